Source: an optimization exercise on an open RTL-to-GDS flow (aim: small area). Production flows keep margins and buffers that such runs may drop.
At most, simulation tests tie the RTL to the original design; equivalence was not proved.
The runs stand in the order in which they began. Some may have run side by side, so a run need not build on the results above it, and the first need not be the original design.
Some runs may be left out. An edit can pass the tests and still lose a function that they never use.
Only the layout flow was run in runs 1 and 2; the RTL was not checked for function there.
No activity file was given, so power comes from the tool's default toggle rates.

==> design/flow/design.v <==
`timescale 1ns/10ps
`default_nettype none
package bitstream_pkg;
    typedef logic [32-1:0] code_word_t;
    typedef logic [6-1:0] bit_count_t;
    typedef logic [5-1:0] fill_t;
endpackage
`default_nettype wire
`timescale 1ns/10ps
`default_nettype none
package component_pkg;
    typedef enum logic [1:0] {
        COMP_Y  = 2'd0,
        COMP_CB = 2'd1,
        COMP_CR = 2'd2
    } component_e;
    function automatic component_e next_component(input component_e comp);
        case (comp)
            component_pkg::COMP_Y:  next_component = component_pkg::COMP_CB;
            component_pkg::COMP_CB: next_component = component_pkg::COMP_CR;
            default:                next_component = component_pkg::COMP_Y;
        endcase
    endfunction
endpackage
`default_nettype wire
`timescale 1ns/10ps
`default_nettype none
module segment_fifo #(
    parameter int DEPTH = 16
) (
    input  wire                       clk,
    input  wire                       rst,
    input  wire                       wr,
    input  wire bitstream_pkg::code_word_t wr_data,
    input  wire bitstream_pkg::bit_count_t wr_length,
    input  wire                       wr_eob,
    input  wire                       pop,
    output bitstream_pkg::code_word_t head_data,
    output bitstream_pkg::bit_count_t head_length,
    output logic                      head_eob,
    output logic                      empty
);
    localparam int ADDR_BITS = $clog2(DEPTH);
    bitstream_pkg::code_word_t           data_mem [DEPTH];
    bitstream_pkg::bit_count_t           length_mem [DEPTH];
    logic [DEPTH-1:0]     eob_mem;
    logic [ADDR_BITS-1:0] wr_ptr;
    logic [ADDR_BITS-1:0] rd_ptr;
    logic [ADDR_BITS:0]   count;
    logic                 full;
    assign empty = (count == '0);
    assign full  = (count == (ADDR_BITS + 1)'(DEPTH));
    assign head_data   = data_mem[rd_ptr];
    assign head_length = length_mem[rd_ptr];
    assign head_eob    = eob_mem[rd_ptr];
    always_ff @(posedge clk) begin
        if (rst) begin
            wr_ptr <= '0;
            rd_ptr <= '0;
            count  <= '0;
        end else begin
            if (wr) begin
                wr_ptr <= wr_ptr + 1'b1;
            end
            if (pop) begin
                rd_ptr <= rd_ptr + 1'b1;
            end
            case ({wr, pop})
                2'b10:   count <= count + 1'b1;
                2'b01:   count <= count - 1'b1;
                default: count <= count;
            endcase
        end
    end
    always_ff @(posedge clk) begin
        if (wr) begin
            data_mem[wr_ptr]   <= wr_data;
            length_mem[wr_ptr] <= wr_length;
            eob_mem[wr_ptr]    <= wr_eob;
        end
    end
endmodule
`default_nettype wire
`timescale 1ns/10ps
`default_nettype none
module block_sequencer (
    input  wire                            clk,
    input  wire                            rst,
    input  wire                            empty_y,
    input  wire                            empty_cb,
    input  wire                            empty_cr,
    input  wire bitstream_pkg::code_word_t head_data_y,
    input  wire bitstream_pkg::code_word_t head_data_cb,
    input  wire bitstream_pkg::code_word_t head_data_cr,
    input  wire bitstream_pkg::bit_count_t head_length_y,
    input  wire bitstream_pkg::bit_count_t head_length_cb,
    input  wire bitstream_pkg::bit_count_t head_length_cr,
    input  wire                            head_eob_y,
    input  wire                            head_eob_cb,
    input  wire                            head_eob_cr,
    output logic                           pop_y,
    output logic                           pop_cb,
    output logic                           pop_cr,
    output logic                           in_valid,
    output bitstream_pkg::code_word_t      in_data,
    output bitstream_pkg::bit_count_t      in_length,
    output logic                           in_eob
);
    component_pkg::component_e cur;
    bitstream_pkg::code_word_t sel_data;
    bitstream_pkg::bit_count_t sel_length;
    logic       sel_eob;
    logic       sel_empty;
    logic       take;
    always_comb begin
        case (cur)
            component_pkg::COMP_CB: begin
                sel_data   = head_data_cb;
                sel_length = head_length_cb;
                sel_eob    = head_eob_cb;
                sel_empty  = empty_cb;
            end
            component_pkg::COMP_CR: begin
                sel_data   = head_data_cr;
                sel_length = head_length_cr;
                sel_eob    = head_eob_cr;
                sel_empty  = empty_cr;
            end
            default: begin
                sel_data   = head_data_y;
                sel_length = head_length_y;
                sel_eob    = head_eob_y;
                sel_empty  = empty_y;
            end
        endcase
    end
    assign take   = !sel_empty;
    assign pop_y  = take && (cur == component_pkg::COMP_Y);
    assign pop_cb = take && (cur == component_pkg::COMP_CB);
    assign pop_cr = take && (cur == component_pkg::COMP_CR);
    always_ff @(posedge clk) begin
        if (rst) begin
            cur      <= component_pkg::COMP_Y;
            in_valid <= 1'b0;
        end else begin
            in_valid <= take;
            if (take && sel_eob) begin
                case (cur)
                    component_pkg::COMP_Y:  cur <= component_pkg::COMP_CB;
                    component_pkg::COMP_CB: cur <= component_pkg::COMP_CR;
                    default:                cur <= component_pkg::COMP_Y;
                endcase
            end
        end
    end
    always_ff @(posedge clk) begin
        if (take) begin
            in_data   <= sel_data;
            in_length <= sel_length;
            in_eob    <= sel_eob;
        end
    end
endmodule
`default_nettype wire
`timescale 1ns/10ps
`default_nettype none
module segment_aligner (
    input  wire                            clk,
    input  wire                            rst,
    input  wire                            in_valid,
    input  wire bitstream_pkg::code_word_t in_data,
    input  wire bitstream_pkg::bit_count_t in_length,
    output logic                           al_valid,
    output bitstream_pkg::code_word_t      hi_part,
    output bitstream_pkg::code_word_t      lo_part,
    output logic                           wrap,
    output bitstream_pkg::fill_t           fill_count
);
    localparam int STAGES = 5;
    bitstream_pkg::fill_t            fill;
    bitstream_pkg::bit_count_t       sum;
    bitstream_pkg::code_word_t       masked;
    bitstream_pkg::code_word_t [1:0] pair_in;
    bitstream_pkg::code_word_t [1:0] pair_q [STAGES];
    bitstream_pkg::fill_t            off_q [STAGES-1];
    logic [STAGES-1:0] valid_q;
    logic [STAGES-1:0] wrap_q;
    assign masked  = in_data & ~(bitstream_pkg::code_word_t'('1) >> in_length);
    assign pair_in = {masked, bitstream_pkg::code_word_t'('0)};
    assign sum     = bitstream_pkg::bit_count_t'(fill) + in_length;
    always_ff @(posedge clk) begin
        if (rst) begin
            fill    <= '0;
            valid_q <= '0;
        end else begin
            valid_q <= {valid_q[STAGES-2:0], in_valid};
            if (in_valid) begin
                fill <= bitstream_pkg::fill_t'(sum);
            end
        end
    end
    always_ff @(posedge clk) begin
        pair_q[0] <= fill[STAGES-1] ? pair_in >> (32 / 2) : pair_in;
        wrap_q[0] <= (sum >= 32);
        off_q[0]  <= fill;
        for (int k = 1; k < STAGES; k++) begin
            pair_q[k] <= off_q[k-1][STAGES-1-k] ?
                         pair_q[k-1] >> ((32 / 2) >> k) : pair_q[k-1];
            wrap_q[k] <= wrap_q[k-1];
        end
        for (int k = 1; k < STAGES - 1; k++) begin
            off_q[k] <= off_q[k-1];
        end
    end
    assign al_valid   = valid_q[STAGES-1];
    assign hi_part    = pair_q[STAGES-1][1];
    assign lo_part    = pair_q[STAGES-1][0];
    assign wrap       = wrap_q[STAGES-1];
    assign fill_count = fill;
endmodule
`default_nettype wire
`timescale 1ns/10ps
`default_nettype none
module word_assembler (
    input  wire                            clk,
    input  wire                            rst,
    input  wire                            al_valid,
    input  wire bitstream_pkg::code_word_t hi_part,
    input  wire bitstream_pkg::code_word_t lo_part,
    input  wire                            wrap,
    output bitstream_pkg::code_word_t      word,
    output logic                           word_valid
);
    bitstream_pkg::code_word_t acc;
    bitstream_pkg::code_word_t merged;
    assign merged = acc | hi_part;
    always_ff @(posedge clk) begin
        if (rst) begin
            acc        <= '0;
            word_valid <= 1'b0;
        end else begin
            word_valid <= al_valid && wrap;
            if (al_valid) begin
                acc <= wrap ? lo_part : merged;
            end
        end
    end
    always_ff @(posedge clk) begin
        if (al_valid && wrap) begin
            word <= merged;
        end
    end
endmodule
`default_nettype wire
`timescale 1ns/10ps
`default_nettype none
module jpeg_stream_packer (
    input  wire                              clk,
    input  wire                              rst,
    input  wire                              seg_valid,
    input  wire component_pkg::component_e   seg_component,
    input  wire bitstream_pkg::code_word_t   seg_data,
    input  wire bitstream_pkg::bit_count_t   seg_length,
    input  wire                              seg_eob,
    output bitstream_pkg::code_word_t        word,
    output logic                             word_valid,
    output bitstream_pkg::fill_t             fill_count
);
    localparam int SEG_FIFO_DEPTH = 1 << 4;
    logic       wr_y, wr_cb, wr_cr;
    logic       pop_y, pop_cb, pop_cr;
    logic       empty_y, empty_cb, empty_cr;
    bitstream_pkg::code_word_t head_data_y, head_data_cb, head_data_cr;
    bitstream_pkg::bit_count_t head_length_y, head_length_cb, head_length_cr;
    logic       head_eob_y, head_eob_cb, head_eob_cr;
    logic       in_valid;
    bitstream_pkg::code_word_t in_data;
    bitstream_pkg::bit_count_t in_length;
    logic       al_valid;
    bitstream_pkg::code_word_t hi_part;
    bitstream_pkg::code_word_t lo_part;
    logic       wrap;
    assign wr_y  = seg_valid && (seg_component == component_pkg::COMP_Y);
    assign wr_cb = seg_valid && (seg_component == component_pkg::COMP_CB);
    assign wr_cr = seg_valid && (seg_component == component_pkg::COMP_CR);
    segment_fifo #(.DEPTH(SEG_FIFO_DEPTH)) fifo_y (
        .clk(clk), .rst(rst),
        .wr(wr_y), .wr_data(seg_data), .wr_length(seg_length), .wr_eob(seg_eob),
        .pop(pop_y),
        .head_data(head_data_y), .head_length(head_length_y), .head_eob(head_eob_y),
        .empty(empty_y)
    );
    segment_fifo #(.DEPTH(SEG_FIFO_DEPTH)) fifo_cb (
        .clk(clk), .rst(rst),
        .wr(wr_cb), .wr_data(seg_data), .wr_length(seg_length), .wr_eob(seg_eob),
        .pop(pop_cb),
        .head_data(head_data_cb), .head_length(head_length_cb), .head_eob(head_eob_cb),
        .empty(empty_cb)
    );
    segment_fifo #(.DEPTH(SEG_FIFO_DEPTH)) fifo_cr (
        .clk(clk), .rst(rst),
        .wr(wr_cr), .wr_data(seg_data), .wr_length(seg_length), .wr_eob(seg_eob),
        .pop(pop_cr),
        .head_data(head_data_cr), .head_length(head_length_cr), .head_eob(head_eob_cr),
        .empty(empty_cr)
    );
    block_sequencer u_sequencer (
        .clk(clk), .rst(rst),
        .empty_y(empty_y), .empty_cb(empty_cb), .empty_cr(empty_cr),
        .head_data_y(head_data_y), .head_data_cb(head_data_cb),
        .head_data_cr(head_data_cr),
        .head_length_y(head_length_y), .head_length_cb(head_length_cb),
        .head_length_cr(head_length_cr),
        .head_eob_y(head_eob_y), .head_eob_cb(head_eob_cb), .head_eob_cr(head_eob_cr),
        .pop_y(pop_y), .pop_cb(pop_cb), .pop_cr(pop_cr),
        .in_valid(in_valid), .in_data(in_data), .in_length(in_length),
        .in_eob()
    );
    segment_aligner u_aligner (
        .clk(clk), .rst(rst),
        .in_valid(in_valid), .in_data(in_data), .in_length(in_length),
        .al_valid(al_valid), .hi_part(hi_part), .lo_part(lo_part), .wrap(wrap),
        .fill_count(fill_count)
    );
    word_assembler u_assembler (
        .clk(clk), .rst(rst),
        .al_valid(al_valid), .hi_part(hi_part), .lo_part(lo_part), .wrap(wrap),
        .word(word), .word_valid(word_valid)
    );
endmodule
`default_nettype wire
==> design/flow/run.sh <==
#!/bin/bash
# synth_recipe.tcl (not shown) runs the flow's synth.tcl, then flattens the netlist and writes it again
# the make line also repeats each setting of config.mk as NAME=value (left out here)
make -C /OpenROAD-flow-scripts/flow DESIGN_CONFIG=/design/flow/config.mk WORK_HOME=/design/flow/orfs CLKGATE_MAP_FILE= SYNTH_SCRIPT=/design/flow/synth_recipe.tcl finish
==> design/flow/config.mk <==
export PLATFORM = sky130hd
export DESIGN_NAME = jpeg_stream_packer
export DESIGN_NICKNAME = jpeg_stream_packer
export VERILOG_FILES = /design/flow/design.v
export SDC_FILE = /design/flow/constraint.sdc
export NUM_CORES = 4
export LEC_CHECK = 0
export CAP_MARGIN = 20
export CORE_MARGIN = 2
export CORE_UTILIZATION = 45
export SLEW_MARGIN = 20
==> design/flow/constraint.sdc <==
create_clock -name core_clock -period 4.5 [get_ports {clk}]
set_input_delay 0.9000 -clock core_clock [delete_from_list [all_inputs] [get_ports {clk}]]
set_output_delay 0.9000 -clock core_clock [all_outputs]
set_load 0.01 [all_outputs]
==> results.toml, run 1 <==
[run_status]
status = "no timing/DRC/antenna violations"

[place]
dp_cells = 7226
hpwl_um = 119000
io_buffers = 81
globalplace.congestion = 0.814

[floorplanning]
chipWidth_um = 449
ios = 82
die_h_um = 449
num_rows = 163
die-area_mm2 = 0.202
start_util_pct = 45.2
fp.coreArea_mm2 = 0.197

[timing]
final.setup.tns_ns = 0
min_period_ns = 3.70
fmax_mhz = 270
setup_viol = 0
hold_viol_final = 0
hold_ws_ns = 0.324
rsz0062_at_grt = "false"
slew_viol_final = 0
relSlewSlack_pct = 27.5
tightest_slew_ns = 1.09
skew_ns = 0.0309
finalCritPeriodShare_pct = 82.3

[synthesis]
yosysTopAreaCell = "edfxtp_1"
synthCells = 4621
yosysSeqAreaShare_pct = 74.4
ys.warnings.count = 6
async_reset_ff_share_pct = 0
postSynthAreaPerCell_um2 = 19.3
synth_area_leaders = "edfxtp_1 (65%), mux4_2 (13%), dfxtp_1 (9.0%)"
synthTopCellsByCount = "edfxtp_1 (1942), mux4_2 (503), dfxtp_1 (401)"
syn_area_mm2 = 0.0891
synth_top_area_share_pct = 65.4
syn-num-nets = 4705
synth_seq_cells = 2343
synth_most_common_cell = "edfxtp_1"
synth_edf_count = 1942
ys.flop_type = "edfxtp_1"
synth_cell_types = 67

[detailed_routing]
wl_um = 205000
wire_per_inst_um = 26.8
antenna_left = 0
drtIter0Drc = 3975
vias = 43363
drc = 0
dr.pass1.iters = 6
vias_per_cell = 5.66

[job]
cap_violations = 0

[setup_path]
end_kind = "flop"
cp_slowest_cell = "nor3_1"
crit_path_start_kind = "flop"
cp_num_buf_inv = 1
path_cells = "inv_1 -> ha_4 -> or4_1 -> nor3_2 -> a31o_4 -> nor3_1 -> ha_1 -> xor2_1 -> ha_1 -> a31o_2 -> a21oi_1 -> mux2i_1 -> or3_1 -> a21oi_1"
r2r-start = "u_sequencer.cur[0]"
critPathKind = "reg2reg"
cp_slowest_stage_delay_ns = 0.59
critPathMaxFanout = 11
worstPathRequired_ns = 5.26
cp_top_family = "simple AND/OR/NAND/NOR gates"
crit_start = "u_sequencer.cur[0]"
critPathArrivalTime_ns = 4.47

[pwr]
irDropWorstVdd_mv = 0.494
cellPowerDensity_mw_per_mm2 = 529
leakagePower_nw = 32.1

[min_path]
worstHoldStart = "u_aligner.off_q[0][0]"
worstHoldPathType = "reg2reg"

[global_route]
grt.total_usage_pct = 20.3
grt_remaining_overflow = 0
grt_pass1_vias = 44350
grt_first_pass_wirelength_um = 303000
grt_max_degree = 62
antenna_found_initial = 4

[clocking]
cts_max_path_buffers = 3
cts_buffers = 229
hold_buffers = 0
cts-root-buf = "clkbuf_16"
tritoncts = "built"
cts.reportedPaths.clkPinSlew_ns = 0.06
ctsResizeCount = 0
cts_setup_buffers = 0
cts.htree.levels = 4
insertion_delay_ns = 0.86
clock_sinks = 2343

[finish]
final-instance-count-excl-fill = 7657
area_delta_synth_final_pct = 13.9
drive_above_1_share_pct = 26.9
layout.nets = 4902
stage by stage:
step | power, mW | setup WS (ns) | instance area [um2] | utilization [%]
3_5_place_dp | 35.7 | 0.785 | 94100 | 47.8
6_report | 53.7 | 0.798 | 101000 | 51.5
2_1_floorplan | 32.5 | 0.430 | 89200 | -
5_1_grt | 55.9 | 0.499 | 101000 | 51.5
4_1_cts | 54.2 | 0.785 | 101000 | 51.5
3_3_place_gp | 35.7 | 0.807 | 94100 | 47.8
metal layers:
metal / part of all wire, % / vias to the layer above / global-route usage, %
met3: 6.2 / 257 / 3.44
met4: 2.3 / 2 / 5.62
li1: - / 18943 / -
met2: 48 / 1336 / 32.9
met5: 0.0063 / - / 0
met1: 43 / 22825 / 28.6
kinds of logic (layout without fill, tap and decap cells):
logic type	after synthesis	in the layout	synth area share, %
AOI/OAI and AO/OA	433	433	3.06
xor gates and xnor gates	30	30	0.295
adders and majority gates	43	43	0.604
buffers and inverters	291	686	1.33
DFF	2343	2343	74.4
muxes	839	839	16.8
other	0	1	0
and+or+nand+nor	642	642	3.48
worst paths after layout:
check | end | slack (ns) | depth (start not counted)
max | fifo_cr.count[4] | 0.80 | 14
min | u_aligner.off_q[1][0] | 0.32 | 0
max reg2reg | fifo_cr.count[4] | 0.80 | 14
min reg2reg | u_aligner.off_q[1][0] | 0.32 | 0
flip-flops by register name, indices dropped and copies added (netlist names), 5 cells and up, named ones only:
name / count
u_sequencer.in_data: 32
fifo_y.data_mem: 512
u_aligner.wrap_q: 5
fifo_cb.length_mem: 96
u_assembler.acc: 32
fifo_y.length_mem: 96
u_sequencer.in_length: 6
fifo_cb.eob_mem: 16
fifo_cr.count: 5
fifo_y.eob_mem: 16
fifo_cb.data_mem: 512
fifo_cr.length_mem: 96
fifo_cr.eob_mem: 16
u_aligner.valid_q: 5
u_aligner.off_q: 10
u_aligner.fill: 5
fifo_y.count: 5
u_assembler.word: 32
fifo_cr.data_mem: 512
u_aligner.pair_q: 289
fifo_cb.count: 5
worst register-to-register path, cell delays in order, from the launching register on:
cell and delay [ns]:
dfxtp_1 0.38, inv_1 0.12, ha_4 0.31, or4_1 0.13
nor3_2 0.06, a31o_4 0.23, nor3_1 0.59, ha_1 0.51
xor2_1 0.12, ha_1 0.26, a31o_2 0.26, a21oi_1 0.11
mux2i_1 0.09, or3_1 0.32, a21oi_1 0.14
area by class of cell:
type                            instances  area [um2]
Fill cell                           15690       95500
Sequential cell                      2343       66400
Multi-Input combinational cell       1987       22000
Clock buffer                          307        6250
Tap cell                             2640        3300
Timing Repair Buffer                  226        2340
Clock inverter                        122        1070
Inverter                               31         116
Antenna cell                            1        2.50
cell usage in the layout (no fill, tap or decap), types with 13 or more instances in the layout:
cell type,Yosys,routed
edfxtp_1,1942,1942
nand3_1,18,18
a22oi_1,39,39
clkinv_2,0,41
bufinv_16,0,13
dfxtp_1,401,385
ha_1,39,36
buf_2,69,22
clkbuf_8,0,17
or2_2,37,37
buf_4,3,104
inv_1,27,26
clkdlybuf4s50_1,0,55
and2_1,19,19
xnor2_1,13,13
o21ai_0,89,89
xor2_1,17,17
mux4_2,503,503
nor2_1,255,216
mux2_2,227,227
nor3_1,54,45
nand2_1,101,101
clkbuf_16,0,231
o21a_1,37,37
clkbuf_1,166,55
nor2b_1,104,104
a211oi_1,79,79
buf_12,0,45
clkinv_1,2,46
nor2_4,0,39
a21oi_1,140,140
mux2i_1,109,109
where the power goes:
part	switching (mW)	internal, mW	leakage, nW
sequential	1.33	25.1	20.8
clock	8.07	10.5	3.60
combinational	4.49	4.28	7.70
total	13.9	39.8	32.1
==> run 2, diff against run 1 <==
==> design/flow/design.v (replaced) <==
`timescale 1ns/10ps
`default_nettype none
package bitstream_pkg;
    typedef logic [32-1:0] code_word_t;
    typedef logic [6-1:0] bit_count_t;
    typedef logic [5-1:0] fill_t;
endpackage
`default_nettype wire
`timescale 1ns/10ps
`default_nettype none
package component_pkg;
    typedef enum logic [1:0] {
        COMP_Y  = 2'd0,
        COMP_CB = 2'd1,
        COMP_CR = 2'd2
    } component_e;
    function automatic component_e next_component(input component_e comp);
        case (comp)
            component_pkg::COMP_Y:  next_component = component_pkg::COMP_CB;
            component_pkg::COMP_CB: next_component = component_pkg::COMP_CR;
            default:                next_component = component_pkg::COMP_Y;
        endcase
    endfunction
endpackage
`default_nettype wire
`timescale 1ns/10ps
`default_nettype none
module jpeg_stream_packer (
    input  wire                              clk,
    input  wire                              rst,
    input  wire                              seg_valid,
    input  wire component_pkg::component_e   seg_component,
    input  wire bitstream_pkg::code_word_t   seg_data,
    input  wire bitstream_pkg::bit_count_t   seg_length,
    input  wire                              seg_eob,
    output bitstream_pkg::code_word_t        word,
    output logic                             word_valid,
    output bitstream_pkg::fill_t             fill_count
);
    localparam int SLOTS = 32;
    localparam int AW    = 5;
    localparam int PW    = 34;    
    logic [4:0]    kpos;          
    logic [32:0]   enc;
    logic [PW-1:0] in_pay;
    assign kpos = 5'(~seg_length[4:0] + 5'd1);
    always_comb begin
        enc[0] = (kpos == 5'd0);
        for (int j = 1; j <= 32; j++) begin
            enc[j] = (j > kpos) ? seg_data[j-1] : (j == kpos);
        end
    end
    assign in_pay = {seg_eob, enc};
    logic [PW-1:0]    pay [SLOTS];
    logic [AW-1:0]    nxt [SLOTS];
    logic [SLOTS-1:0] freev;
    logic [AW-1:0]    head [3];
    logic [AW-1:0]    tail [3];
    logic [2:0]       ne;         
    logic [1:0]       cur;
    logic             rv;
    logic [PW-1:0]    r;
    logic [31:0]      acc;
    logic [4:0]       fill;
    logic [1:0]    cur_succ, curn, c;
    logic          adv, wv, bypass, pop, last, wr, c_ne_after;
    logic          ne_curn;
    logic [AW-1:0] h, tail_curn, tail_c, ff, f;
    always_comb begin
        case (cur)
            2'd0:    cur_succ = 2'd1;
            2'd1:    cur_succ = 2'd2;
            default: cur_succ = 2'd0;
        endcase
    end
    assign adv  = rv && r[PW-1];
    assign curn = adv ? cur_succ : cur;
    always_comb begin
        case (curn)
            2'd1:    begin ne_curn = ne[1]; h = head[1]; tail_curn = tail[1]; end
            2'd2:    begin ne_curn = ne[2]; h = head[2]; tail_curn = tail[2]; end
            default: begin ne_curn = ne[0]; h = head[0]; tail_curn = tail[0]; end
        endcase
    end
    assign c      = seg_component;
    assign wv     = seg_valid && (c != 2'd3);
    assign pop    = ne_curn;
    assign last   = (h == tail_curn);
    assign bypass = wv && (c == curn) && !ne_curn;
    assign wr     = wv && !bypass;
    always_comb begin
        case (c)
            2'd1:    tail_c = tail[1];
            2'd2:    tail_c = tail[2];
            default: tail_c = tail[0];
        endcase
    end
    always_comb begin
        case (c)
            2'd1:    c_ne_after = ne[1];
            2'd2:    c_ne_after = ne[2];
            default: c_ne_after = ne[0];
        endcase
        if (pop && (c == curn) && last) c_ne_after = 1'b0;
    end
    logic [PW-1:0] rd_pay;
    always_comb begin
        rd_pay = '0;
        for (int i = 0; i < SLOTS; i++) begin
            rd_pay = rd_pay | (pay[i] & {PW{h == AW'(i)}});
        end
    end
    logic [AW-1:0] rd_nxt;
    always_comb begin
        rd_nxt = '0;
        for (int i = 0; i < SLOTS; i++) begin
            rd_nxt = rd_nxt | (nxt[i] & {AW{h == AW'(i)}});
        end
    end
    always_comb begin
        ff = '0;
        for (int i = SLOTS - 1; i >= 0; i--) begin
            if (freev[i]) ff = AW'(i);
        end
    end
    assign f = pop ? h : ff;
    always_ff @(posedge clk) begin
        if (rst) begin
            cur   <= 2'd0;
            rv    <= 1'b0;
            ne    <= '0;
            freev <= '1;
        end else begin
            cur <= curn;
            rv  <= pop || bypass;
            for (int q = 0; q < 3; q++) begin
                if (pop && (curn == 2'(q))) begin
                    if (last) ne[q] <= 1'b0;
                    else      head[q] <= rd_nxt;
                end
                if (wr && (c == 2'(q))) begin
                    if (!c_ne_after) begin
                        head[q] <= f;
                        ne[q]   <= 1'b1;
                    end
                    tail[q] <= f;
                end
            end
            if (wr && !pop) freev[ff] <= 1'b0;
            if (pop && !wr) freev[h]  <= 1'b1;
        end
    end
    always_ff @(posedge clk) begin
        if (wr) pay[f] <= in_pay;
        if (wr && c_ne_after) nxt[tail_c] <= f;
        r <= pop ? rd_pay : in_pay;
    end
    logic [4:0]  tz;              
    logic        wrap;
    logic [31:0] rdat, rot, m;
    always_comb begin
        tz = '0;
        for (int i = 31; i >= 0; i--) begin
            if (r[i]) tz = 5'(i);
        end
    end
    assign rdat = r[32:1];
    assign rot  = 32'({rdat, rdat} >> fill);
    assign m    = 32'hffff_ffff >> fill;
    assign wrap = (fill >= tz);
    always_comb begin
        for (int i = 0; i < 32; i++) word[i] = m[i] ? rot[i] : acc[i];
    end
    assign word_valid = rv && wrap;
    assign fill_count = fill;
    always_ff @(posedge clk) begin
        if (rst) begin
            fill <= '0;
        end else if (rv) begin
            fill <= fill - tz;
        end
    end
    always_ff @(posedge clk) begin
        for (int i = 0; i < 32; i++) begin
            if (rv && (wrap || m[i])) acc[i] <= rot[i];
        end
    end
endmodule
`default_nettype wire
--- a/design/flow/config.mk
+++ b/design/flow/config.mk
@@ -8,4 +8,6 @@
 export CAP_MARGIN = 20
 export CORE_MARGIN = 2
 export CORE_UTILIZATION = 45
+export CTS_BUF_LIST = sky130_fd_sc_hd__clkbuf_8
+export CTS_CLUSTER_SIZE = 30
 export SLEW_MARGIN = 20
==> run 2 against run 1 <==
Effect of this change:
- the layout now fails its checks (negative setup slack)
- critical path depth increased by 5
- count of clock-buffer cells in the layout down 81
- non-clock buffer count increased by 236
- via count is 12% lower
- critical path type is now reg2out
==> results.toml, run 2 <==
[floorplanning]
num_rows = 129
ios = 82
die_h_um = 356
fp.coreArea_mm2 = 0.123
chipWidth_um = 356
start_util_pct = 45.2
die-area_mm2 = 0.127

[clocking]
hold_buffers = 0
insertion_delay_ns = 0.97
cts.reportedPaths.clkPinSlew_ns = 0.07
cts.htree.levels = 4
cts_max_path_buffers = 3
clock_sinks = 1386
tritoncts = "built"
cts-root-buf = "clkbuf_8"
cts_buffers = 215

[setup_path]
ff2ff_path_depth = 16
r2r-end = "r[21]"
worstPathRequired_ns = 3.60
critPathArrivalTime_ns = 3.71
r2r-start = "cur[1]"
critPathKind = "reg2out"
crit_path_start_kind = "flop"
r2r_setup_slack_ns = 0.17
end_kind = "output pin"
critPathMaxFanout = 3

[run_status]
status = "failed layout checks"
so_faults = "negative setup slack"

[detailed_routing]
drtIter0Drc = 6028
vias_per_cell = 6.40
antenna_left = 0
vias = 38364
dr.pass1.iters = 7
wire_per_inst_um = 32.5
drc = 0
wl_um = 195000

[pwr]
cellPowerDensity_mw_per_mm2 = 430
irDropWorstVdd_mv = 0.325
p_total_mw = 28.5
leakagePower_nw = 22.2

[synthesis]
synthTopCellsByCount = "edfxtp_1 (1309), a22oi_1 (460), nand2_1 (251)"
yosysSeqAreaShare_pct = 73.3
synth_seq_cells = 1386
syn-num-nets = 3772
syn_area_mm2 = 0.0557
synth_cell_types = 95
synthCells = 3703
ys.warnings.count = 3
yosysTopAreaCell = "edfxtp_1"
synth_top_area_share_pct = 70.6
postSynthAreaPerCell_um2 = 15.0
synth_most_common_cell = "edfxtp_1"
async_reset_ff_share_pct = 0
synth_area_leaders = "edfxtp_1 (71%), a22oi_1 (6.2%), dfxtp_1 (2.8%)"
ys.flop_type = "edfxtp_1"
synth_edf_count = 1309

[finish]
final_common_cell = "edfxtp_1"
drive_above_1_share_pct = 20.8
area_delta_synth_final_pct = 18.9
final_cell_mix = "edfxtp_1 (1309), a22oi_1 (460), buf_4 (316), nand2_1 (251), clkbuf_8 (226)"
top_register = "pay"
multiInputGateArea_mm2 = 0.0145
register_area_mm2 = 0.0409
layout.nets = 4248
fin_util_pct = 53.7
reg_top3 = "pay (1088), nxt (160), r (34)"
fillers = 10157
largest_reg_flops = 1088
final_cell_area_mm2 = 0.0662

[timing]
finalCritPeriodShare_pct = 102
relSlewSlack_pct = 29.2
hold_viol_final = 0
final.setup.tns_ns = -0.110
min_period_ns = 4.61
slew_viol_final = 0
setup_viol = 1
rsz0062_at_grt = "true"
fmax_mhz = 217
worst_slack_ns = -0.110
tightest_slew_ns = 1.06
skew_ns = 0.0404

[global_route]
antenna_found_initial = 7
grt.total_usage_pct = 30.4
grt_max_degree = 40
grt_first_pass_wirelength_um = 272000
grt_remaining_overflow = 0
grt_pass1_vias = 36575

[min_path]
hold_depth = 2
worstHoldStart = "ne[2]"
min_to = "ne[2]"
worstHoldPathType = "reg2reg"

[place]
globalplace.congestion = 0.912
hpwl_um = 116000
placed_area_mm2 = 0.0615
io_buffers = 80

[job]
cap_violations = 0
==> run 2: changes by cell type in the layout (fill, tap and decap cells not counted), moves of 117 or more <==
cell and delta:
mux4_2 -475, a22oi_1 +421, clkbuf_8 +209, buf_4 +212, nand2_1 +150, edfxtp_1 -633
mux2_2 -189, inv_1 +117, clkbuf_16 -230, dfxtp_1 -321
==> run 2: critical path, cell delays in order, from the launching register on <==
cell and delay, ns:
dfxtp_2 0.35, buf_6 0.11, nand2b_4 0.05, a21oi_2 0.10, o21bai_1 0.07, a21oi_1 0.15
nor2_1 0.05, o21bai_1 0.15, a21oi_1 0.09, a2111oi_2 0.33, buf_4 0.19, ha_4 0.12
inv_1 0.04, a21o_1 0.17, a21oi_2 0.16, a21boi_1 0.08, o21ai_1 0.13, nand2b_1 0.11
and2_1 0.17, buf_2 0.13
==> run 2: what timing repair did <==
action | 4_1_cts | 5_1_grt
setup endpoints to repair | 30 | 219
setup buffers | 20 | 18
pin swaps | 15 | 19
resized for setup | 53 | 50
gates cloned | 0 | 2
==> run 2: final cells by class <==
cell class | instances | share of cell area (%)
Multi-Input combinational cell | 2052 | 22.0
Sequential cell | 1386 | 61.7
Tap cell | 1637 | 3.09
Inverter | 61 | 0.355
Timing Repair Buffer | 462 | 6.76
Clock buffer | 226 | 4.70
Timing Repair inverter | 1 | 0.0113
Clock inverter | 169 | 1.35
Antenna cell | 4 | 0.0151
==> run 2: how the worst max path moves through the flow <==
| stage | slack (ns) | from | cells past startpoint | end |
|---|---|---|---|---|
| 6_report | -0.11 | r[31] | 19 | word_valid |
| 5_1_grt | -0.33 | r[31] | 19 | word_valid |
| 4_1_cts | -0.26 | r[26] | 16 | word_valid |
| 3_5_place_dp | -0.43 | cur[1] | 13 | r[9] |
| 3_3_place_gp | -0.40 | cur[1] | 13 | r[9] |
| 2_1_floorplan | -0.45 | rv | 14 | pay[12][0] |
==> run 2: kinds of logic after synthesis <==
kind of cell	Yosys count	share of synthesized area, %
AOI/OAI and AO/OA	992	13.1
xor gates and xnor gates	18	0.310
adders and majority gates	25	0.575
buffers and inverters	265	1.99
DFF	1386	73.3
muxes	136	3.16
and+or+nand+nor	881	7.49
==> run 2: power by group <==
group	switching [mW]	leakage [nW]	internal [mW]
Combinational	2.53	7.32	1.49
Sequential	0.151	12.5	14.4
Clock	5.06	2.36	4.90
==> run 2: through the flow <==
step	std cells	hold slack, ns	worst slack, ns
after floorplan	3703	0.449	-0.446
after global placement	5559	0.479	-0.396
after detailed placement	5559	0.482	-0.434
after CTS	5974	0.490	-0.256
after global routing	5996	0.515	-0.335
final	5998	0.489	-0.110
==> run 2: routing by layer <==
| metal | part of all wire [%] | vias up | track usage, % |
|---|---|---|---|
| met1 | 39 | 19393 | 42.7 |
| li1 | - | 15909 | - |
| met5 | 0.022 | - | 0 |
| met3 | 12 | 395 | 6.45 |
| met4 | 3.4 | 6 | 10.6 |
| met2 | 46 | 2661 | 47.0 |
==> run 3, diff against run 2 <==
--- a/design/flow/design.v
+++ b/design/flow/design.v
@@ -62,10 +62,11 @@
     logic [PW-1:0]    r;
     logic [31:0]      acc;
     logic [4:0]       fill;
-    logic [1:0]    cur_succ, curn, c;
-    logic          adv, wv, bypass, pop, last, wr, c_ne_after;
-    logic          ne_curn;
-    logic [AW-1:0] h, tail_curn, tail_c, ff, f;
+    logic [1:0]       cur_succ, c;
+    logic             adv, wv, bypass, pop, last, wr, c_ne_after, c_is_curn;
+    logic             ne_cur, ne_succ, ne_c;
+    logic [AW-1:0]    h_cur, h_succ, t_cur, t_succ, h, tail_curn, tail_c, ff, f;
+    logic [SLOTS-1:0] sel_cur, sel_succ, sel, ffoh, wsel;
     always_comb begin
         case (cur)
             2'd0:    cur_succ = 2'd1;
@@ -73,48 +74,55 @@
             default: cur_succ = 2'd0;
         endcase
     end
-    assign adv  = rv && r[PW-1];
-    assign curn = adv ? cur_succ : cur;
-    always_comb begin
-        case (curn)
-            2'd1:    begin ne_curn = ne[1]; h = head[1]; tail_curn = tail[1]; end
-            2'd2:    begin ne_curn = ne[2]; h = head[2]; tail_curn = tail[2]; end
-            default: begin ne_curn = ne[0]; h = head[0]; tail_curn = tail[0]; end
-        endcase
-    end
-    assign c      = seg_component;
-    assign wv     = seg_valid && (c != 2'd3);
-    assign pop    = ne_curn;
-    assign last   = (h == tail_curn);
-    assign bypass = wv && (c == curn) && !ne_curn;
-    assign wr     = wv && !bypass;
+    always_comb begin
+        case (cur)
+            2'd1: begin
+                ne_cur = ne[1]; h_cur = head[1]; t_cur = tail[1];
+                ne_succ = ne[2]; h_succ = head[2]; t_succ = tail[2];
+            end
+            2'd2: begin
+                ne_cur = ne[2]; h_cur = head[2]; t_cur = tail[2];
+                ne_succ = ne[0]; h_succ = head[0]; t_succ = tail[0];
+            end
+            default: begin
+                ne_cur = ne[0]; h_cur = head[0]; t_cur = tail[0];
+                ne_succ = ne[1]; h_succ = head[1]; t_succ = tail[1];
+            end
+        endcase
+    end
+    assign adv = rv && r[PW-1];
+    always_comb begin
+        for (int i = 0; i < SLOTS; i++) begin
+            sel_cur[i]  = (h_cur == AW'(i));
+            sel_succ[i] = (h_succ == AW'(i));
+        end
+    end
+    assign sel       = adv ? sel_succ : sel_cur;
+    assign h         = adv ? h_succ : h_cur;
+    assign tail_curn = adv ? t_succ : t_cur;
+    assign pop       = adv ? ne_succ : ne_cur;
+    assign last      = (h == tail_curn);
+    assign c         = seg_component;
+    assign wv        = seg_valid && (c != 2'd3);
+    assign c_is_curn = adv ? (c == cur_succ) : (c == cur);
+    assign bypass    = wv && c_is_curn && !pop;
+    assign wr        = wv && !bypass;
     always_comb begin
         case (c)
-            2'd1:    tail_c = tail[1];
-            2'd2:    tail_c = tail[2];
-            default: tail_c = tail[0];
-        endcase
-    end
-    always_comb begin
-        case (c)
-            2'd1:    c_ne_after = ne[1];
-            2'd2:    c_ne_after = ne[2];
-            default: c_ne_after = ne[0];
-        endcase
-        if (pop && (c == curn) && last) c_ne_after = 1'b0;
-    end
+            2'd1:    begin tail_c = tail[1]; ne_c = ne[1]; end
+            2'd2:    begin tail_c = tail[2]; ne_c = ne[2]; end
+            default: begin tail_c = tail[0]; ne_c = ne[0]; end
+        endcase
+    end
+    assign c_ne_after = ne_c && !(pop && c_is_curn && last);
     logic [PW-1:0] rd_pay;
+    logic [AW-1:0] rd_nxt;
     always_comb begin
         rd_pay = '0;
-        for (int i = 0; i < SLOTS; i++) begin
-            rd_pay = rd_pay | (pay[i] & {PW{h == AW'(i)}});
-        end
-    end
-    logic [AW-1:0] rd_nxt;
-    always_comb begin
         rd_nxt = '0;
         for (int i = 0; i < SLOTS; i++) begin
-            rd_nxt = rd_nxt | (nxt[i] & {AW{h == AW'(i)}});
+            rd_pay = rd_pay | (pay[i] & {PW{sel[i]}});
+            rd_nxt = rd_nxt | (nxt[i] & {AW{sel[i]}});
         end
     end
     always_comb begin
@@ -123,7 +131,9 @@
             if (freev[i]) ff = AW'(i);
         end
     end
-    assign f = pop ? h : ff;
+    assign ffoh = freev & ~(freev - 1'b1);
+    assign f    = pop ? h : ff;
+    assign wsel = pop ? sel : ffoh;
     always_ff @(posedge clk) begin
         if (rst) begin
             cur   <= 2'd0;
@@ -131,10 +141,10 @@
             ne    <= '0;
             freev <= '1;
         end else begin
-            cur <= curn;
-            rv  <= pop || bypass;
+            if (adv) cur <= cur_succ;
+            rv <= pop || bypass;
             for (int q = 0; q < 3; q++) begin
-                if (pop && (curn == 2'(q))) begin
+                if (pop && (adv ? (cur_succ == 2'(q)) : (cur == 2'(q)))) begin
                     if (last) ne[q] <= 1'b0;
                     else      head[q] <= rd_nxt;
                 end
@@ -146,12 +156,14 @@
                     tail[q] <= f;
                 end
             end
-            if (wr && !pop) freev[ff] <= 1'b0;
-            if (pop && !wr) freev[h]  <= 1'b1;
-        end
-    end
-    always_ff @(posedge clk) begin
-        if (wr) pay[f] <= in_pay;
+            if (wr && !pop) freev <= freev & ~ffoh;
+            if (pop && !wr) freev <= freev | sel;
+        end
+    end
+    always_ff @(posedge clk) begin
+        for (int i = 0; i < SLOTS; i++) begin
+            if (wr && wsel[i]) pay[i] <= in_pay;
+        end
         if (wr && c_ne_after) nxt[tail_c] <= f;
         r <= pop ? rd_pay : in_pay;
     end
@@ -168,10 +180,14 @@
     assign rot  = 32'({rdat, rdat} >> fill);
     assign m    = 32'hffff_ffff >> fill;
     assign wrap = (fill >= tz);
-    always_comb begin
-        for (int i = 0; i < 32; i++) word[i] = m[i] ? rot[i] : acc[i];
-    end
-    assign word_valid = rv && wrap;
+    logic [31:0] merged;
+    always_comb begin
+        for (int i = 0; i < 32; i++) merged[i] = m[i] ? rot[i] : acc[i];
+    end
+    always_ff @(posedge clk) begin
+        word       <= merged;
+        word_valid <= !rst && rv && wrap;
+    end
     assign fill_count = fill;
     always_ff @(posedge clk) begin
         if (rst) begin
==> design/flow/config.mk (replaced) <==
export PLATFORM = sky130hd
export DESIGN_NAME = jpeg_stream_packer
export DESIGN_NICKNAME = jpeg_stream_packer
export VERILOG_FILES = /design/flow/design.v
export SDC_FILE = /design/flow/constraint.sdc
export NUM_CORES = 4
export LEC_CHECK = 0
export CAP_MARGIN = 10
export CORE_MARGIN = 2
export CORE_UTILIZATION = 60
export CTS_CLUSTER_DIAMETER = 120
export CTS_CLUSTER_SIZE = 24
export SLEW_MARGIN = 10
==> run 3 against run 2 <==
Effect of this change:
- utilization rose by 15 points
- sequential cell count rose by 33
- setup slack improved by 0.21 ns
- critical path type is now reg2reg
- clock skew fell by 0.0049 ns
- clock power fell by 28%
- area after synthesis rose by 2.0%
- critical path depth fell by 4
- now clean on timing, DRC and antenna
- largest power group unchanged
- worst hold slack got worse by 0.054 ns
- design area fell by 3.1%
- die area fell by 23%
==> results.toml, run 3 <==
[run_status]
status = "no timing/DRC/antenna violations"

[floorplanning]
ios = 82
die-area_mm2 = 0.0972
fp.coreArea_mm2 = 0.0936
chipWidth_um = 312
num_rows = 112
die_h_um = 312
start_util_pct = 60.7

[detailed_routing]
vias_per_cell = 7.31
drtIter0Drc = 7138
vias = 38614
drc = 0
wl_um = 193000
antenna_left = 0
wire_per_inst_um = 36.6
dr.pass1.iters = 6

[setup_path]
r2r-start = "cur[0]"
critPathMaxFanout = 31
r2r_setup_slack_ns = 0.1
critPathKind = "reg2reg"
cp_slowest_stage_delay_ns = 0.79
cp_top_family = "buffers and inverters"
worstPathRequired_ns = 5.10
cp_num_buf_inv = 6
cp_slowest_cell = "nor3_2"
r2r-end = "r[20]"
critPathArrivalTime_ns = 5.00
path_depth = 15
crit_path_start_kind = "flop"
cp_common_cell = "buf_4"
end_kind = "flop"
path_cells = "inv_1 -> ha_1 -> buf_12 -> nor2_1 -> a21oi_1 -> a32oi_2 -> buf_4 -> nor3_2 -> buf_12 -> a22oi_1 -> nand2_1 -> nor4_1 -> buf_4 -> a21oi_1 -> buf_4"
ff2ff_path_depth = 15

[timing]
finalCritPeriodShare_pct = 97.8
slew_viol_final = 0
min_period_ns = 4.40
hold_ws_ns = 0.435
setup_viol = 0
tightest_slew_ns = 1.10
final.setup.tns_ns = 0
rsz0062_at_grt = "true"
fmax_mhz = 227
relSlewSlack_pct = 26.3
skew_ns = 0.0354
hold_viol_final = 0

[min_path]
worstHoldPathType = "reg2reg"
worstHoldStart = "acc[16]"
min_to = "word[16]"
hold_depth = 2

[finish]
largest_reg_flops = 1088
final-instance-count-excl-fill = 5285
final_common_cell = "edfxtp_1"
area_delta_synth_final_pct = 12.8
top_register = "pay"
reg_top3 = "pay (1088), nxt (160), r (34)"
final_cell_mix = "edfxtp_1 (1309), a22oi_1 (468), buf_4 (214), nand2_1 (211), nor2_1 (175)"
layout.nets = 4047
drive_above_1_share_pct = 14.5

[synthesis]
synthTopCellsByCount = "edfxtp_1 (1309), a22oi_1 (468), nand2_1 (211)"
synth_edf_count = 1309
syn-num-nets = 3842
yosysSeqAreaShare_pct = 73.0
synth_cell_types = 82
yosysTopAreaCell = "edfxtp_1"
ys.warnings.count = 4
synth_most_common_cell = "edfxtp_1"
synthCells = 3778
synth_seq_cells = 1419
synth_top_area_share_pct = 69.2
ys.flop_type = "edfxtp_1"
postSynthAreaPerCell_um2 = 15.0
syn_area_mm2 = 0.0568
async_reset_ff_share_pct = 0
synth_area_leaders = "edfxtp_1 (69%), a22oi_1 (6.2%), dfxtp_1 (3.9%)"

[global_route]
grt.total_usage_pct = 39.3
grt_max_degree = 70
antenna_found_initial = 9
grt_remaining_overflow = 0
grt_first_pass_wirelength_um = 270000
grt_pass1_vias = 36234

[job]
cap_violations = 0

[clocking]
cts_setup_buffers = 0
ctsResizeCount = 0
cts_max_path_buffers = 3
tritoncts = "built"
cts-root-buf = "clkbuf_16"
cts_buffers = 69
hold_buffers = 0
insertion_delay_ns = 0.70
cts.htree.levels = 3
clock_sinks = 1419
cts.reportedPaths.clkPinSlew_ns = 0.10

[place]
globalplace.congestion = 0.931
hpwl_um = 110000
dp_cells = 5165
io_buffers = 80

[pwr]
leakagePower_nw = 20.6
irDropWorstVdd_mv = 0.398
cellPowerDensity_mw_per_mm2 = 403
==> run 3: worst register-to-register path, stage by stage (launching register included) <==
cell and delay, ns:
dfxtp_1 0.40, inv_1 0.10, ha_1 0.55, buf_12 0.24, nor2_1 0.09, a21oi_1 0.37
a32oi_2 0.17, buf_4 0.24, nor3_2 0.80, buf_12 0.38, a22oi_1 0.17, nand2_1 0.10
nor4_1 0.07, buf_4 0.14, a21oi_1 0.27, buf_4 0.27
==> run 3: per-stage QoR <==
step	utilization, %	setup slack [ns]	instance area, um2	total power [mW]
after floorplan	-	0.0990	57000	17.1
after global placement	66.3	0.223	62100	18.8
after detailed placement	66.3	0.150	62100	18.9
after CTS	68.5	0.136	64100	25.7
after global routing	68.5	-0.0666	64100	26.4
final	68.5	0.0994	64100	25.8
==> run 3: cells by family (layout without fill, tap and decap cells) <==
logic type / count (synthesis) / in the layout / synth area share [%]
AOI/OAI and AO/OA: 1074 / 1074 / 13.5
xor gates and xnor gates: 16 / 16 / 0.247
adders and majority gates: 20 / 20 / 0.453
buffers and inverters: 289 / 536 / 2.10
DFF: 1419 / 1419 / 73.0
muxes: 163 / 163 / 3.80
other: 0 / 6 / 0
and+or+nand+nor: 797 / 797 / 6.82
==> run 3: final cells by class <==
cell class,instances,area (um2)
sequential,1419,41500
fill,6431,29500
multi-input combinational,2070,14800
timing repair buffer,373,4000
clock buffer,107,1930
tap,1254,1570
inverter,50,189
clock inverter,6,95.1
antenna,6,15.0
==> run 3: per-layer routing <==
layer / GRT usage, % / vias to the layer above / share of wire [%]
met3: 9.14 / 543 / 15
li1: - / 15619 / -
met5: 0 / - / 0.021
met2: 60.6 / 3269 / 45
met1: 54.6 / 19177 / 35
met4: 16.0 / 6 / 4.7
==> run 3: worst max-delay path by stage <==
| stage | startpoint | to | slack, ns |
|---|---|---|---|
| 3_3_place_gp | cur[0] | head[2][2] | 0.22 |
| 5_1_grt | cur[1] | nxt[24][3] | -0.07 |
| 3_5_place_dp | cur[0] | head[2][2] | 0.15 |
| 2_1_floorplan | seg_length[0] | pay[0][9] | 0.1 |
| 6_report | cur[0] | r[20] | 0.1 |
| 4_1_cts | cur[0] | head[2][2] | 0.14 |
==> run 3: power breakdown <==
part / internal, mW / switching, mW
combinational: 1.31 / 2.37
clock: 3.08 / 4.07
sequential: 14.8 / 0.227
==> run 4, diff against run 3 <==
--- a/design/flow/design.v
+++ b/design/flow/design.v
@@ -57,15 +57,15 @@
     logic [AW-1:0]    head [3];
     logic [AW-1:0]    tail [3];
     logic [2:0]       ne;         
-    logic [1:0]       cur;
+    logic [1:0]       cur;        
     logic             rv;
     logic [PW-1:0]    r;
     logic [31:0]      acc;
     logic [4:0]       fill;
-    logic [1:0]       cur_succ, c;
+    logic [1:0]       cur_succ, c, rc;
     logic             adv, wv, bypass, pop, last, wr, c_ne_after, c_is_curn;
-    logic             ne_cur, ne_succ, ne_c;
-    logic [AW-1:0]    h_cur, h_succ, t_cur, t_succ, h, tail_curn, tail_c, ff, f;
+    logic             ne_c;
+    logic [AW-1:0]    h, tail_curn, tail_c, ff, f;
     logic [SLOTS-1:0] sel_cur, sel_succ, sel, ffoh, wsel;
     always_comb begin
         case (cur)
@@ -74,41 +74,32 @@
             default: cur_succ = 2'd0;
         endcase
     end
-    always_comb begin
-        case (cur)
-            2'd1: begin
-                ne_cur = ne[1]; h_cur = head[1]; t_cur = tail[1];
-                ne_succ = ne[2]; h_succ = head[2]; t_succ = tail[2];
-            end
-            2'd2: begin
-                ne_cur = ne[2]; h_cur = head[2]; t_cur = tail[2];
-                ne_succ = ne[0]; h_succ = head[0]; t_succ = tail[0];
-            end
-            default: begin
-                ne_cur = ne[0]; h_cur = head[0]; t_cur = tail[0];
-                ne_succ = ne[1]; h_succ = head[1]; t_succ = tail[1];
-            end
-        endcase
-    end
     assign adv = rv && r[PW-1];
     always_comb begin
         for (int i = 0; i < SLOTS; i++) begin
-            sel_cur[i]  = (h_cur == AW'(i));
-            sel_succ[i] = (h_succ == AW'(i));
+            sel_cur[i]  = (head[0] == AW'(i));
+            sel_succ[i] = (head[1] == AW'(i));
         end
     end
     assign sel       = adv ? sel_succ : sel_cur;
-    assign h         = adv ? h_succ : h_cur;
-    assign tail_curn = adv ? t_succ : t_cur;
-    assign pop       = adv ? ne_succ : ne_cur;
+    assign h         = adv ? head[1] : head[0];
+    assign tail_curn = adv ? tail[1] : tail[0];
+    assign pop       = adv ? ne[1] : ne[0];
     assign last      = (h == tail_curn);
-    assign c         = seg_component;
+    assign c = seg_component;
+    always_comb begin
+        case ({cur, c})
+            {2'd0, 2'd1}, {2'd1, 2'd2}, {2'd2, 2'd0}: rc = 2'd1;
+            {2'd0, 2'd2}, {2'd1, 2'd0}, {2'd2, 2'd1}: rc = 2'd2;
+            default:                                  rc = 2'd0;
+        endcase
+    end
     assign wv        = seg_valid && (c != 2'd3);
-    assign c_is_curn = adv ? (c == cur_succ) : (c == cur);
+    assign c_is_curn = adv ? (rc == 2'd1) : (rc == 2'd0);
     assign bypass    = wv && c_is_curn && !pop;
     assign wr        = wv && !bypass;
     always_comb begin
-        case (c)
+        case (rc)
             2'd1:    begin tail_c = tail[1]; ne_c = ne[1]; end
             2'd2:    begin tail_c = tail[2]; ne_c = ne[2]; end
             default: begin tail_c = tail[0]; ne_c = ne[0]; end
@@ -134,6 +125,33 @@
     assign ffoh = freev & ~(freev - 1'b1);
     assign f    = pop ? h : ff;
     assign wsel = pop ? sel : ffoh;
+    logic [AW-1:0] head_u [3];
+    logic [AW-1:0] tail_u [3];
+    logic [2:0]    ne_u;
+    always_comb begin
+        for (int k = 0; k < 3; k++) begin
+            head_u[k] = head[k];
+            tail_u[k] = tail[k];
+            ne_u[k]   = ne[k];
+            if (pop && ((k == 1) == adv) && (k != 2)) begin
+                if (last) ne_u[k]   = 1'b0;
+                else      head_u[k] = rd_nxt;
+            end
+            if (wr && (rc == 2'(k))) begin
+                if (!c_ne_after) begin
+                    head_u[k] = f;
+                    ne_u[k]   = 1'b1;
+                end
+                tail_u[k] = f;
+            end
+        end
+    end
+    always_ff @(posedge clk) begin
+        for (int k = 0; k < 3; k++) begin
+            head[k] <= adv ? head_u[(k + 1) % 3] : head_u[k];
+            tail[k] <= adv ? tail_u[(k + 1) % 3] : tail_u[k];
+        end
+    end
     always_ff @(posedge clk) begin
         if (rst) begin
             cur   <= 2'd0;
@@ -143,19 +161,7 @@
         end else begin
             if (adv) cur <= cur_succ;
             rv <= pop || bypass;
-            for (int q = 0; q < 3; q++) begin
-                if (pop && (adv ? (cur_succ == 2'(q)) : (cur == 2'(q)))) begin
-                    if (last) ne[q] <= 1'b0;
-                    else      head[q] <= rd_nxt;
-                end
-                if (wr && (c == 2'(q))) begin
-                    if (!c_ne_after) begin
-                        head[q] <= f;
-                        ne[q]   <= 1'b1;
-                    end
-                    tail[q] <= f;
-                end
-            end
+            ne <= adv ? {ne_u[0], ne_u[2], ne_u[1]} : ne_u;
             if (wr && !pop) freev <= freev & ~ffoh;
             if (pop && !wr) freev <= freev | sel;
         end
==> run 4 against run 3 <==
Effect of this change:
- area after synthesis is 1.7% lower
- still clean on timing, DRC and antenna
- highest routed layer unchanged
- sequential power is 5% higher
- die area is 1.7% lower
- count of clock-buffer cells in the layout is 9 lower
- register-to-register slack hardly changed
- critical path type unchanged
- power is 22% higher
- clock skew is 0.0069 ns lower
==> results.toml, run 4 <==
[finish]
drive_above_1_share_pct = 14.5
final_common_cell = "edfxtp_1"
final_cell_mix = "edfxtp_1 (1279), a22oi_1 (404), buf_4 (245), nor2_1 (173), nand2_1 (171)"
multiInputGateArea_mm2 = 0.0140
register_area_mm2 = 0.0412
largest_reg_flops = 1088
layout.nets = 3918
final_cell_area_mm2 = 0.0629
fillers = 6231
top_register = "pay"
area_delta_synth_final_pct = 12.6
fin_util_pct = 68.4
reg_top3 = "pay (1088), nxt (160), r (34)"

[setup_path]
critPathMaxFanout = 14
cp_slowest_stage_delay_ns = 0.88
cp_top_family = "simple AND/OR/NAND/NOR gates"
critPathArrivalTime_ns = 4.98
path_cells = "and2_1 -> o21a_1 -> nor3_2 -> buf_4 -> a221oi_1 -> nand3_1 -> nor4_1 -> a31oi_1 -> buf_4"
end_kind = "flop"
cp_common_cell = "buf_4"
crit_path_start_kind = "flop"
worstPathRequired_ns = 5.07
r2r_setup_slack_ns = 0.09
cp_num_buf_inv = 2
critPathKind = "reg2reg"
cp_slowest_cell = "nor4_1"

[clocking]
cts_buffers = 69
ctsResizeCount = 0
cts_max_path_buffers = 3
cts_setup_buffers = 0
cts.htree.levels = 3
clock_sinks = 1419
cts-root-buf = "clkbuf_16"
insertion_delay_ns = 0.70
hold_buffers = 0
tritoncts = "built"
cts.reportedPaths.clkPinSlew_ns = 0.11

[global_route]
grt_remaining_overflow = 0
grt.total_usage_pct = 38.9
grt_first_pass_wirelength_um = 261000
grt_max_degree = 51
grt_pass1_vias = 35531
antenna_found_initial = 5

[place]
placed_area_mm2 = 0.0609
hpwl_um = 113000
io_buffers = 80
globalplace.congestion = 0.939
pre_cts_ws_ns = -0.0917

[synthesis]
synth_edf_count = 1279
yosysSeqAreaShare_pct = 73.8
syn-num-nets = 3687
synth_cell_types = 82
yosysTopAreaCell = "edfxtp_1"
postSynthAreaPerCell_um2 = 15.4
syn_area_mm2 = 0.0559
synth_seq_cells = 1419
synth_top_area_share_pct = 68.7
synth_most_common_cell = "edfxtp_1"
synthTopCellsByCount = "edfxtp_1 (1279), a22oi_1 (404), nor2_1 (199)"
synthCells = 3630
async_reset_ff_share_pct = 0
ys.flop_type = "edfxtp_1"
ys.warnings.count = 6
synth_area_leaders = "edfxtp_1 (69%), a22oi_1 (5.4%), dfxtp_1 (5.0%)"

[timing]
finalCritPeriodShare_pct = 98.0
fmax_mhz = 227
hold_viol_final = 0
worst_slack_ns = 0.0907
relSlewSlack_pct = 21.6
tightest_slew_ns = 1.17
setup_viol = 0
skew_ns = 0.0285
rsz0062_at_grt = "false"
slew_viol_final = 0
min_period_ns = 4.41

[floorplanning]
chipWidth_um = 309
start_util_pct = 60.8
die-area_mm2 = 0.0956
num_rows = 111
die_h_um = 309
ios = 82
fp.coreArea_mm2 = 0.0919

[detailed_routing]
vias = 37623
vias_per_cell = 7.32
drc = 0
wire_per_inst_um = 36.2
antenna_left = 0
wl_um = 186000
dr.pass1.iters = 6
drtIter0Drc = 6026

[min_path]
worstHoldPathType = "reg2reg"

[pwr]
irDropWorstVdd_mv = 0.351
leakagePower_nw = 20.4
cellPowerDensity_mw_per_mm2 = 501

[run_status]
status = "no timing/DRC/antenna violations"

[job]
cap_violations = 0
==> run 4: cell types whose count changed in the layout (fill, tap and decap cells not counted), moves of 28 or more <==
cell | before | now
a21oi_1 | 149 | 83
a22oi_1 | 468 | 404
a221o_1 | 19 | 61
nand2_1 | 211 | 171
a221oi_1 | 40 | 76
buf_4 | 214 | 245
dfxtp_1 | 105 | 135
edfxtp_1 | 1309 | 1279
nand4_1 | 96 | 66
a22o_1 | 54 | 82
a31oi_1 | 14 | 42
==> run 4: layout make-up <==
| type | instances | area share (%) |
|---|---|---|
| repair buffers | 391 | 6.29 |
| flip-flops and latches | 1419 | 65.5 |
| clock inverters | 6 | 0.215 |
| multi-input cells | 1939 | 22.3 |
| clock buffers | 98 | 2.95 |
| inverters | 41 | 0.245 |
| well taps | 1243 | 2.47 |
| diodes | 4 | 0.0159 |
==> run 4: layer usage <==
layer / part of all wire, % / vias to the layer above / wire length (um) / global-route usage (%)
li1: - / 15124 / - / -
met1: 36 / 18863 / 67400 / 53.8
met2: 46 / 3131 / 84800 / 59.9
met3: 13 / 499 / 24600 / 9.50
met4: 4.9 / 6 / 9200 / 16.3
met5: 0.019 / - / 36 / 0
==> run 4: per-stage QoR <==
step                power, mW  instances  hold slack [ns]  setup TNS (ns)
floorplan                20.4       3630            0.418               0
finish                   31.5       5141            0.452               0
global route             32.3       5137            0.499               0
CTS                      31.3       5137            0.459               0
global placement         24.4       5033            0.444           -1.36
detailed placement       24.5       5033            0.436           -2.01
==> run 4: worst reg2reg max path, cell delays in order, from the launching register on <==
cell and delay [ns]:
dfxtp_1 0.62, and2_1 0.48, o21a_1 0.62, nor3_2 0.23, buf_4 0.23, a221oi_1 0.68, nand3_1 0.16, nor4_1 0.88
a31oi_1 0.18, buf_4 0.21
==> run 4: worst paths after layout <==
path	from	end	cells after the start
worst max register to register	r[33]	r[16]	9
worst min-delay path	acc[16]	word[16]	2
worst min register to register	acc[16]	word[16]	2
worst max-delay path	r[33]	r[16]	9
==> run 4: kinds of logic (layout without fill, tap and decap cells) <==
kind of cell | Yosys count | in the layout | share of synthesized area (%)
XOR/XNOR | 20 | 20 | 0.314
AO/OA/AOI/OAI | 1039 | 1039 | 13.8
multiplexers | 156 | 156 | 3.50
AND/OR/NAND/NOR | 711 | 711 | 6.24
adder cells (fa/ha/maj) | 13 | 13 | 0.305
buffers and inverters | 272 | 536 | 2.10
other | 0 | 4 | 0
flip-flops | 1419 | 1419 | 73.8
==> run 4: power by group <==
group | leakage (nW) | switching (mW) | total [mW] | internal, mW
Clock | 0.951 | 4.08 | 7.03 | 2.95
Sequential | 12.9 | 0.522 | 15.7 | 15.2
Combinational | 6.56 | 5.74 | 8.77 | 3.03
==> run 5, diff against run 4 <==
--- a/design/flow/config.mk
+++ b/design/flow/config.mk
@@ -7,7 +7,7 @@
 export LEC_CHECK = 0
 export CAP_MARGIN = 10
 export CORE_MARGIN = 2
-export CORE_UTILIZATION = 60
+export CORE_UTILIZATION = 68
 export CTS_CLUSTER_DIAMETER = 120
 export CTS_CLUSTER_SIZE = 24
 export SLEW_MARGIN = 10
==> run 5 against run 4 <==
Effect of this change:
- global-route usage up 4.6 points
- count of clock-buffer cells in the layout fell by 6
- design area fell by 0.46%
- first-iteration DRC count up 14%
- clock skew increased by 0.0068 ns
- sequential cell count is the same
- largest cell class unchanged
- highest routed layer unchanged
==> results.toml, run 5 <==
[synthesis]
yosys.area_share.simple_pct = 6.24
synth_cell_types = 82
synth_mux_area_share_pct = 3.50
postSynthAreaPerCell_um2 = 15.4
synth_area_leaders = "edfxtp_1 (69%), a22oi_1 (5.4%), dfxtp_1 (5.0%)"
yosysSeqAreaShare_pct = 73.8
async_reset_ff_share_pct = 0
synth_top_area_share_pct = 68.7
ys.warnings.count = 6
synth_seq_cells = 1419
syn-num-nets = 3687
ys.flop_type = "edfxtp_1"
yosysTopAreaCell = "edfxtp_1"
synthTopCellsByCount = "edfxtp_1 (1279), a22oi_1 (404), nor2_1 (199)"
synth-compound-area-share_pct = 13.8
synthAdderAreaFrac_pct = 0.305
synth_comb_area_leader = "compound AO/OA/AOI/OAI gates"
synth_xor_area_share_pct = 0.314
syn_area_mm2 = 0.0559
synth_edf_count = 1279
synthCells = 3630
synth_most_common_cell = "edfxtp_1"

[clocking]
cts-root-buf = "clkbuf_16"
cts.reportedPaths.clkPinSlew_ns = 0.11
cts_max_path_buffers = 3
tritoncts = "built"
hold_buffers = 0
insertion_delay_ns = 0.67
clock_sinks = 1419
cts.htree.levels = 3
cts_buffers = 69

[min_path]
worstHoldPathType = "reg2reg"
hold_depth = 2

[detailed_routing]
drc = 0
antenna_left = 0
vias = 38523
dr.pass1.iters = 6
vias_per_cell = 7.77
wl_um = 185000
wire_per_inst_um = 37.4
drtIter0Drc = 6842

[global_route]
grt_remaining_overflow = 0
grt.total_usage_pct = 43.6
antenna_found_initial = 10
grt_max_degree = 45
grt_pass1_vias = 37187
grt_first_pass_wirelength_um = 261000

[setup_path]
ff2ff_path_depth = 9
crit_path_start_kind = "flop"
critPathMaxFanout = 20
critPathArrivalTime_ns = 4.89
critPathKind = "reg2reg"
end_kind = "flop"
worstPathRequired_ns = 4.99

[finish]
final_common_cell = "edfxtp_1"
layout.nets = 3915
fin_util_pct = 76.6
final_cell_area_mm2 = 0.0626
fillers = 4595
multiInputGateArea_mm2 = 0.0140
drive_above_1_share_pct = 14.6
largest_reg_flops = 1088
final_cell_mix = "edfxtp_1 (1279), a22oi_1 (404), buf_4 (242), nor2_1 (171), nand2_1 (171)"
register_area_mm2 = 0.0412
top_register = "pay"
reg_top3 = "pay (1088), nxt (160), r (34)"
area_delta_synth_final_pct = 12.1

[timing]
slew_viol_final = 0
setup_viol = 0
final.setup.tns_ns = 0
skew_ns = 0.0353
relSlewSlack_pct = 18.5
worst_slack_ns = 0.0948
min_period_ns = 4.41
tightest_slew_ns = 1.22
rsz0062_at_grt = "false"
hold_viol_final = 0
fmax_mhz = 227
finalCritPeriodShare_pct = 97.9

[place]
hpwl_um = 111000
pre_cts_ws_ns = -0.111
placed_area_mm2 = 0.0606
io_buffers = 80
globalplace.congestion = 0.963

[floorplanning]
start_util_pct = 68.4
chipWidth_um = 291
die-area_mm2 = 0.0845
die_h_um = 291
fp.coreArea_mm2 = 0.0817
num_rows = 105
ios = 82

[pwr]
p_total_mw = 31.3
irDropWorstVdd_mv = 0.483
cellPowerDensity_mw_per_mm2 = 500
leakagePower_nw = 20.4

[job]
cap_violations = 0

[run_status]
status = "no timing/DRC/antenna violations"
[run 5: cell counts after synthesis]
Identical to the previous run, type by type.
[run 5: logic make-up after synthesis]
logic type,Yosys count
flip-flops,1419
AO/OA/AOI/OAI,1039
AND/OR/NAND/NOR,711
buffers and inverters,272
multiplexers,156
XOR/XNOR,20
adder cells (fa/ha/maj),13
[run 5: worst paths after layout]
path | to | start | slack [ns]
max | r[29] | r[33] | 0.09
max reg2reg | r[29] | r[33] | 0.09
min reg2reg | word[28] | acc[28] | 0.47
min | word[28] | acc[28] | 0.47
[run 5: timing repair]
action	in CTS	in global routing
setup buffers	0	2
endpoints found under the setup margin	0	6
resized for setup	0	3
[run 5: cell type report]
cell class	instances	share of cell area [%]
flip-flops and latches	1419	65.8
diodes	3	0.0120
clock buffers	92	2.96
clock inverters	7	0.192
multi-input cells	1939	22.3
repair buffers	388	6.28
well taps	1070	2.14
inverters	41	0.246
[run 5: metal layers]
metal / vias up / GRT usage, % / wire length [um]
met5: - / 0.284 / 66
met4: 6 / 22.6 / 12100
met3: 794 / 14.4 / 30600
met2: 3862 / 65.9 / 82600
met1: 18748 / 57.0 / 59900
li1: 15113 / - / -
[run 5: report_power, final]
part	total, mW	switching (mW)	internal, mW
Clock	6.98	4.02	2.96
Sequential	15.7	0.545	15.2
Combinational	8.59	5.66	2.93
Total	31.3	10.2	21.1
[run 5: per-stage QoR]
| stage | std cells | hold WS, ns |
|---|---|---|
| after floorplan | 3630 | 0.418 |
| final | 4959 | 0.471 |
| after global routing | 4959 | 0.489 |
| after global placement | 4854 | 0.444 |
| after detailed placement | 4854 | 0.451 |
| after CTS | 4953 | 0.463 |
[run 5: critical path, stage by stage (launching register included)]
cell     delay (ns)
dfxtp_1        0.49
and2_1         0.41
o21ai_1        0.53
nand2_1        0.54
nor2_4         0.66
buf_4          0.50
a22oi_1        0.15
and4_1         0.23
and3_1         0.14
a31oi_1        0.52
==> run 6, diff against run 5 <==
==> design/flow/config.mk (replaced) <==
export PLATFORM = sky130hd
export DESIGN_NAME = jpeg_stream_packer
export DESIGN_NICKNAME = jpeg_stream_packer
export VERILOG_FILES = /design/flow/design.v
export SDC_FILE = /design/flow/constraint.sdc
export NUM_CORES = 4
export LEC_CHECK = 0
export CAP_MARGIN = 0
export CORE_MARGIN = 2
export CORE_UTILIZATION = 60
export CTS_CLUSTER_DIAMETER = 120
export CTS_CLUSTER_SIZE = 24
export SLEW_MARGIN = 0
==> run 6 against run 5 <==
Effect of this change:
- final cell count grew 3.7%
- power grew 0.66%
- register-to-register slack is essentially flat
- fmax is essentially flat
- critical path type unchanged
==> results.toml, run 6 <==
[min_path]
worstHoldPathType = "reg2reg"
hold_depth = 2
min_to = "word[16]"
worstHoldStart = "acc[16]"

[pwr]
irDropWorstVdd_mv = 0.351
power_frac_seq_pct = 49.9
leakagePower_nw = 20.4
switching_share_pct = 32.8
cellPowerDensity_mw_per_mm2 = 501
switchingPower_mw = 10.3
p_clk_share_pct = 22.3
combPwrFrac_pct = 27.8
intPower_mw = 21.2

[detailed_routing]
antenna_left = 0
drc = 0
wl_um = 186000
vias = 37623
wire_per_inst_um = 36.2
vias_per_cell = 7.32
dr.pass1.iters = 6
drtIter0Drc = 6026

[setup_path]
cp_top_family = "simple AND/OR/NAND/NOR gates"
critPathKind = "reg2reg"
end_kind = "flop"
cp_common_cell = "buf_4"
cp_slowest_stage_delay_ns = 0.88
cp_num_buf_inv = 2
r2r_setup_slack_ns = 0.09
crit_path_start_kind = "flop"
ff2ff_path_depth = 9
critPathArrivalTime_ns = 4.98
worstPathRequired_ns = 5.07
cp_slowest_cell = "nor4_1"
critPathMaxFanout = 14
r2r-end = "r[16]"
r2r-start = "r[33]"
path_cells = "and2_1 -> o21a_1 -> nor3_2 -> buf_4 -> a221oi_1 -> nand3_1 -> nor4_1 -> a31oi_1 -> buf_4"

[floorplanning]
chipWidth_um = 309
start_util_pct = 60.8
die_h_um = 309
die-area_mm2 = 0.0956
num_rows = 111
ios = 82
fp.coreArea_mm2 = 0.0919

[place]
placed_area_mm2 = 0.0609
globalplace.congestion = 0.939
io_buffers = 80
hpwl_um = 113000

[timing]
final.setup.tns_ns = 0
fmax_mhz = 227
tightest_slew_ns = 1.17
skew_ns = 0.0285
hold_ws_ns = 0.452
finalCritPeriodShare_pct = 98.0
setup_viol = 0
hold_viol_final = 0
min_period_ns = 4.41
relSlewSlack_pct = 21.6
slew_viol_final = 0
rsz0062_at_grt = "false"

[global_route]
grt.total_usage_pct = 38.9
antenna_found_initial = 5
grt_remaining_overflow = 0
grt_max_degree = 51
grt_first_pass_wirelength_um = 261000
grt_pass1_vias = 35531

[synthesis]
synth_area_leaders = "edfxtp_1 (69%), a22oi_1 (5.4%), dfxtp_1 (5.0%)"
async_reset_ff_share_pct = 0
synth_edf_count = 1279
syn_area_mm2 = 0.0559
synth_top_area_share_pct = 68.7
yosysSeqAreaShare_pct = 73.8
synthCells = 3630
ys.warnings.count = 6
syn-num-nets = 3687
synth_seq_cells = 1419
synthTopCellsByCount = "edfxtp_1 (1279), a22oi_1 (404), nor2_1 (199)"
yosysTopAreaCell = "edfxtp_1"
ys.flop_type = "edfxtp_1"
postSynthAreaPerCell_um2 = 15.4
synth_cell_types = 82
synth_most_common_cell = "edfxtp_1"

[finish]
top_register = "pay"
drive_above_1_share_pct = 14.5
final_common_cell = "edfxtp_1"
largest_reg_flops = 1088
layout.nets = 3918
final_cell_area_mm2 = 0.0629
reg_top3 = "pay (1088), nxt (160), r (34)"
final_cell_mix = "edfxtp_1 (1279), a22oi_1 (404), buf_4 (245), nor2_1 (173), nand2_1 (171)"
fillers = 6231
area_delta_synth_final_pct = 12.6

[clocking]
hold_buffers = 0
cts-root-buf = "clkbuf_16"
cts_buffers = 69
cts.reportedPaths.clkPinSlew_ns = 0.11
cts_max_path_buffers = 3
cts_setup_buffers = 0
cts.htree.levels = 3
clock_sinks = 1419
insertion_delay_ns = 0.70
tritoncts = "built"
ctsResizeCount = 0

[run_status]
status = "no timing/DRC/antenna violations"

[job]
cap_violations = 0
-- run 6: cell count changes in the layout (fill, tap and decap cells not counted), sizes merged --
| cell | before | now |
|---|---|---|
| clkbuf | 92 | 98 |
| buf | 309 | 312 |
| clkinv | 4 | 5 |
| diode | 3 | 4 |
| inv | 44 | 42 |
-- run 6: layout make-up --
| type | instances | area, um2 | area share [%] |
|---|---|---|---|
| flip-flops and latches | 1419 | 41200 | 65.5 |
| well taps | 1243 | 1560 | 2.47 |
| clock inverters | 6 | 135 | 0.215 |
| repair buffers | 391 | 3960 | 6.29 |
| diodes | 4 | 10.0 | 0.0159 |
| multi-input cells | 1939 | 14000 | 22.3 |
| inverters | 41 | 154 | 0.245 |
| clock buffers | 98 | 1860 | 2.95 |
-- run 6: power by group through the flow --
stage | clock network [mW] | logic [mW] | registers (mW)
6_report | 7.03 | 8.77 | 15.7
5_1_grt | 7.44 | 9.12 | 15.8
4_1_cts | 7.02 | 8.55 | 15.7
3_5_place_dp | 0 | 8.51 | 16.0
3_3_place_gp | 0 | 8.39 | 16.0
2_1_floorplan | 0 | 4.58 | 15.8
-- run 6: cells by family after synthesis --
kind of cell    Yosys count  share of synthesized area (%)
mux                     156                           3.50
xor+xnor                 20                          0.314
flops                  1419                           73.8
buf+inv                 272                           2.10
fa+ha+maj                13                          0.305
compound gates         1039                           13.8
simple gates            711                           6.24
-- run 6: layer usage --
metal	share of wire (%)	wire length (um)	global-route usage [%]
met3	13	24600	9.50
met1	36	67400	53.8
met4	4.9	9200	16.3
met5	0.019	36	0
met2	46	84800	59.9
-- run 6: stage by stage --
step	utilization [%]	worst slack (ns)	power, mW	instances
5_1_grt	68.4	0.106	32.3	5137
3_5_place_dp	66.2	-0.0917	24.5	5033
2_1_floorplan	-	0.0125	20.4	3630
6_report	68.4	0.0907	31.5	5141
4_1_cts	68.4	0.358	31.3	5137
3_3_place_gp	66.2	-0.0659	24.4	5033
-- run 6: tightest hold or removal path: cells and delay by family, from the launching register on --
family          cells  cell delay (ns)
compound gates      1             0.05
flops               1             0.33
simple gates        1             0.04
-- run 6: worst max-delay path by stage --
stage | start | to | slack (ns) | depth (start not counted)
after floorplan | seg_component[1] | pay[11][0] | 0.01 | 9
after global placement | seg_component[1] | pay[29][18] | -0.07 | 14
after detailed placement | seg_component[1] | pay[29][18] | -0.09 | 14
after CTS | r[33] | r[16] | 0.36 | 10
after global routing | r[31] | acc[1] | 0.11 | 19
final | r[33] | r[16] | 0.09 | 9
==> run 7, diff against run 6 <==
--- a/design/flow/design.v
+++ b/design/flow/design.v
@@ -59,14 +59,14 @@
     logic [2:0]       ne;         
     logic [1:0]       cur;        
     logic             rv;
-    logic [PW-1:0]    r;
+    logic [PW-2:0]    r;          
     logic [31:0]      acc;
     logic [4:0]       fill;
     logic [1:0]       cur_succ, c, rc;
-    logic             adv, wv, bypass, pop, last, wr, c_ne_after, c_is_curn;
+    logic             wv, bypass, pop, last, wr, c_ne_after, c_is_cur, turn;
     logic             ne_c;
-    logic [AW-1:0]    h, tail_curn, tail_c, ff, f;
-    logic [SLOTS-1:0] sel_cur, sel_succ, sel, ffoh, wsel;
+    logic [AW-1:0]    h, tail_c, ff, f;
+    logic [SLOTS-1:0] sel, ffoh, wsel;
     always_comb begin
         case (cur)
             2'd0:    cur_succ = 2'd1;
@@ -74,18 +74,12 @@
             default: cur_succ = 2'd0;
         endcase
     end
-    assign adv = rv && r[PW-1];
-    always_comb begin
-        for (int i = 0; i < SLOTS; i++) begin
-            sel_cur[i]  = (head[0] == AW'(i));
-            sel_succ[i] = (head[1] == AW'(i));
-        end
-    end
-    assign sel       = adv ? sel_succ : sel_cur;
-    assign h         = adv ? head[1] : head[0];
-    assign tail_curn = adv ? tail[1] : tail[0];
-    assign pop       = adv ? ne[1] : ne[0];
-    assign last      = (h == tail_curn);
+    always_comb begin
+        for (int i = 0; i < SLOTS; i++) sel[i] = (head[0] == AW'(i));
+    end
+    assign h    = head[0];
+    assign pop  = ne[0];
+    assign last = (head[0] == tail[0]);
     assign c = seg_component;
     always_comb begin
         case ({cur, c})
@@ -94,10 +88,10 @@
             default:                                  rc = 2'd0;
         endcase
     end
-    assign wv        = seg_valid && (c != 2'd3);
-    assign c_is_curn = adv ? (rc == 2'd1) : (rc == 2'd0);
-    assign bypass    = wv && c_is_curn && !pop;
-    assign wr        = wv && !bypass;
+    assign wv       = seg_valid && (c != 2'd3);
+    assign c_is_cur = (rc == 2'd0);
+    assign bypass   = wv && c_is_cur && !pop;
+    assign wr       = wv && !bypass;
     always_comb begin
         case (rc)
             2'd1:    begin tail_c = tail[1]; ne_c = ne[1]; end
@@ -105,7 +99,7 @@
             default: begin tail_c = tail[0]; ne_c = ne[0]; end
         endcase
     end
-    assign c_ne_after = ne_c && !(pop && c_is_curn && last);
+    assign c_ne_after = ne_c && !(pop && c_is_cur && last);
     logic [PW-1:0] rd_pay;
     logic [AW-1:0] rd_nxt;
     always_comb begin
@@ -116,6 +110,7 @@
             rd_nxt = rd_nxt | (nxt[i] & {AW{sel[i]}});
         end
     end
+    assign turn = pop ? rd_pay[PW-1] : (bypass && seg_eob);
     always_comb begin
         ff = '0;
         for (int i = SLOTS - 1; i >= 0; i--) begin
@@ -133,7 +128,7 @@
             head_u[k] = head[k];
             tail_u[k] = tail[k];
             ne_u[k]   = ne[k];
-            if (pop && ((k == 1) == adv) && (k != 2)) begin
+            if (pop && (k == 0)) begin
                 if (last) ne_u[k]   = 1'b0;
                 else      head_u[k] = rd_nxt;
             end
@@ -148,8 +143,8 @@
     end
     always_ff @(posedge clk) begin
         for (int k = 0; k < 3; k++) begin
-            head[k] <= adv ? head_u[(k + 1) % 3] : head_u[k];
-            tail[k] <= adv ? tail_u[(k + 1) % 3] : tail_u[k];
+            head[k] <= turn ? head_u[(k + 1) % 3] : head_u[k];
+            tail[k] <= turn ? tail_u[(k + 1) % 3] : tail_u[k];
         end
     end
     always_ff @(posedge clk) begin
@@ -159,9 +154,9 @@
             ne    <= '0;
             freev <= '1;
         end else begin
-            if (adv) cur <= cur_succ;
+            if (turn) cur <= cur_succ;
             rv <= pop || bypass;
-            ne <= adv ? {ne_u[0], ne_u[2], ne_u[1]} : ne_u;
+            ne <= turn ? {ne_u[0], ne_u[2], ne_u[1]} : ne_u;
             if (wr && !pop) freev <= freev & ~ffoh;
             if (pop && !wr) freev <= freev | sel;
         end
@@ -171,7 +166,7 @@
             if (wr && wsel[i]) pay[i] <= in_pay;
         end
         if (wr && c_ne_after) nxt[tail_c] <= f;
-        r <= pop ? rd_pay : in_pay;
+        r <= pop ? rd_pay[PW-2:0] : in_pay[PW-2:0];
     end
     logic [4:0]  tz;              
     logic        wrap;
@@ -203,9 +198,7 @@
         end
     end
     always_ff @(posedge clk) begin
-        for (int i = 0; i < 32; i++) begin
-            if (rv && (wrap || m[i])) acc[i] <= rot[i];
-        end
+        if (rv) acc <= wrap ? rot : merged;
     end
 endmodule
 `default_nettype wire
--- a/design/flow/config.mk
+++ b/design/flow/config.mk
@@ -5,9 +5,9 @@
 export SDC_FILE = /design/flow/constraint.sdc
 export NUM_CORES = 4
 export LEC_CHECK = 0
-export CAP_MARGIN = 0
+export CAP_MARGIN = 10
 export CORE_MARGIN = 2
 export CORE_UTILIZATION = 60
 export CTS_CLUSTER_DIAMETER = 120
 export CTS_CLUSTER_SIZE = 24
-export SLEW_MARGIN = 0
+export SLEW_MARGIN = 10
==> run 7 against run 6 <==
Effect of this change:
- still clean on timing, DRC and antenna
- via count fell by 0.18%
- die area increased by 0.12%
- area after synthesis is 0.12% higher
- critical path depth rose by 8
- clock power about the same
- critical path type unchanged
- largest cell class unchanged
==> results.toml, run 7 <==
[run_status]
status = "no timing/DRC/antenna violations"

[floorplanning]
ios = 82
die_h_um = 309
fp.coreArea_mm2 = 0.0921
chipWidth_um = 309
die-area_mm2 = 0.0957
num_rows = 111
start_util_pct = 60.7

[timing]
min_period_ns = 4.19
final.setup.tns_ns = 0
slew_viol_final = 0
tightest_slew_ns = 1.09
relSlewSlack_pct = 26.9
fmax_mhz = 238
skew_ns = 0.0395
finalCritPeriodShare_pct = 93.2
hold_viol_final = 0
rsz0062_at_grt = "false"
setup_viol = 0

[global_route]
antenna_found_initial = 15
grt_first_pass_wirelength_um = 260000
grt_max_degree = 116
grt_pass1_vias = 35264
grt.total_usage_pct = 39.2
grt_remaining_overflow = 0

[synthesis]
ys.flop_type = "edfxtp_1"
synthTopCellsByCount = "edfxtp_1 (1279), a22oi_1 (556), nand2_1 (441)"
synth_area_leaders = "edfxtp_1 (69%), a22oi_1 (7.5%), dfxtp_1 (5.0%)"
syn_area_mm2 = 0.0559
synth_edf_count = 1279
ys.warnings.count = 6
async_reset_ff_share_pct = 0
synth_top_area_share_pct = 68.7
synthCells = 3862
synth_most_common_cell = "edfxtp_1"
yosysSeqAreaShare_pct = 73.6
postSynthAreaPerCell_um2 = 14.5
synth_cell_types = 70
syn-num-nets = 3920
synth_seq_cells = 1418
yosysTopAreaCell = "edfxtp_1"

[finish]
largest_reg_flops = 1088
final_common_cell = "edfxtp_1"
reg_top3 = "pay (1088), nxt (160), r (33)"
area_delta_synth_final_pct = 11.7
final_cell_mix = "edfxtp_1 (1279), a22oi_1 (556), nand2_1 (441), nor2_1 (175), buf_4 (160)"
top_register = "pay"
layout.nets = 4052
diodes = 0
fillers = 6305
drive_above_1_share_pct = 12.5
fin_util_pct = 67.9

[pwr]
irDropWorstVdd_mv = 0.761
cellPowerDensity_mw_per_mm2 = 553
leakagePower_nw = 20.5

[setup_path]
worstPathRequired_ns = 4.94
cp_slowest_cell = "dfxtp_1"
cp_num_buf_inv = 1
critPathKind = "reg2reg"
cp_slowest_stage_delay_ns = 0.37
end_kind = "flop"
crit_path_start_kind = "flop"
critPathMaxFanout = 35
path_cells = "nor2_1 -> o31ai_1 -> a211oi_1 -> o31ai_1 -> a211oi_1 -> o31ai_1 -> a211oi_1 -> o32a_1 -> ha_1 -> a21o_1 -> a21oi_1 -> a21boi_0 -> o21ai_1 -> nor2b_2 -> buf_12 -> and3_1 -> mux2_2"
cp_top_family = "compound AO/OA/AOI/OAI gates"
r2r_setup_slack_ns = 0.31
critPathArrivalTime_ns = 4.63

[min_path]
worstHoldPathType = "reg2reg"

[place]
globalplace.congestion = 0.941
io_buffers = 80
hpwl_um = 99500

[clocking]
cts.reportedPaths.clkPinSlew_ns = 0.10
cts_buffers = 69
cts.htree.levels = 3
insertion_delay_ns = 0.71
cts-root-buf = "clkbuf_16"
clock_sinks = 1418
cts_setup_buffers = 0
tritoncts = "built"
cts_max_path_buffers = 3

[detailed_routing]
vias_per_cell = 7.13
dr.pass1.iters = 8
wl_um = 187000
drtIter0Drc = 6849
antenna_left = 0
vias = 37557
wire_per_inst_um = 35.4
drc = 0

[job]
cap_violations = 0
run 7: final cells by class:
| cell class | instances | area [um2] | area share (%) |
|---|---|---|---|
| Tap cell | 1243 | 1560 | 2.49 |
| Multi-Input combinational cell | 2162 | 14400 | 23.0 |
| Clock buffer | 90 | 1810 | 2.89 |
| Timing Repair Buffer | 302 | 3240 | 5.19 |
| Clock inverter | 9 | 179 | 0.286 |
| Inverter | 41 | 154 | 0.246 |
| Sequential cell | 1418 | 41200 | 65.9 |
run 7: what timing repair did:
action / in CTS / in global routing
resized for setup: 0 / 2
hold buffers: 0 / 0
endpoints found under the hold margin: 0 / 0
endpoints found under the setup margin: 0 / 7
run 7: path summary, 6_finish.rpt:
path,endpoint,cells after the start,start
setup / recovery,acc[6],17,r[26]
hold / removal,word[16],1,acc[16]
setup reg to reg,acc[6],17,r[26]
hold reg to reg,word[16],1,acc[16]
run 7: routing by layer:
metal	global-route usage [%]	part of all wire, %	up-vias
met3	9.69	15	532
met5	0	0.072	-
met2	58.1	44	3065
met4	18.7	5.5	20
met1	55.0	36	18572
li1	-	-	15368
run 7: cell families after synthesis:
family | after synthesis | share of synthesized area [%]
AO/OA/AOI/OAI | 993 | 12.4
XOR/XNOR | 15 | 0.235
adder cells (fa/ha/maj) | 14 | 0.327
buffers and inverters | 282 | 1.92
flip-flops | 1418 | 73.6
multiplexers | 152 | 3.54
AND/OR/NAND/NOR | 988 | 7.94
run 7: metrics by stage:
| step | cell area, um2 | worst slack, ns | instances | power (mW) | hold WS (ns) |
|---|---|---|---|---|---|
| after detailed placement | 60500 | 0.161 | 5166 | 27.6 | 0.484 |
| after CTS | 62500 | 0.182 | 5265 | 34.3 | 0.510 |
| after global placement | 60500 | 0.154 | 5166 | 27.3 | 0.481 |
| after global routing | 62500 | 0.00430 | 5265 | 35.9 | 0.535 |
| after floorplan | 55900 | 0.0177 | 3862 | 23.0 | 0.449 |
| final | 62500 | 0.306 | 5265 | 34.6 | 0.509 |
run 7: power by group:
group / internal, mW / switching, mW / leakage (nW)
registers: 15.6 / 0.777 / 12.8
logic: 4.07 / 7.16 / 6.68
clock network: 2.91 / 4.09 / 0.947
==> run 8, diff against run 7 <==
==> design/flow/design.v: back to that of run 4 <==
--- a/design/flow/config.mk
+++ b/design/flow/config.mk
@@ -8,6 +8,6 @@
 export CAP_MARGIN = 10
 export CORE_MARGIN = 2
 export CORE_UTILIZATION = 60
-export CTS_CLUSTER_DIAMETER = 120
-export CTS_CLUSTER_SIZE = 24
+export CTS_CLUSTER_DIAMETER = 110
+export CTS_CLUSTER_SIZE = 28
 export SLEW_MARGIN = 10
==> run 8 against run 7 <==
Effect of this change:
- sequential power is 4% lower
- area after synthesis fell by 0.12%
- clock power fell by 7.9%
- clock skew is 0.0092 ns higher
- utilization grew 0.24 points
- fmax fell by 5.5%
- setup slack lost 0.25 ns
- synthesized cell count is 6.0% lower
- non-clock buffer count rose by 89
==> results.toml, run 8 <==
[run_status]
status = "no timing/DRC/antenna violations"

[min_path]
worstHoldPathType = "reg2reg"

[detailed_routing]
dr.max_layer_used = "met5"
vias_per_cell = 7.23
wl_met2_um = 84000
vias = 37185
wl_met1_um = 66700
dr.pass1.iters = 6
met3_length_um = 25000
drtIter0Drc = 6380
wire_per_inst_um = 36.1
antenna_left = 0
wl_um = 185000
drc = 0

[synthesis]
async_reset_ff_share_pct = 0
synth_xor_area_share_pct = 0.314
synth_cell_types = 82
synthTopCellsByCount = "edfxtp_1 (1279), a22oi_1 (404), nor2_1 (199)"
synth_seq_cells = 1419
yosysTopAreaCell = "edfxtp_1"
synth_area_leaders = "edfxtp_1 (69%), a22oi_1 (5.4%), dfxtp_1 (5.0%)"
syn-num-nets = 3687
synth_comb_area_leader = "compound AO/OA/AOI/OAI gates"
synthAdderAreaFrac_pct = 0.305
postSynthAreaPerCell_um2 = 15.4
ys.warnings.count = 6
synth_top_area_share_pct = 68.7
yosysSeqAreaShare_pct = 73.8
synth_mux_area_share_pct = 3.50
yosys.area_share.simple_pct = 6.24
synth_edf_count = 1279
syn_area_mm2 = 0.0559
synth_most_common_cell = "edfxtp_1"
ys.flop_type = "edfxtp_1"
synthCells = 3630
synth-compound-area-share_pct = 13.8

[floorplanning]
die_h_um = 309
die-area_mm2 = 0.0956
num_rows = 111
chipWidth_um = 309
ios = 82
fp.coreArea_mm2 = 0.0919
start_util_pct = 60.8

[timing]
rsz0062_at_grt = "false"
setup_viol = 0
finalCritPeriodShare_pct = 98.7
tightest_slew_ns = 1.19
skew_ns = 0.0486
final.setup.tns_ns = 0
worst_slack_ns = 0.0598
min_period_ns = 4.44
slew_viol_final = 0
hold_ws_ns = 0.457
fmax_mhz = 225
relSlewSlack_pct = 20.3
hold_viol_final = 0

[clocking]
cts-root-buf = "clkbuf_16"
cts_max_path_buffers = 3
cts_buffers = 57
hold_buffers = 0
insertion_delay_ns = 0.76
ctsResizeCount = 0
cts.htree.levels = 2
cts.reportedPaths.clkPinSlew_ns = 0.11
clock_sinks = 1419
cts_setup_buffers = 0
tritoncts = "built"

[finish]
largest_reg_flops = 1088
final_common_cell = "edfxtp_1"
final_cell_mix = "edfxtp_1 (1279), a22oi_1 (404), buf_4 (245), nor2_1 (173), nand2_1 (171)"
area_delta_synth_final_pct = 12.1
top_register = "pay"
reg_top3 = "pay (1088), nxt (160), r (34)"
fillers = 6300
drive_above_1_share_pct = 14.2
layout.nets = 3906

[place]
io_buffers = 80
pre_cts_ws_ns = -0.0917
globalplace.congestion = 0.939
hpwl_um = 113000

[global_route]
grt.total_usage_pct = 38.8
grt_max_degree = 51
grt_remaining_overflow = 0
grt_first_pass_wirelength_um = 260000
grt_pass1_vias = 35275
antenna_found_initial = 8

[setup_path]
critPathMaxFanout = 14
cp_slowest_stage_delay_ns = 0.90
critPathArrivalTime_ns = 5.06
cp_top_family = "simple AND/OR/NAND/NOR gates"
cp_slowest_cell = "nor4_1"
path_cells = "and2_1 -> o21a_1 -> nor3_2 -> buf_4 -> a221oi_1 -> nand3_1 -> nor4_1 -> a31oi_1 -> buf_4"
cp_num_buf_inv = 2
cp_common_cell = "buf_4"
crit_path_start_kind = "flop"
worstPathRequired_ns = 5.12
critPathKind = "reg2reg"
end_kind = "flop"
r2r_setup_slack_ns = 0.06

[job]
cap_violations = 0

[pwr]
p_total_mw = 30.9
leakagePower_nw = 20.2
irDropWorstVdd_mv = 0.448
cellPowerDensity_mw_per_mm2 = 494
-- run 8: through the flow --
step / instances / utilization [%] / area [um2]
2_1_floorplan: 3630 / - / 55900
3_3_place_gp: 5033 / 66.2 / 60900
3_5_place_dp: 5033 / 66.2 / 60900
4_1_cts: 5141 / 68.1 / 62600
5_1_grt: 5141 / 68.1 / 62600
6_report: 5143 / 68.1 / 62600
-- run 8: power by group --
part           leakage (nW)  internal (mW)  switching (mW)
registers              12.9           15.2           0.517
logic                  6.56           3.03            5.73
clock network         0.808           2.47            3.97
total                  20.2           20.7            10.2
-- run 8: cells by family after synthesis --
logic type               after synthesis
flip-flops                          1419
AO/OA/AOI/OAI                       1039
AND/OR/NAND/NOR                      711
buffers and inverters                272
multiplexers                         156
XOR/XNOR                              20
adder cells (fa/ha/maj)               13
-- run 8: area by class of cell --
type / count / area (um2) / share of cell area, %
Antenna cell: 2 / 5.00 / 0.00799
Clock buffer: 100 / 1590 / 2.54
Clock inverter: 8 / 121 / 0.194
Inverter: 41 / 154 / 0.246
Multi-Input combinational cell: 1939 / 14000 / 22.4
Sequential cell: 1419 / 41200 / 65.8
Tap cell: 1243 / 1560 / 2.48
Timing Repair Buffer: 391 / 3960 / 6.32
-- run 8: worst register-to-register path, cell delays in order (launching register included) --
cell and delay, ns:
dfxtp_1 0.61, and2_1 0.48, o21a_1 0.62, nor3_2 0.22, buf_4 0.22, a221oi_1 0.72
nand3_1 0.17, nor4_1 0.90, a31oi_1 0.18, buf_4 0.21
-- run 8: path summary, 6_finish.rpt --
check | start | cells after the start | endpoint
min | acc[16] | 2 | word[16]
max reg2reg | r[33] | 9 | r[16]
max | r[33] | 9 | r[16]
min reg2reg | acc[16] | 2 | word[16]
-- run 8: routing by layer --
layer  vias up  global-route usage [%]
met5         -                       0
met4         8                    17.0
met3       494                    8.89
met2      3034                    59.5
met1     18531                    53.8
li1      15118                       -
==> run 9, diff against run 8 <==
==> design/flow/design.v: back to that of run 7 <==
==> run 9 against run 8 <==
Effect of this change:
- setup slack better by 0.29 ns
- power grew 10%
- non-clock buffer count shrank 89
- die area up 0.12%
- combinational power up 29%
- worst hold slack better by 0.052 ns
- first-iteration DRC count rose by 3.5%
- sequential cell count fell by 1
- critical endpoint is now acc[6]
==> results.toml, run 9 <==
[run_status]
status = "no timing/DRC/antenna violations"

[job]
cap_violations = 0

[setup_path]
ff2ff_path_depth = 17
worstPathRequired_ns = 4.97
critPathArrivalTime_ns = 4.62
end_kind = "flop"
critPathMaxFanout = 35
crit_path_start_kind = "flop"
critPathKind = "reg2reg"

[synthesis]
synth_cell_types = 70
ys.warnings.count = 6
synthCells = 3862
synthTopCellsByCount = "edfxtp_1 (1279), a22oi_1 (556), nand2_1 (441)"
async_reset_ff_share_pct = 0
yosysSeqAreaShare_pct = 73.6
synth_area_leaders = "edfxtp_1 (69%), a22oi_1 (7.5%), dfxtp_1 (5.0%)"
synth_seq_cells = 1418
postSynthAreaPerCell_um2 = 14.5
synth_most_common_cell = "edfxtp_1"
synth_top_area_share_pct = 68.7
yosysTopAreaCell = "edfxtp_1"
syn_area_mm2 = 0.0559
synth_edf_count = 1279
ys.flop_type = "edfxtp_1"
syn-num-nets = 3920

[finish]
area_delta_synth_final_pct = 11.2
top_register = "pay"
final-instance-count-excl-fill = 5254
drive_above_1_share_pct = 12.2
register_area_mm2 = 0.0412
reg_top3 = "pay (1088), nxt (160), r (33)"
largest_reg_flops = 1088
final_cell_mix = "edfxtp_1 (1279), a22oi_1 (556), nand2_1 (441), nor2_1 (175), buf_4 (160)"
fillers = 6352
final_common_cell = "edfxtp_1"
layout.nets = 4040
multiInputGateArea_mm2 = 0.0144

[global_route]
grt_pass1_vias = 35069
grt_first_pass_wirelength_um = 259000
grt_max_degree = 116
antenna_found_initial = 12
grt_remaining_overflow = 0
grt.total_usage_pct = 39.0

[clocking]
cts_max_path_buffers = 3
cts.htree.levels = 2
tritoncts = "built"
insertion_delay_ns = 0.73
cts_buffers = 57
cts-root-buf = "clkbuf_16"
hold_buffers = 0
cts.reportedPaths.clkPinSlew_ns = 0.11
clock_sinks = 1418

[timing]
fmax_mhz = 241
slew_viol_final = 0
skew_ns = 0.0325
relSlewSlack_pct = 26.4
finalCritPeriodShare_pct = 92.2
min_period_ns = 4.15
tightest_slew_ns = 1.10
hold_viol_final = 0
final.setup.tns_ns = 0
setup_viol = 0
rsz0062_at_grt = "false"

[detailed_routing]
dr.pass1.iters = 9
drc = 0
drtIter0Drc = 6606
vias_per_cell = 7.14
antenna_left = 0
vias = 37491
wl_um = 187000
wire_per_inst_um = 35.5

[place]
dp_cells = 5166
io_buffers = 80
globalplace.congestion = 0.941
hpwl_um = 99500

[floorplanning]
fp.coreArea_mm2 = 0.0921
start_util_pct = 60.7
die-area_mm2 = 0.0957
ios = 82
die_h_um = 309
chipWidth_um = 309
num_rows = 111

[pwr]
irDropWorstVdd_mv = 0.759
leakagePower_nw = 20.3
cellPowerDensity_mw_per_mm2 = 547

[min_path]
worstHoldPathType = "reg2reg"
hold_depth = 1
==> run 9: worst paths after layout <==
check                             start        to  slack [ns]
worst max-delay path              r[26]    acc[6]        0.35
worst min-delay path            acc[16]  word[16]        0.51
worst max register to register    r[26]    acc[6]        0.35
worst min register to register  acc[16]  word[16]        0.51
==> run 9: area by class of cell <==
type | instances | share of cell area [%]
multi-input combinational | 2162 | 23.1
timing repair buffer | 302 | 5.22
clock buffer | 80 | 2.50
antenna | 1 | 0.00402
sequential | 1418 | 66.3
inverter | 41 | 0.248
tap | 1243 | 2.50
clock inverter | 7 | 0.171
==> run 9: repair_timing <==
action / in CTS / in global routing
endpoints found under the setup margin: 0 / 7
gates resized for setup: 0 / 3
setup buffers: 0 / 0
==> run 9: metal layers <==
layer  GRT usage, %  routed length (um)
met5              0                  75
met4           17.9               10400
met3           9.97               27700
met2           58.4               82000
met1           54.5               66300
==> run 9: kinds of logic (layout without fill, tap and decap cells) <==
group,Yosys count,after routing,synth area share [%]
XOR/XNOR,15,15,0.235
flip-flops,1418,1418,73.6
other,0,1,0
adder cells (fa/ha/maj),14,14,0.327
buffers and inverters,282,430,1.92
AND/OR/NAND/NOR,988,988,7.94
multiplexers,152,152,3.54
AO/OA/AOI/OAI,993,993,12.4
==> run 9: critical path, stage by stage, from the launching register on <==
cell and delay, ns:
dfxtp_1 0.38, nor2_1 0.19, o31ai_1 0.11, a211oi_1 0.25
o31ai_1 0.11, a211oi_1 0.26, o31ai_1 0.10, a211oi_1 0.34
o32a_1 0.24, ha_1 0.25, a21o_1 0.17, a21oi_1 0.20
a21boi_0 0.14, o21ai_2 0.20, nor2b_2 0.22, buf_12 0.21
and3_1 0.19, mux2_2 0.33
==> run 9: stage by stage <==
step                cell area [um2]  total power, mW  util (%)  hold WS [ns]  setup slack, ns
floorplan                     55900             23.0         -         0.449           0.0177
global placement              60500             27.3      65.7         0.481            0.154
detailed placement            60500             27.6      65.7         0.484            0.161
CTS                           62200             33.8      67.5         0.513            0.180
global route                  62200             35.3      67.5         0.537           0.0706
finish                        62200             34.0      67.5         0.510            0.350
==> run 9: power breakdown <==
| part | switching, mW | leakage [nW] | internal, mW |
|---|---|---|---|
| sequential | 0.784 | 12.8 | 15.6 |
| combinational | 7.18 | 6.68 | 4.08 |
| clock | 3.91 | 0.797 | 2.51 |
==> run 10, diff against run 9 <==
--- a/design/flow/design.v
+++ b/design/flow/design.v
@@ -180,15 +180,17 @@
     assign rdat = r[32:1];
     assign rot  = 32'({rdat, rdat} >> fill);
     assign m    = 32'hffff_ffff >> fill;
-    assign wrap = (fill >= tz);
+    logic [31:0] le;
+    always_comb begin
+        for (int i = 0; i < 32; i++) le[i] = (5'(i) <= fill);
+    end
+    assign wrap = |(r[31:0] & le);
     logic [31:0] merged;
     always_comb begin
         for (int i = 0; i < 32; i++) merged[i] = m[i] ? rot[i] : acc[i];
     end
-    always_ff @(posedge clk) begin
-        word       <= merged;
-        word_valid <= !rst && rv && wrap;
-    end
+    assign word       = merged;
+    assign word_valid = rv && wrap;
     assign fill_count = fill;
     always_ff @(posedge clk) begin
         if (rst) begin
==> run 10 against run 9 <==
Effect of this change:
- clock power decreased by 2%
- area after synthesis decreased by 0.65%
- highest routed layer unchanged
- critical path depth decreased by 9
- critical path type is now reg2out
- sequential cell count decreased by 33
- sequential power decreased by 4%
- power increased by 0.10%
- global-route usage increased by 1.1 points
- routed wire length increased by 2.4%
- first-iteration DRC count increased by 15%
- fmax decreased by 5.4%
==> results.toml, run 10 <==
[run_status]
status = "no timing/DRC/antenna violations"

[clocking]
cts-root-buf = "clkbuf_16"
insertion_delay_ns = 0.75
cts_max_path_buffers = 3
hold_buffers = 0
cts.reportedPaths.clkPinSlew_ns = 0.11
cts_buffers = 56
tritoncts = "built"
cts.htree.levels = 2
clock_sinks = 1385

[synthesis]
synth_most_common_cell = "edfxtp_1"
synthTopCellsByCount = "edfxtp_1 (1279), a22oi_1 (526), nand2_1 (358)"
synth_cell_types = 83
postSynthAreaPerCell_um2 = 14.6
syn_area_mm2 = 0.0556
synth_top_area_share_pct = 69.1
synthCells = 3818
synth_edf_count = 1279
yosysSeqAreaShare_pct = 72.9
ys.warnings.count = 6
ys.flop_type = "edfxtp_1"
async_reset_ff_share_pct = 0
synth_area_leaders = "edfxtp_1 (69%), a22oi_1 (7.1%), dfxtp_1 (3.8%)"
synth_seq_cells = 1385
yosysTopAreaCell = "edfxtp_1"
syn-num-nets = 3875

[floorplanning]
start_util_pct = 60.6
fp.coreArea_mm2 = 0.0917
die_h_um = 308
ios = 82
die-area_mm2 = 0.0951
chipWidth_um = 308
num_rows = 111

[global_route]
grt_max_degree = 57
grt_remaining_overflow = 0
grt_first_pass_wirelength_um = 266000
grt.total_usage_pct = 40.1
antenna_found_initial = 8
grt_pass1_vias = 35712

[setup_path]
cp_slowest_cell = "mux4_2"
r2r_setup_slack_ns = 0.51
cp_common_cell = "mux2i_1"
cp_slowest_stage_delay_ns = 0.55
critPathArrivalTime_ns = 3.49
ff2ff_path_depth = 7
worstPathRequired_ns = 3.60
cp-endpoint = "word[8]"
r2r-start = "head[0][2]"
critPathKind = "reg2out"
path_cells = "buf_4 -> mux4_2 -> mux2i_1 -> nor2_1 -> a21oi_1 -> mux2i_1 -> mux2_2 -> clkdlybuf4s50_1"
critPathMaxFanout = 11
crit_path_start_kind = "flop"
end_kind = "output pin"
crit_start = "fill[0]"
r2r-end = "head[1][0]"

[timing]
worst_slack_ns = 0.112
min_period_ns = 4.39
relSlewSlack_pct = 15.9
slew_viol_final = 0
final.setup.tns_ns = 0
fmax_mhz = 228
rsz0062_at_grt = "false"
hold_ws_ns = 0.552
finalCritPeriodShare_pct = 97.5
setup_viol = 0
hold_viol_final = 0
tightest_slew_ns = 1.26
skew_ns = 0.0500

[finish]
reg_top3 = "pay (1088), nxt (160), r (33)"
fin_util_pct = 67.8
top_register = "pay"
final_cell_mix = "edfxtp_1 (1279), a22oi_1 (526), nand2_1 (358), buf_4 (246), nor2_1 (195)"
largest_reg_flops = 1088
register_area_mm2 = 0.0405
drive_above_1_share_pct = 14.2
layout.nets = 4064
area_delta_synth_final_pct = 11.9
final_common_cell = "edfxtp_1"
final_cell_area_mm2 = 0.0622
fillers = 6266
multiInputGateArea_mm2 = 0.0146
final-instance-count-excl-fill = 5224

[place]
hpwl_um = 111000
globalplace.congestion = 0.971
io_buffers = 80
pre_cts_ws_ns = 0.133
placed_area_mm2 = 0.0605
dp_cells = 5128

[detailed_routing]
drtIter0Drc = 7627
wl_um = 191000
vias_per_cell = 7.33
drc = 0
dr.pass1.iters = 9
vias = 38295
antenna_left = 0
wire_per_inst_um = 36.6

[min_path]
worstHoldStart = "ne[2]"
worstHoldPathType = "reg2reg"

[pwr]
p_total_mw = 34.1
cellPowerDensity_mw_per_mm2 = 548
leakagePower_nw = 20.4
irDropWorstVdd_mv = 0.531

[job]
cap_violations = 0
run 10: cell types whose count changed after synthesis, sizes merged, moves of 19 or more:
cell and delta:
a22oi -30, dfxtp -33, clkbuf -20, nand2 -83
buf +29, mux2i +25, and3 +47, a2111oi +19
o21ai -19
run 10: cell families after synthesis:
| logic type | after synthesis | synth area share, % |
|---|---|---|
| buf+inv | 284 | 1.99 |
| simple gates | 980 | 8.22 |
| xor+xnor | 16 | 0.252 |
| fa+ha+maj | 14 | 0.324 |
| flops | 1385 | 72.9 |
| compound gates | 967 | 12.4 |
| mux | 172 | 3.87 |
run 10: per-layer routing:
metal	track usage, %	part of all wire [%]	vias up
li1	-	-	15471
met1	56.2	35	18958
met3	9.44	15	532
met2	61.1	45	3326
met5	0	0.024	-
met4	16.5	4.8	8
run 10: critical path: cells and delay by family (launching register included):
kind | cells | cell delay, ns
muxes | 4 | 1.34
AOI/OAI and AO/OA | 1 | 0.18
and+or+nand+nor | 1 | 0.09
buffers and inverters | 2 | 0.69
DFF | 1 | 0.47
run 10: cell type report:
type,instances,share of cell area (%)
antenna,4,0.0161
clock buffer,78,2.42
clock inverter,7,0.219
inverter,34,0.205
multi-input combinational,2149,23.5
sequential,1385,65.2
tap,1186,2.39
timing repair buffer,381,6.01
run 10: timing repair:
item | 4_1_cts | 5_1_grt
pin swaps | 0 | 2
setup buffers | 1 | 6
setup endpoints to repair | 21 | 7
resized for setup | 2 | 4
run 10: worst min-delay path by stage:
stage            endpoint  slack, ns  depth (start not counted)
3_5_place_dp   head[2][4]       0.52                          2
4_1_cts        head[2][4]       0.55                          2
6_report            ne[1]       0.55                          2
3_3_place_gp   head[2][2]       0.51                          2
5_1_grt        head[2][4]       0.57                          2
2_1_floorplan    freev[7]       0.49                          2
run 10: power by group:
part           internal, mW  leakage (nW)  total (mW)  switching (mW)
combinational          4.46          7.05        12.0            7.53
sequential             15.0          12.6        15.8           0.748
clock                  2.45         0.787        6.30            3.86
total                  21.9          20.4        34.1            12.1
==> run 11, diff against run 10 <==
--- a/design/flow/design.v
+++ b/design/flow/design.v
@@ -180,17 +180,15 @@
     assign rdat = r[32:1];
     assign rot  = 32'({rdat, rdat} >> fill);
     assign m    = 32'hffff_ffff >> fill;
-    logic [31:0] le;
-    always_comb begin
-        for (int i = 0; i < 32; i++) le[i] = (5'(i) <= fill);
-    end
-    assign wrap = |(r[31:0] & le);
+    assign wrap = (fill >= tz);
     logic [31:0] merged;
     always_comb begin
         for (int i = 0; i < 32; i++) merged[i] = m[i] ? rot[i] : acc[i];
     end
-    assign word       = merged;
-    assign word_valid = rv && wrap;
+    always_ff @(posedge clk) begin
+        word       <= merged;
+        word_valid <= !rst && rv && wrap;
+    end
     assign fill_count = fill;
     always_ff @(posedge clk) begin
         if (rst) begin
--- a/design/flow/config.mk
+++ b/design/flow/config.mk
@@ -10,4 +10,5 @@
 export CORE_UTILIZATION = 60
 export CTS_CLUSTER_DIAMETER = 110
 export CTS_CLUSTER_SIZE = 28
+export GPL_TIMING_DRIVEN = 0
 export SLEW_MARGIN = 10
==> run 11 against run 10 <==
Effect of this change:
- the layout now fails its checks (max-capacitance violations, max-slew violations, negative setup slack)
- routed wire length increased by 16%
- fmax decreased by 6.8%
- clock power increased by 3%
- combinational power increased by 4%
- non-clock buffer count increased by 45
- sequential power increased by 3%
- design area increased by 1.2%
- synthesized cell count increased by 1.2%
- count of clock-buffer cells in the layout decreased by 2
- register-to-register slack got worse by 0.72 ns
- clock skew decreased by 0.0071 ns
- critical path type is now reg2reg
- largest cell class unchanged
==> results.toml, run 11 <==
[timing]
min_period_ns = 4.71
fmax_mhz = 212
relSlewSlack_pct = -3.84
final.setup.tns_ns = -13.42
slew_viol_final = 22
hold_ws_ns = 0.503
tightest_slew_ns = 1.56
hold_viol_final = 0
setup_viol = 169
skew_ns = 0.0429
worst_slack_ns = -0.210
finalCritPeriodShare_pct = 105
rsz0062_at_grt = "true"

[pwr]
irDropWorstVdd_mv = 0.394
combPwrFrac_pct = 35.4
switching_share_pct = 37.6
cellPowerDensity_mw_per_mm2 = 559
leakagePower_nw = 20.6
power_frac_seq_pct = 46.1
p_total_mw = 35.2
switchingPower_mw = 13.2
p_clk_share_pct = 18.5
intPower_mw = 22.0

[clocking]
clock_sinks = 1418
tritoncts = "built"
cts-root-buf = "clkbuf_16"
cts.htree.levels = 2
cts.reportedPaths.clkPinSlew_ns = 0.10
cts_max_path_buffers = 3
insertion_delay_ns = 0.76
cts_buffers = 58

[synthesis]
syn-num-nets = 3920
postSynthAreaPerCell_um2 = 14.5
syn_area_mm2 = 0.0559
synth_seq_cells = 1418
synth_top_area_share_pct = 68.7
yosysSeqAreaShare_pct = 73.6
ys.warnings.count = 6
synthCells = 3862
synthTopCellsByCount = "edfxtp_1 (1279), a22oi_1 (556), nand2_1 (441)"
synth_cell_types = 70
synth_most_common_cell = "edfxtp_1"
synth_edf_count = 1279
async_reset_ff_share_pct = 0
ys.flop_type = "edfxtp_1"
synth_area_leaders = "edfxtp_1 (69%), a22oi_1 (7.5%), dfxtp_1 (5.0%)"
yosysTopAreaCell = "edfxtp_1"

[global_route]
grt_max_degree = 37
grt.total_usage_pct = 45.9
grt_pass1_vias = 36873
grt_remaining_overflow = 0
antenna_found_initial = 15
grt_first_pass_wirelength_um = 296000

[finish]
final_common_cell = "edfxtp_1"
fillers = 6312
drive_above_1_share_pct = 12.1
final-instance-count-excl-fill = 5387
reg_top3 = "pay (1088), nxt (160), r (33)"
final_cell_mix = "edfxtp_1 (1279), a22oi_1 (556), nand2_1 (438), nor2_1 (185), dfxtp_1 (138)"
final_cell_area_mm2 = 0.0629
top_register = "pay"
area_delta_synth_final_pct = 12.5
largest_reg_flops = 1088
layout.nets = 4165

[detailed_routing]
antenna_left = 0
vias_per_cell = 7.54
vias = 40620
drtIter0Drc = 9242
wl_um = 221000
drc = 0
dr.pass1.iters = 13
wire_per_inst_um = 41.0

[floorplanning]
die_h_um = 309
ios = 82
chipWidth_um = 309
start_util_pct = 60.7
die-area_mm2 = 0.0957
num_rows = 111
fp.coreArea_mm2 = 0.0921

[run_status]
status = "failed layout checks"
so_faults = "max-capacitance violations, max-slew violations, negative setup slack"

[place]
dp_cells = 5282
hpwl_um = 146000
placed_area_mm2 = 0.0608
io_buffers = 79
globalplace.congestion = 0.962

[setup_path]
worstPathRequired_ns = 5.06
crit_path_start_kind = "flop"
end_kind = "flop"
critPathMaxFanout = 10
critPathArrivalTime_ns = 5.27
critPathKind = "reg2reg"

[min_path]
worstHoldPathType = "reg2reg"

[job]
cap_violations = 3
[run 11: changes by cell type in the layout (fill, tap and decap cells not counted), moves of 22 or more]
| cell | previous run | this run |
|---|---|---|
| buf_1 | 0 | 22 |
| buf_16 | 0 | 32 |
| mux2i_1 | 91 | 66 |
| and3_1 | 57 | 10 |
| a21oi_1 | 96 | 123 |
| buf_2 | 1 | 27 |
| dfxtp_1 | 99 | 138 |
| a22oi_1 | 526 | 556 |
| clkbuf_1 | 21 | 115 |
| nand2_1 | 358 | 438 |
| buf_4 | 246 | 14 |
| clkbuf_2 | 0 | 80 |
[run 11: final timing paths]
path	start	endpoint	slack [ns]	cells past startpoint
max	head[0][1]	r[10]	-0.21	10
min	acc[16]	word[16]	0.50	1
max reg2reg	head[0][1]	r[10]	-0.21	10
min reg2reg	acc[16]	word[16]	0.50	1
[run 11: worst max-delay path: stages, from the launching register on]
cell,delay (ns)
dfxtp_1,0.32
buf_2,0.22
buf_1,0.49
nand3_1,0.48
nor2_1,0.45
clkbuf_2,0.73
clkbuf_2,0.72
a22oi_1,0.21
nand2_1,0.12
nor3_1,0.10
a31oi_1,0.68
[run 11: power groups by stage]
stage / combinational, mW / sequential [mW] / clock (mW)
floorplan: 6.62 / 16.3 / 0
global placement: 11.1 / 16.5 / 0
detailed placement: 11.6 / 16.5 / 0
CTS: 11.7 / 16.2 / 6.38
global route: 12.9 / 16.3 / 6.79
finish: 12.5 / 16.2 / 6.50
[run 11: per-layer routing]
metal / global-route usage (%) / routed length [um] / vias up
met2: 63.9 / 90300 / 4310
met1: 59.3 / 71200 / 19778
met3: 19.6 / 41100 / 898
met4: 29.3 / 18000 / 20
met5: 0.253 / 123 / -
li1: - / - / 15614
[run 11: per-stage QoR]
stage | worst slack [ns] | utilization (%)
floorplan | 0.0177 | -
global route | -0.0977 | 68.3
finish | -0.210 | 68.4
global placement | -4.95 | 63.3
CTS | 0.00667 | 68.0
detailed placement | -1.30 | 66.0
[run 11: kinds of logic (layout without fill, tap and decap cells)]
logic type,Yosys count,in the layout,share of synthesized area [%]
flip-flops,1418,1418,73.6
AO/OA/AOI/OAI,993,993,12.4
AND/OR/NAND/NOR,988,988,7.94
buffers and inverters,282,552,1.92
multiplexers,152,152,3.54
XOR/XNOR,15,15,0.235
adder cells (fa/ha/maj),14,14,0.327
other,0,12,0
[run 11: cell type report]
| type | instances | area, um2 | area share, % |
|---|---|---|---|
| Sequential cell | 1418 | 41200 | 65.4 |
| Multi-Input combinational cell | 2162 | 14400 | 22.8 |
| Timing Repair Buffer | 188 | 2920 | 4.64 |
| Tap cell | 1243 | 1560 | 2.47 |
| Clock buffer | 76 | 1540 | 2.45 |
| Buffer | 238 | 1090 | 1.73 |
| Inverter | 41 | 154 | 0.244 |
| Clock inverter | 9 | 116 | 0.185 |
| Antenna cell | 12 | 30.0 | 0.0477 |
[run 11: timing repair]
action | 4_1_cts | 5_1_grt
setup buffers | 4 | 6
cloned | 0 | 0
endpoints found under the setup margin | 593 | 426
hold buffers | 0 | 0
gates resized for setup | 42 | 89
hold endpoints to repair | 0 | 0
pin swaps | 2 | 3
==> run 12, diff against run 11 <==
--- a/design/flow/config.mk
+++ b/design/flow/config.mk
@@ -8,7 +8,6 @@
 export CAP_MARGIN = 10
 export CORE_MARGIN = 2
 export CORE_UTILIZATION = 60
-export CTS_CLUSTER_DIAMETER = 110
-export CTS_CLUSTER_SIZE = 28
-export GPL_TIMING_DRIVEN = 0
+export CTS_CLUSTER_DIAMETER = 100
+export CTS_CLUSTER_SIZE = 32
 export SLEW_MARGIN = 10
==> run 12 against run 11 <==
Effect of this change:
- routed wire length down 16%
- sequential share of layout area grew 0.93 points
- design area decreased by 1.4%
- area after synthesis unchanged
- global-route usage shrank 7.0 points
- fmax up 13%
- critical path depth is 7 higher
- non-clock buffer count is 124 lower
- now clean on timing, DRC and antenna
- worst hold slack hardly changed
- synthesized cell count unchanged
- count of clock-buffer cells in the layout is 5 lower
- via count decreased by 7.7%
==> results.toml, run 12 <==
[detailed_routing]
dr.max_layer_used = "met5"
wire_per_inst_um = 35.5
met3_length_um = 27700
drc = 0
wl_um = 186000
wl_met1_um = 65700
vias_per_cell = 7.14
drtIter0Drc = 6586
antenna_left = 0
dr.pass1.iters = 8
wl_met2_um = 82100
vias = 37482

[clocking]
cts.htree.levels = 2
cts_max_path_buffers = 3
cts-root-buf = "clkbuf_16"
cts_setup_buffers = 0
cts_buffers = 52
ctsResizeCount = 0
tritoncts = "built"
hold_buffers = 0
cts.reportedPaths.clkPinSlew_ns = 0.12
insertion_delay_ns = 0.73
clock_sinks = 1418

[place]
placed_area_mm2 = 0.0605
pre_cts_ws_ns = 0.161
hpwl_um = 99500
io_buffers = 80
globalplace.congestion = 0.941

[setup_path]
crit_path_start_kind = "flop"
cp_num_buf_inv = 1
path_depth = 17
worstPathRequired_ns = 4.96
r2r-end = "acc[6]"
critPathKind = "reg2reg"
r2r_setup_slack_ns = 0.35
ff2ff_path_depth = 17
end_kind = "flop"
cp_slowest_stage_delay_ns = 0.38
critPathMaxFanout = 35
cp_top_family = "compound AO/OA/AOI/OAI gates"
critPathArrivalTime_ns = 4.61
path_cells = "nor2_1 -> o31ai_1 -> a211oi_1 -> o31ai_1 -> a211oi_1 -> o31ai_1 -> a211oi_1 -> o32a_1 -> ha_1 -> a21o_1 -> a21oi_1 -> a21boi_0 -> o21ai_2 -> nor2b_2 -> buf_12 -> and3_1 -> mux2_2"
cp_slowest_cell = "dfxtp_1"
r2r-start = "r[26]"

[timing]
slew_viol_final = 0
hold_ws_ns = 0.503
fmax_mhz = 241
hold_viol_final = 0
relSlewSlack_pct = 24.8
min_period_ns = 4.15
rsz0062_at_grt = "false"
tightest_slew_ns = 1.12
setup_viol = 0
final.setup.tns_ns = 0
skew_ns = 0.0413
finalCritPeriodShare_pct = 92.3
worst_slack_ns = 0.348

[global_route]
grt_remaining_overflow = 0
grt.total_usage_pct = 38.9
grt_pass1_vias = 35013
grt_first_pass_wirelength_um = 259000
grt_max_degree = 116
antenna_found_initial = 13

[synthesis]
synth_edf_count = 1279
synthTopCellsByCount = "edfxtp_1 (1279), a22oi_1 (556), nand2_1 (441)"
synth_cell_types = 70
synth_seq_cells = 1418
synth_area_leaders = "edfxtp_1 (69%), a22oi_1 (7.5%), dfxtp_1 (5.0%)"
synth_top_area_share_pct = 68.7
syn-num-nets = 3920
postSynthAreaPerCell_um2 = 14.5
syn_area_mm2 = 0.0559
async_reset_ff_share_pct = 0
synthCells = 3862
ys.flop_type = "edfxtp_1"
synth_most_common_cell = "edfxtp_1"
yosysSeqAreaShare_pct = 73.6
yosysTopAreaCell = "edfxtp_1"
ys.warnings.count = 6

[min_path]
hold_depth = 1
worstHoldStart = "acc[16]"
worstHoldPathType = "reg2reg"
min_to = "word[16]"

[job]
cap_violations = 0

[finish]
layout.nets = 4035
largest_reg_flops = 1088
drive_above_1_share_pct = 12.2
final_cell_mix = "edfxtp_1 (1279), a22oi_1 (556), nand2_1 (441), nor2_1 (175), buf_4 (160)"
final_common_cell = "edfxtp_1"
top_register = "pay"
reg_top3 = "pay (1088), nxt (160), r (33)"
area_delta_synth_final_pct = 11.0
final_cell_area_mm2 = 0.0621

[run_status]
status = "no timing/DRC/antenna violations"

[floorplanning]
ios = 82
die-area_mm2 = 0.0957
chipWidth_um = 309
die_h_um = 309
fp.coreArea_mm2 = 0.0921
start_util_pct = 60.7
num_rows = 111

[pwr]
irDropWorstVdd_mv = 0.754
leakagePower_nw = 20.3
cellPowerDensity_mw_per_mm2 = 544
-- run 12: layer usage --
layer  up-vias  GRT usage [%]
li1      15349              -
met1     18518           54.3
met2      3072           58.4
met3       533           9.15
met4        10           19.0
met5         -              0
-- run 12: area by class of cell --
cell class | instances | area (um2)
Tap cell | 1243 | 1560
Inverter | 41 | 154
Multi-Input combinational cell | 2162 | 14400
Timing Repair Buffer | 302 | 3240
Clock buffer | 71 | 1400
Antenna cell | 3 | 7.51
Clock inverter | 10 | 149
Fill cell | 6343 | 30000
Sequential cell | 1418 | 41200
-- run 12: power breakdown --
part	total, mW	switching (mW)	internal [mW]
sequential	16.4	0.779	15.6
clock	6.17	3.90	2.27
combinational	11.3	7.19	4.08
-- run 12: worst max path at each step --
stage | startpoint | to | slack, ns
floorplan | freev[8] | pay[25][0] | 0.02
global placement | seg_component[1] | nxt[31][4] | 0.15
detailed placement | seg_component[1] | nxt[31][4] | 0.16
CTS | r[26] | acc[5] | 0.17
global route | r[26] | acc[6] | 0.07
finish | r[26] | acc[6] | 0.35
-- run 12: through the flow --
step           power, mW  cells  utilization (%)
2_1_floorplan       23.0   3862                -
3_3_place_gp        27.3   5166             65.7
3_5_place_dp        27.6   5166             65.7
4_1_cts             33.5   5247             67.4
5_1_grt             35.1   5248             67.4
6_report            33.8   5250             67.4
-- run 12: logic make-up after synthesis --
group           after synthesis  share of synthesized area [%]
fa+ha+maj                    14                          0.327
buf+inv                     282                           1.92
flops                      1418                           73.6
simple gates                988                           7.94
compound gates              993                           12.4
mux                         152                           3.54
xor+xnor                     15                          0.235

re-timing with driven ports:
No port has a modelled driver above. Below, the same layouts with a new extraction and two added sets of constraints. Step 1 (the two cells are an assumption about what drives the block):
set clk [get_ports {clk}]
set_driving_cell -lib_cell sky130_fd_sc_hd__clkbuf_16 $clk
set_driving_cell -lib_cell sky130_fd_sc_hd__buf_2 [delete_from_list [all_inputs] $clk]
Step 2 moves the port delays by t, midway between the first and last clock arrival at a register: inputs arrive t later, outputs are due t later. That takes back most of the time a late clock gives input paths. Three values: ideal, step 1, step 2; two values: the first two.
run | t (ns) | setup WS [ns] | hold slack, ns
run 1 | 0.934 | 0.798 / 0.798 / 0.758 | 0.324 / 0.324 / 0.324
run 2 | 1.020 | -0.110 / -0.184 / -0.083 | 0.489 / 0.484 / 0.489
run 3 | 0.750 | 0.099 / 0.099 / 0.099 | 0.435 / 0.435 / 0.435
run 4 | 0.756 | 0.091 / 0.091 / -0.211 | 0.452 / 0.452 / 0.452
run 5 | 0.728 | 0.095 / 0.095 / -0.192 | 0.471 / 0.471 / 0.471
run 6 | 0.756 | 0.091 / 0.091 / -0.211 | 0.452 / 0.452 / 0.452
run 7 | 0.769 | 0.306 / 0.306 / 0.093 | 0.509 / 0.509 / 0.509
run 8 | 0.816 | 0.060 / 0.060 / -0.226 | 0.457 / 0.457 / 0.457
run 9 | 0.790 | 0.350 / 0.350 / 0.122 | 0.510 / 0.510 / 0.510
run 10 | 0.787 | 0.112 / 0.041 / -0.003 | 0.552 / 0.552 / 0.552
run 11 | 0.806 | -0.210 / -0.210 / -0.655 | 0.503 / 0.503 / 0.503
run 12 | 0.790 | 0.348 / 0.348 / 0.098 | 0.503 / 0.503 / 0.503
With both steps, setup timing fails in 5 of these runs, where it was met with ideal ports. The setup slack of run 11, which loses most, moves by 0.000 ns with the drivers and by -0.445 ns with both steps.
